Background: an optimization exercise with open tools, aiming at a short achievable clock period and few clock cycles per item. Do not read the settings as production practice.
RTL that was checked went through simulation tests only; none was proved equivalent to the original.
Runs are listed by start time; runs that overlapped did not see each other's results, and the first one shown may already differ from the original design.
Not every run is shown, and edits may drop behaviour that the tests do not exercise.
Only the layout flow was run in run 2; the RTL was not checked for function there.
No activity file was given, so power comes from the tool's default toggle rates.

### design.v
package core_pkg;
    typedef enum logic [3:0] {
        OPC_ADDI = 4'h0,
        OPC_ADD  = 4'h1,
        OPC_SUB  = 4'h2,
        OPC_AND  = 4'h3,
        OPC_OR   = 4'h4,
        OPC_XOR  = 4'h5,
        OPC_SLL  = 4'h6,
        OPC_SRL  = 4'h7,
        OPC_LUI  = 4'h8,
        OPC_BEQ  = 4'h9,
        OPC_BNE  = 4'ha,
        OPC_JAL  = 4'hb
    } opcode_e;
    typedef enum logic [2:0] {
        ALU_ADD,
        ALU_SUB,
        ALU_AND,
        ALU_OR,
        ALU_XOR,
        ALU_SLL,
        ALU_SRL
    } alu_op_e;
    typedef struct packed {
        logic [32-1:0] pc;
        logic [32-1:0] instr;
    } fetch_entry_t;
    typedef struct packed {
        logic [32-1:0]   pc;
        alu_op_e                 alu_op;
        logic [3-1:0] rd;
        logic [3-1:0] rs1;
        logic [3-1:0] rs2;
        logic [32-1:0]   imm;
        logic                    use_imm;
        logic                    is_branch;
        logic                    branch_ne;
        logic                    is_jump;
        logic                    rd_we;
    } decoded_instr_t;
    typedef struct packed {
        decoded_instr_t        instr;
        logic [32-1:0] op_a;
        logic [32-1:0] op_b;
    } ex_entry_t;
    typedef struct packed {
        logic [32-1:0]   pc;
        logic [3-1:0] rd;
        logic [32-1:0]   wdata;
        logic                    we;
    } commit_t;
    typedef struct packed {
        logic                  valid;
        logic [32-1:0] target;
    } redirect_t;
endpackage
`timescale 1ns/1ps
module fetch_stage (
    input  logic                    clk_i,
    input  logic                    rst_ni,
    input  logic                    fetch_enable_i,
    input  logic [32-1:0]   boot_addr_i,
    input  core_pkg::redirect_t     redirect_i,
    output logic                    imem_req_o,
    output logic [32-1:0]   imem_addr_o,
    input  logic                    imem_valid_i,
    input  logic [32-1:0]   imem_rdata_i,
    output core_pkg::fetch_entry_t  fetch_entry_o,
    output logic                    fetch_valid_o
);
    logic [32-1:0] pc_q;
    logic [32-1:0] addr_q;
    logic [32-1:0] fetch_pc;
    logic                  boot_q;
    logic                  busy_q;
    logic                  drop_q;
    logic                  accept;
    logic                  valid_q;
    core_pkg::fetch_entry_t entry_q;
    assign fetch_pc = boot_q ? boot_addr_i : pc_q;
    assign imem_req_o  = busy_q | (fetch_enable_i & ~redirect_i.valid);
    assign imem_addr_o = busy_q ? addr_q : fetch_pc;
    assign accept = imem_valid_i & ~drop_q & ~redirect_i.valid;
    always_ff @(posedge clk_i or negedge rst_ni) begin
        if (!rst_ni) begin
            pc_q    <= '0;
            boot_q  <= 1'b1;
            busy_q  <= 1'b0;
            drop_q  <= 1'b0;
            valid_q <= 1'b0;
        end else begin
            busy_q  <= imem_req_o & ~imem_valid_i;
            drop_q  <= (drop_q | redirect_i.valid) & imem_req_o & ~imem_valid_i;
            valid_q <= accept;
            if (redirect_i.valid) begin
                pc_q   <= redirect_i.target;
                boot_q <= 1'b0;
            end else if (accept) begin
                pc_q   <= imem_addr_o + 32'd4;
                boot_q <= 1'b0;
            end
        end
    end
    always_ff @(posedge clk_i) begin
        addr_q <= imem_addr_o;
        if (accept) begin
            entry_q.pc    <= imem_addr_o;
            entry_q.instr <= imem_rdata_i;
        end
    end
    assign fetch_entry_o = entry_q;
    assign fetch_valid_o = valid_q;
endmodule
`timescale 1ns/1ps
module decode_stage (
    input  core_pkg::fetch_entry_t   fetch_entry_i,
    output core_pkg::decoded_instr_t decoded_o
);
    localparam int unsigned OPC_W = 4;
    core_pkg::opcode_e      opcode;
    logic [16-1:0] imm16;
    assign opcode = core_pkg::opcode_e'(fetch_entry_i.instr[28 +: OPC_W]);
    assign imm16  = fetch_entry_i.instr[16-1:0];
    always_comb begin
        decoded_o        = '0;
        decoded_o.pc     = fetch_entry_i.pc;
        decoded_o.rd     = fetch_entry_i.instr[25 +: 3];
        decoded_o.rs1    = fetch_entry_i.instr[22 +: 3];
        decoded_o.rs2    = fetch_entry_i.instr[19 +: 3];
        decoded_o.imm    = {{(32-16){imm16[16-1]}}, imm16};
        decoded_o.alu_op = core_pkg::ALU_ADD;
        case (opcode)
            core_pkg::OPC_ADDI: begin
                decoded_o.use_imm = 1'b1;
                decoded_o.rd_we   = 1'b1;
            end
            core_pkg::OPC_ADD: decoded_o.rd_we = 1'b1;
            core_pkg::OPC_SUB: begin
                decoded_o.alu_op = core_pkg::ALU_SUB;
                decoded_o.rd_we  = 1'b1;
            end
            core_pkg::OPC_AND: begin
                decoded_o.alu_op = core_pkg::ALU_AND;
                decoded_o.rd_we  = 1'b1;
            end
            core_pkg::OPC_OR: begin
                decoded_o.alu_op = core_pkg::ALU_OR;
                decoded_o.rd_we  = 1'b1;
            end
            core_pkg::OPC_XOR: begin
                decoded_o.alu_op = core_pkg::ALU_XOR;
                decoded_o.rd_we  = 1'b1;
            end
            core_pkg::OPC_SLL: begin
                decoded_o.alu_op = core_pkg::ALU_SLL;
                decoded_o.rd_we  = 1'b1;
            end
            core_pkg::OPC_SRL: begin
                decoded_o.alu_op = core_pkg::ALU_SRL;
                decoded_o.rd_we  = 1'b1;
            end
            core_pkg::OPC_LUI: begin
                decoded_o.rs1     = '0;
                decoded_o.imm     = {imm16, {(32-16){1'b0}}};
                decoded_o.use_imm = 1'b1;
                decoded_o.rd_we   = 1'b1;
            end
            core_pkg::OPC_BEQ: decoded_o.is_branch = 1'b1;
            core_pkg::OPC_BNE: begin
                decoded_o.is_branch = 1'b1;
                decoded_o.branch_ne = 1'b1;
            end
            core_pkg::OPC_JAL: begin
                decoded_o.is_jump = 1'b1;
                decoded_o.rd_we   = 1'b1;
            end
            default: ;
        endcase
        if (decoded_o.rd == '0) begin
            decoded_o.rd_we = 1'b0;
        end
    end
endmodule
`timescale 1ns/1ps
module issue_stage (
    input  logic                   clk_i,
    input  logic                   rst_ni,
    input  core_pkg::fetch_entry_t fetch_entry_i,
    input  logic                   fetch_valid_i,
    input  logic                   flush_i,
    input  core_pkg::commit_t      ex_fwd_i,
    input  logic                   ex_fwd_valid_i,
    input  core_pkg::commit_t      wb_i,
    input  logic                   wb_valid_i,
    output core_pkg::ex_entry_t    ex_entry_o,
    output logic                   ex_valid_o
);
    core_pkg::decoded_instr_t decoded;
    core_pkg::ex_entry_t      entry_q;
    logic                     valid_q;
    logic [32-1:0]    regs_q [8];
    logic [32-1:0]    op_a;
    logic [32-1:0]    op_b;
    decode_stage decode_stage_i (
        .fetch_entry_i ( fetch_entry_i ),
        .decoded_o     ( decoded       )
    );
    logic                  ex_fwd_we;
    logic                  wb_we;
    logic [3-1:0] ex_fwd_rd;
    logic [3-1:0] wb_rd;
    logic [32-1:0] ex_fwd_wdata;
    logic [32-1:0] wb_wdata;
    assign ex_fwd_we    = ex_fwd_valid_i & ex_fwd_i.we;
    assign ex_fwd_rd    = ex_fwd_i.rd;
    assign ex_fwd_wdata = ex_fwd_i.wdata;
    assign wb_we        = wb_valid_i & wb_i.we;
    assign wb_rd        = wb_i.rd;
    assign wb_wdata     = wb_i.wdata;
    always_comb begin
        if (decoded.rs1 == '0) begin
            op_a = '0;
        end else if (ex_fwd_we && ex_fwd_rd == decoded.rs1) begin
            op_a = ex_fwd_wdata;
        end else if (wb_we && wb_rd == decoded.rs1) begin
            op_a = wb_wdata;
        end else begin
            op_a = regs_q[decoded.rs1];
        end
        if (decoded.rs2 == '0) begin
            op_b = '0;
        end else if (ex_fwd_we && ex_fwd_rd == decoded.rs2) begin
            op_b = ex_fwd_wdata;
        end else if (wb_we && wb_rd == decoded.rs2) begin
            op_b = wb_wdata;
        end else begin
            op_b = regs_q[decoded.rs2];
        end
    end
    always_ff @(posedge clk_i) begin
        if (wb_we) begin
            regs_q[wb_rd] <= wb_wdata;
        end
    end
    always_ff @(posedge clk_i or negedge rst_ni) begin
        if (!rst_ni) begin
            valid_q <= 1'b0;
        end else begin
            valid_q <= fetch_valid_i & ~flush_i;
        end
    end
    always_ff @(posedge clk_i) begin
        entry_q.instr <= decoded;
        entry_q.op_a  <= op_a;
        entry_q.op_b  <= op_b;
    end
    assign ex_entry_o = entry_q;
    assign ex_valid_o = valid_q;
endmodule
`timescale 1ns/1ps
module ex_stage (
    input  logic                 clk_i,
    input  logic                 rst_ni,
    input  core_pkg::ex_entry_t  ex_entry_i,
    input  logic                 ex_valid_i,
    input  logic                 flush_i,
    output core_pkg::commit_t    result_o,
    output logic                 result_valid_o,
    output core_pkg::redirect_t  redirect_o
);
    localparam int unsigned SHAMT_W = $clog2(32);
    logic [32-1:0] op_b;
    logic [32-1:0] alu_res;
    logic [32-1:0] target;
    logic                  taken;
    logic                  redirect_valid_q;
    logic [32-1:0] redirect_target_q;
    assign op_b = ex_entry_i.instr.use_imm ? ex_entry_i.instr.imm : ex_entry_i.op_b;
    always_comb begin
        case (ex_entry_i.instr.alu_op)
            core_pkg::ALU_SUB: alu_res = ex_entry_i.op_a - op_b;
            core_pkg::ALU_AND: alu_res = ex_entry_i.op_a & op_b;
            core_pkg::ALU_OR:  alu_res = ex_entry_i.op_a | op_b;
            core_pkg::ALU_XOR: alu_res = ex_entry_i.op_a ^ op_b;
            core_pkg::ALU_SLL: alu_res = ex_entry_i.op_a << op_b[SHAMT_W-1:0];
            core_pkg::ALU_SRL: alu_res = ex_entry_i.op_a >> op_b[SHAMT_W-1:0];
            default:           alu_res = ex_entry_i.op_a + op_b;
        endcase
    end
    assign taken = ex_entry_i.instr.is_jump
                 | (ex_entry_i.instr.is_branch
                    & ((ex_entry_i.op_a == ex_entry_i.op_b) ^ ex_entry_i.instr.branch_ne));
    assign target = ex_entry_i.instr.pc + {ex_entry_i.instr.imm[32-3:0], 2'b00};
    assign result_o.pc    = ex_entry_i.instr.pc;
    assign result_o.rd    = ex_entry_i.instr.rd;
    assign result_o.we    = ex_entry_i.instr.rd_we;
    assign result_o.wdata = ex_entry_i.instr.is_jump ?
                            ex_entry_i.instr.pc + 32'd4 : alu_res;
    assign result_valid_o = ex_valid_i & ~flush_i;
    always_ff @(posedge clk_i or negedge rst_ni) begin
        if (!rst_ni) begin
            redirect_valid_q <= 1'b0;
        end else begin
            redirect_valid_q <= result_valid_o & taken;
        end
    end
    always_ff @(posedge clk_i) begin
        redirect_target_q <= target;
    end
    assign redirect_o.valid  = redirect_valid_q;
    assign redirect_o.target = redirect_target_q;
endmodule
`timescale 1ns/1ps
module commit_stage (
    input  logic              clk_i,
    input  logic              rst_ni,
    input  core_pkg::commit_t result_i,
    input  logic              result_valid_i,
    output core_pkg::commit_t commit_o,
    output logic              commit_valid_o
);
    core_pkg::commit_t commit_q;
    logic              commit_valid_q;
    always_ff @(posedge clk_i or negedge rst_ni) begin
        if (!rst_ni) begin
            commit_valid_q <= 1'b0;
        end else begin
            commit_valid_q <= result_valid_i;
        end
    end
    always_ff @(posedge clk_i) begin
        if (result_valid_i) begin
            commit_q <= result_i;
        end
    end
    assign commit_o       = commit_q;
    assign commit_valid_o = commit_valid_q;
endmodule
`timescale 1ns/1ps
module core_top (
    input  logic                  clk_i,
    input  logic                  rst_ni,
    input  logic                  fetch_enable_i,
    input  logic [32-1:0] boot_addr_i,
    output logic                  imem_req_o,
    output logic [32-1:0] imem_addr_o,
    input  logic                  imem_valid_i,
    input  logic [32-1:0] imem_rdata_i,
    output logic                  commit_valid_o,
    output logic [32-1:0] commit_pc_o,
    output logic [3-1:0] commit_rd_o,
    output logic [32-1:0] commit_wdata_o,
    output logic                  commit_we_o
);
    core_pkg::commit_t      commit_o;
    assign commit_pc_o    = commit_o.pc;
    assign commit_rd_o    = commit_o.rd;
    assign commit_wdata_o = commit_o.wdata;
    assign commit_we_o    = commit_o.we;
    logic                   fetch_enable;
    core_pkg::fetch_entry_t fetch_entry;
    logic                   fetch_valid;
    core_pkg::ex_entry_t    ex_entry;
    logic                   ex_valid;
    core_pkg::commit_t      ex_result;
    logic                   ex_result_valid;
    core_pkg::redirect_t    redirect;
    always_ff @(posedge clk_i or negedge rst_ni) begin
        if (!rst_ni) begin
            fetch_enable <= 1'b0;
        end else begin
            fetch_enable <= fetch_enable_i;
        end
    end
    fetch_stage fetch_stage_i (
        .clk_i          ( clk_i          ),
        .rst_ni         ( rst_ni         ),
        .fetch_enable_i ( fetch_enable   ),
        .boot_addr_i    ( boot_addr_i    ),
        .redirect_i     ( redirect       ),
        .imem_req_o     ( imem_req_o     ),
        .imem_addr_o    ( imem_addr_o    ),
        .imem_valid_i   ( imem_valid_i   ),
        .imem_rdata_i   ( imem_rdata_i   ),
        .fetch_entry_o  ( fetch_entry    ),
        .fetch_valid_o  ( fetch_valid    )
    );
    issue_stage issue_stage_i (
        .clk_i          ( clk_i           ),
        .rst_ni         ( rst_ni          ),
        .fetch_entry_i  ( fetch_entry     ),
        .fetch_valid_i  ( fetch_valid     ),
        .flush_i        ( redirect.valid  ),
        .ex_fwd_i       ( ex_result       ),
        .ex_fwd_valid_i ( ex_result_valid ),
        .wb_i           ( commit_o        ),
        .wb_valid_i     ( commit_valid_o  ),
        .ex_entry_o     ( ex_entry        ),
        .ex_valid_o     ( ex_valid        )
    );
    ex_stage ex_stage_i (
        .clk_i          ( clk_i           ),
        .rst_ni         ( rst_ni          ),
        .ex_entry_i     ( ex_entry        ),
        .ex_valid_i     ( ex_valid        ),
        .flush_i        ( redirect.valid  ),
        .result_o       ( ex_result       ),
        .result_valid_o ( ex_result_valid ),
        .redirect_o     ( redirect        )
    );
    commit_stage commit_stage_i (
        .clk_i          ( clk_i           ),
        .rst_ni         ( rst_ni          ),
        .result_i       ( ex_result       ),
        .result_valid_i ( ex_result_valid ),
        .commit_o       ( commit_o        ),
        .commit_valid_o ( commit_valid_o  )
    );
endmodule
### run.sh
#!/bin/bash
# synth_recipe.tcl (not shown) runs the flow's synth.tcl, then flattens the netlist and writes it again
# the make line also repeats each setting of config.mk as NAME=value (left out here)
make -C /OpenROAD-flow-scripts/flow DESIGN_CONFIG=/design/flow/config.mk WORK_HOME=/design/flow/orfs CLKGATE_MAP_FILE= SYNTH_SCRIPT=/design/flow/synth_recipe.tcl finish
### config.mk
export PLATFORM = sky130hd
export DESIGN_NAME = core_top
export DESIGN_NICKNAME = core_top
export VERILOG_FILES = /design/flow/design.v
export SDC_FILE = /design/flow/constraint.sdc
export NUM_CORES = 4
export LEC_CHECK = 0
export CAP_MARGIN = 20
export CORE_MARGIN = 2
export CORE_UTILIZATION = 40
export SLEW_MARGIN = 20
### constraint.sdc
create_clock -name core_clock -period 6.0 [get_ports {clk_i}]
set_input_delay 1.2000 -clock core_clock [delete_from_list [all_inputs] [get_ports {clk_i}]]
set_output_delay 1.2000 -clock core_clock [all_outputs]
set_load 0.01 [all_outputs]
==> notes.md, run 1 <==
- The primary flip-flop cell chosen by synthesis mapping is sky130_fd_sc_hd__edfxtp_1.
- The floorplan step defined a core boundary enclosing between 80000 and 90000 um2.
- The master of the slowest instance on the critical path is sky130_fd_sc_hd__dfxtp_2.
- Once layout is done, the placed cells without fillers occupy 40600 um2.
- The detail route stage leaves a number of antenna-violating nets equal to 0.
- The share of flip-flops with an asynchronous set or reset after synthesis is 0.0634.
- The relative slew slack is 0.280.
- After detailed routing, the average wire length per cell comes to 26.8 um.
- STA classifies the critical path startpoint as a flop.
- The final count of pins violating max slew is 0.
- Setup repair after global routing left no endpoint under its margin.
- The DRC violation count after routing is 0.
- The hold violation total from the final report is 0.
- The via count of the first global-routing pass came to between 20000 and 30000.
- The detailed placer's ending HPWL is 86000 um.
- Detailed routing inserted a total of between 20000 and 30000 vias.
- Post-CTS repair changed the size of 0 cells.
- The static power due to leakage is 15.0 nW.
- The root buffer selected by CTS is sky130_fd_sc_hd__clkbuf_16.
- The remaining global-route overflow is 0.
- Setup total negative slack on the finished layout was measured at 0 ps.
- The total power per unit cell area is roughly 380 nW/um2.
- The cell family contributing the most delay on the critical path is simple AND/OR/NAND/NOR gates.
- The detailed-route wire length is 123000 um.
- At the end of the flow the core is filled with cells to 0.461.
- The peak per-stage delay on the critical path is approximately 760 ps.
- The first TritonRoute pass finished after 6 iterations.
- The mean instance size in the synthesized netlist is ~11 um2.
- The post-placement cell area is approximately 38000 um2.
- After detailed routing, the number of vias per cell comes to ~6.1.
- The number of distinct library cells after synthesis is 101.
- The cell seen most often among critical-path stages is sky130_fd_sc_hd__a21oi_1.
- Of the total synthesized cell area, the portion taken by full adders, half adders and majority gates is 0.0464.
- The routed length on met1 is between 50000 and 60000 um.
- The H-tree level count is 3.
- The final layout contains roughly 3600 nets.
- The mapped netlist covers around 35000 um2.
- The routed design uses ~10000 um of met3 wire.
- Dividing the final minimum period by the clock period gives 0.905.
- The signal on the critical path passes through or3b_1, o22ai_1, nand2_1, or3_1, nor3_2, nand3_1, nand2_1, xnor2_1, ha_1, and2_1, a21oi_1, o21bai_1, a21oi_1, o21ai_0, a21oi_1, nand3_1, a32oi_1, o221a_2.
- Synthesis handed over a netlist of 3265 instances.
- The die covers ~90000 um2.
- STA classifies the critical path endpoint as a flop.
- The synthesized design contains ~630 register bits.
- At the worst endpoint, the required time is about 6600 ps.
- Counting every net in the synthesized netlist gives around 3500.
- The sum of buffers and inverters on the critical path is 0.
- After the first detailed-routing iteration, the DRC count stood at around 2800.
- The clock arrives with between 30 and 40 ps of skew.
- The share of synthesized area spent on multiplexers is 0.141.
- Row generation in the floorplan step produced roughly 110 rows.
- For this run, the top clock speed supported by timing is ~0.18 GHz.
- Across every metal layer, demand over resource in global routing totals 0.267.
- TritonCTS built the clock tree.
- After synthesis, the largest family of logic cells by area is compound AO/OA/AOI/OAI gates.
- Clock-pin slew was measured on the worst setup and hold paths at ~60 ps.
- The slew at the pin closest to its max-slew limit is about 1100 ps.
- The synthesized-area fraction occupied by xor and xnor cells is 0.0425.
- The path class of the tightest hold or removal check is flop to flop.
- The number of antenna violations at the first check in global routing was 0.
- The hold slack is ~340 ps.
- The routed design uses between 50000 and 60000 um of met2 wire.
- The sequential fraction of the synthesis area is 0.471.
- The time the final worst path needs with I/O delays and setup is 5430 ps.
- The later pin in the worst-skew pair is clocked with a latency of 620 ps.
- The synthesis-to-layout area growth is 14.8%.
- Yosys mapped a number of flops with a built-in enable equal to between 300 and 400.
- The setup violation total in the final timing report is 0.
- The count of hold-fix buffers inserted at cts is 0.
- Pin placement for this block handled 170 I/O pins.
- In the final layout, the share of cells above drive strength 1 is 0.124.
- The worst supply voltage drop on vdd is 0.000210 V.
- The count of input and output buffers is 166.
- The number of setup buffers added after CTS is 0.
- In this run the top signal layer used is met4.
- From bottom edge to top edge, the die measures 301 um.
- The initial cell density of the core is 0.402.
- The horizontal die dimension is around 300 um.
- The area fraction in and, or, nand and nor cells after synthesis is 0.111.
- Counting every sink on the clock net gives between 600 and 700.
- The compound-cell area share of the yosys netlist is 0.145.
- Of all nets on the critical path, the largest fanout is 20.
- The maximum number of pins on one net before global-route repair is 66.
- The flow ran to the end and the layout has no timing, DRC or antenna violations.
- The number of maximum-capacitance constraint violations is 0.
- The Yosys step of the flow raised 6 warnings.
- STA puts the critical path data arrival time at roughly 6000 ps.
- The critical setup path kind is flop to flop.
- The global-route wire length before repair is ~180000 um.
- Routability-driven placement finished with a final weighted congestion of 1.00.
- The filler cell count in the final layout is 8256.
- The number of buffers on the longest clock path is 3.
- Clock tree synthesis inserted a total of 69 buffers.
[routing by layer]
| layer | vias up | global-route usage |
|---|---|---|
| li1 | 12454 | - |
| met2 | 1283 | 0.407 |
| met1 | 13821 | 0.372 |
| met5 | - | 0 |
| met3 | 265 | 0.0475 |
| met4 | 0 | 0.120 |
[cell type report]
type	count	area [um2]	area share
antenna	1	2.50	0.0000616
timing repair buffer	253	2320	0.0572
clock inverter	36	438	0.0108
tap	1165	1460	0.0359
sequential	631	16700	0.411
multi-input combinational	2283	17300	0.426
clock buffer	90	1880	0.0462
inverter	136	510	0.0126
[worst register-to-register path: cells and delay by family (launching register included)]
| kind | cells | cell delay [ps] |
|---|---|---|
| AND/OR/NAND/NOR | 8 | 2180 |
| AO/OA/AOI/OAI | 8 | 1990 |
| flip-flops | 1 | 760 |
| adder cells (fa/ha/maj) | 1 | 300 |
| XOR/XNOR | 1 | 130 |
[power by group]
| group | leakage [nW] | switching [mW] | internal [mW] |
|---|---|---|---|
| clock network | 1.13 | 1.79 | 2.54 |
| logic | 8.05 | 3.04 | 1.98 |
| registers | 5.83 | 0.738 | 5.45 |
[cells in the final DEF (no fill, tap or decap), types with 27 or more instances in the layout]
master	n
sky130_fd_sc_hd__and3_1	46
sky130_fd_sc_hd__mux4_2	102
sky130_fd_sc_hd__xor2_1	45
sky130_fd_sc_hd__dfxtp_1	201
sky130_fd_sc_hd__edfxtp_1	385
sky130_fd_sc_hd__a21o_1	28
sky130_fd_sc_hd__clkdlybuf4s50_1	165
sky130_fd_sc_hd__a22oi_1	43
sky130_fd_sc_hd__a311oi_1	35
sky130_fd_sc_hd__nor2_1	190
sky130_fd_sc_hd__dfrtp_1	38
sky130_fd_sc_hd__buf_4	86
sky130_fd_sc_hd__o22ai_1	29
sky130_fd_sc_hd__clkbuf_16	71
sky130_fd_sc_hd__ha_1	128
sky130_fd_sc_hd__inv_1	129
sky130_fd_sc_hd__nand3_1	86
sky130_fd_sc_hd__o21ai_0	171
sky130_fd_sc_hd__and2_1	28
sky130_fd_sc_hd__xnor2_1	125
sky130_fd_sc_hd__nand2_1	309
sky130_fd_sc_hd__mux2_2	55
sky130_fd_sc_hd__mux2i_1	186
sky130_fd_sc_hd__a21oi_1	188
sky130_fd_sc_hd__nand4_1	27
sky130_fd_sc_hd__a211oi_1	113
sky130_fd_sc_hd__nor3_1	45
[final timing paths]
check / from / to / slack [ps] / cells after the start
hold / removal: fetch_stage_i.entry_q[33] / issue_stage_i.entry_q[114] / 340 / 0
min in group asynchronous: rst_ni / fetch_stage_i.busy_q / 670 / 2
setup / recovery: issue_stage_i.entry_q[68] / issue_stage_i.entry_q[61] / 570 / 18
max in group asynchronous: rst_ni / fetch_stage_i.pc_q[27] / 4870 / 2
hold reg to reg: fetch_stage_i.entry_q[33] / issue_stage_i.entry_q[114] / 340 / 0
setup reg to reg: issue_stage_i.entry_q[68] / issue_stage_i.entry_q[61] / 570 / 18
[through the flow]
step	setup WS [ps]	total power [mW]	instances
after floorplan	809	9.10	3265
after global placement	683	11.2	4468
after detailed placement	687	11.2	4468
after CTS	671	15.5	4594
after global routing	216	16.2	4594
final	567	15.5	4595
[cells in the mapped netlist (11+ instances only)]
library cell               number  area [um2]
sky130_fd_sc_hd__nor2_1       193         724
sky130_fd_sc_hd__buf_2         17        85.1
sky130_fd_sc_hd__nor2b_1       16         100
sky130_fd_sc_hd__buf_1         28         105
sky130_fd_sc_hd__and3_1        46         288
sky130_fd_sc_hd__xor2_1        45         394
sky130_fd_sc_hd__a31oi_1       16         100
sky130_fd_sc_hd__buf_4         11        82.6
sky130_fd_sc_hd__clkbuf_1     145         544
sky130_fd_sc_hd__nand2b_1      14        87.6
sky130_fd_sc_hd__o21ai_0      171         856
sky130_fd_sc_hd__o21ai_1       17        85.1
sky130_fd_sc_hd__nor4_1        15        93.8
sky130_fd_sc_hd__mux4_2       102        2300
sky130_fd_sc_hd__inv_1        130         488
sky130_fd_sc_hd__o22ai_1       29         181
sky130_fd_sc_hd__xnor2_1      125        1090
sky130_fd_sc_hd__a21oi_1      188         941
sky130_fd_sc_hd__a311oi_1      35         307
sky130_fd_sc_hd__or3_1         11        68.8
sky130_fd_sc_hd__a22oi_1       43         323
sky130_fd_sc_hd__nand2_1      312        1170
sky130_fd_sc_hd__a211oi_1     113         848
sky130_fd_sc_hd__dfxtp_1      206        4120
sky130_fd_sc_hd__edfxtp_1     385       11600
sky130_fd_sc_hd__mux2i_1      188        1880
sky130_fd_sc_hd__nor3_1        47         235
sky130_fd_sc_hd__ha_1         128        1600
sky130_fd_sc_hd__a21o_1        28         210
sky130_fd_sc_hd__o211ai_1      22         165
sky130_fd_sc_hd__nand4_1       27         169
sky130_fd_sc_hd__mux2_2        55         619
sky130_fd_sc_hd__and2_1        29         181
sky130_fd_sc_hd__nand3_1       86         430
sky130_fd_sc_hd__dfrtp_1       39         976
[sequential cells by signal, indices dropped and copies added, names as in the netlist, 32 cells and up, named ones only]
| name | count |
|---|---|
| issue_stage_i.regs_q | 256 |
| fetch_stage_i.addr_q | 32 |
| commit_stage_i.commit_q | 68 |
| ex_stage_i.redirect_target_q | 32 |
| fetch_stage_i.entry_q | 61 |
| issue_stage_i.entry_q | 139 |
| fetch_stage_i.pc_q | 32 |
[logic make-up after synthesis]
group	after synthesis
adder cells (fa/ha/maj)	130
AO/OA/AOI/OAI	788
XOR/XNOR	171
flip-flops	631
AND/OR/NAND/NOR	838
multiplexers	356
buffers and inverters	351
Testbench counts, summed over its fixed seeds: cycles 49,831, instrs 32,000.
==> run 2, diff against run 1 <==
==> design.v (replaced) <==
package core_pkg;
    typedef enum logic [3:0] {
        OPC_ADDI = 4'h0,
        OPC_ADD  = 4'h1,
        OPC_SUB  = 4'h2,
        OPC_AND  = 4'h3,
        OPC_OR   = 4'h4,
        OPC_XOR  = 4'h5,
        OPC_SLL  = 4'h6,
        OPC_SRL  = 4'h7,
        OPC_LUI  = 4'h8,
        OPC_BEQ  = 4'h9,
        OPC_BNE  = 4'ha,
        OPC_JAL  = 4'hb
    } opcode_e;
    typedef enum logic [2:0] {
        ALU_ADD,
        ALU_SUB,
        ALU_AND,
        ALU_OR,
        ALU_XOR,
        ALU_SLL,
        ALU_SRL
    } alu_op_e;
    typedef struct packed {
        logic [32-1:0] pc;
        logic [32-1:0] instr;
    } fetch_entry_t;
    typedef struct packed {
        logic [32-1:0]   pc;
        alu_op_e                 alu_op;
        logic [3-1:0] rd;
        logic [3-1:0] rs1;
        logic [3-1:0] rs2;
        logic [32-1:0]   imm;
        logic                    use_imm;
        logic                    is_branch;
        logic                    branch_ne;
        logic                    is_jump;
        logic                    rd_we;
    } decoded_instr_t;
    typedef struct packed {
        decoded_instr_t        instr;
        logic [32-1:0] op_a;
        logic [32-1:0] op_b;
    } ex_entry_t;
    typedef struct packed {
        logic [32-1:0]   pc;
        logic [3-1:0] rd;
        logic [32-1:0]   wdata;
        logic                    we;
    } commit_t;
    typedef struct packed {
        logic                  valid;
        logic [32-1:0] target;
    } redirect_t;
endpackage
`timescale 1ns/1ps
module core_top (
    input  logic                  clk_i,
    input  logic                  rst_ni,
    input  logic                  fetch_enable_i,
    input  logic [32-1:0] boot_addr_i,
    output logic                  imem_req_o,
    output logic [32-1:0] imem_addr_o,
    input  logic                  imem_valid_i,
    input  logic [32-1:0] imem_rdata_i,
    output logic                  commit_valid_o,
    output logic [32-1:0] commit_pc_o,
    output logic [3-1:0] commit_rd_o,
    output logic [32-1:0] commit_wdata_o,
    output logic                  commit_we_o
);
    localparam int unsigned BP_AW = 6;
    localparam int unsigned BP_N  = 1 << BP_AW;
    logic        fe_q;
    logic        boot_q;
    logic        busy_q;
    logic        drop_q;
    logic [31:0] pc_q;
    logic [31:0] rpc_q;
    logic        i_valid_q;
    logic [31:0] i_ir_q;
    logic [31:0] i_pc_q;
    logic [31:0] i_pnext_q;
    logic [31:0] i_pc4_q;
    logic [31:0] i_tgt_q;
    logic        ex_valid_q;
    logic [31:0] ex_a_q;
    logic [31:0] ex_b_q;
    logic        ex_sub_q;
    logic        ex_and_q;
    logic        ex_or_q;
    logic        ex_xor_q;
    logic        ex_sll_q;
    logic        ex_srl_q;
    logic        ex_arith_q;
    logic        ex_br_q;
    logic        ex_jal_q;
    logic        ex_ne_q;
    logic        ex_eqt_q;
    logic        ex_eqn_q;
    logic [31:0] ex_pc4_q;
    logic [31:0] ex_tgt_q;
    logic [31:0] ex_pc_q;
    logic [2:0]  ex_rd_q;
    logic        ex_we_q;
    logic        c_valid_q;
    logic [31:0] c_pc_q;
    logic [2:0]  c_rd_q;
    logic [31:0] c_wdata_q;
    logic        c_we_q;
    logic [31:0] regs_q [1:7];
    logic [1:0]  bt_cnt_q [BP_N];
    logic [15:0] bt_tgt_q [BP_N];
    logic        redirect;
    logic [31:0] fix;
    logic [31:0] ex_res;
    logic        ans;
    logic        accept;
    logic        f_taken;
    logic [31:0] f_pc4;
    logic [31:0] f_tgt;
    logic [31:0] f_pnext;
    assign imem_req_o  = busy_q | (fe_q & ~boot_q);
    assign imem_addr_o = pc_q;
    assign f_taken = bt_cnt_q[pc_q[BP_AW+1:2]][1];
    assign f_pc4   = {pc_q[7:2] == 6'h3f ? pc_q[31:8] + 24'd1 : pc_q[31:8],
                      pc_q[7:2] + 6'd1, 2'b00};
    assign f_pnext = f_taken ? {pc_q[31:18], bt_tgt_q[pc_q[BP_AW+1:2]], 2'b00} : f_pc4;
    assign f_tgt = pc_q + {{14{imem_rdata_i[15]}}, imem_rdata_i[15:0], 2'b00};
    assign ans    = imem_req_o & imem_valid_i;
    assign accept = ans & ~drop_q & ~redirect;
    always_ff @(posedge clk_i or negedge rst_ni) begin
        if (!rst_ni) begin
            fe_q   <= 1'b0;
            boot_q <= 1'b1;
            busy_q <= 1'b0;
            drop_q <= 1'b0;
        end else begin
            fe_q   <= fetch_enable_i;
            boot_q <= 1'b0;
            busy_q <= imem_req_o & ~imem_valid_i;
            drop_q <= imem_req_o & ~imem_valid_i & (drop_q | redirect);
        end
    end
    always_ff @(posedge clk_i) begin
        if (boot_q) begin
            pc_q <= boot_addr_i;
        end else if (redirect) begin
            if (!(imem_req_o & ~imem_valid_i)) pc_q <= fix;
        end else if (ans) begin
            pc_q <= drop_q ? rpc_q : f_pnext;
        end
        if (redirect) begin
            rpc_q <= fix;
        end
    end
    always_ff @(posedge clk_i or negedge rst_ni) begin
        if (!rst_ni) begin
            i_valid_q <= 1'b0;
        end else begin
            i_valid_q <= accept;
        end
    end
    always_ff @(posedge clk_i) begin
        i_ir_q    <= imem_rdata_i;
        i_pc_q    <= pc_q;
        i_pnext_q <= f_pnext;
        i_pc4_q   <= f_pc4;
        i_tgt_q   <= f_tgt;
    end
    logic [3:0]  opc;
    logic [2:0]  rd;
    logic [2:0]  rs1;
    logic [2:0]  rs2;
    logic [31:0] simm;
    logic        d_we;
    logic        d_lui;
    logic        d_jal;
    logic        d_addi;
    logic        d_sub;
    logic        d_br;
    logic [31:0] pc4;
    logic [31:0] tgt;
    logic [31:0] ra;
    logic [31:0] rb;
    logic        fwd_a;
    logic        fwd_b;
    logic [31:0] op_a;
    logic [31:0] op_b;
    assign opc  = i_ir_q[31:28];
    assign rd   = i_ir_q[27:25];
    assign rs1  = i_ir_q[24:22];
    assign rs2  = i_ir_q[21:19];
    assign simm = {{16{i_ir_q[15]}}, i_ir_q[15:0]};
    assign d_addi = (opc == 4'h0);
    assign d_sub  = (opc == 4'h2);
    assign d_lui  = (opc == 4'h8);
    assign d_jal  = (opc == 4'hb);
    assign d_br   = (opc == 4'h9) | (opc == 4'ha);
    assign d_we   = ((opc <= 4'h8) | d_jal) & (rd != 3'd0);
    assign pc4 = i_pc4_q;
    assign tgt = i_tgt_q;
    assign ra = (rs1 == 3'd0) ? 32'h0 : regs_q[rs1];
    assign rb = (rs2 == 3'd0) ? 32'h0 : regs_q[rs2];
    assign fwd_a = ex_valid_q & ex_we_q & (ex_rd_q == rs1);
    assign fwd_b = ex_valid_q & ex_we_q & (ex_rd_q == rs2);
    always_comb begin
        if (d_lui) begin
            op_a = 32'h0;
        end else if (d_jal) begin
            op_a = pc4;
        end else if (fwd_a) begin
            op_a = ex_res;
        end else begin
            op_a = ra;
        end
        if (d_sub) begin
            op_b = fwd_b ? ~ex_res : ~rb;
        end else if (d_addi) begin
            op_b = simm;
        end else if (d_lui) begin
            op_b = {i_ir_q[15:0], 16'h0};
        end else if (d_jal) begin
            op_b = 32'h0;
        end else if (fwd_b) begin
            op_b = ex_res;
        end else begin
            op_b = rb;
        end
    end
    always_ff @(posedge clk_i or negedge rst_ni) begin
        if (!rst_ni) begin
            ex_valid_q <= 1'b0;
        end else begin
            ex_valid_q <= i_valid_q & ~redirect;
        end
    end
    always_ff @(posedge clk_i) begin
        ex_a_q     <= op_a;
        ex_b_q     <= op_b;
        ex_sub_q   <= (opc == 4'h2);
        ex_and_q   <= (opc == 4'h3);
        ex_or_q    <= (opc == 4'h4);
        ex_xor_q   <= (opc == 4'h5);
        ex_sll_q   <= (opc == 4'h6);
        ex_srl_q   <= (opc == 4'h7);
        ex_arith_q <= ~((opc >= 4'h3) & (opc <= 4'h7));
        ex_br_q    <= d_br;
        ex_jal_q   <= d_jal;
        ex_ne_q    <= opc[1];
        ex_eqt_q   <= (tgt == i_pnext_q);
        ex_eqn_q   <= (pc4 == i_pnext_q);
        ex_pc4_q   <= pc4;
        ex_tgt_q   <= tgt;
        ex_pc_q    <= i_pc_q;
        ex_rd_q    <= rd;
        ex_we_q    <= d_we;
    end
    logic [31:0] sum;
    logic        take;
    assign sum = ex_a_q + ex_b_q + {31'h0, ex_sub_q};
    always_comb begin
        ex_res = ({32{ex_arith_q}} & sum)
               | ({32{ex_and_q}} & (ex_a_q & ex_b_q))
               | ({32{ex_or_q}}  & (ex_a_q | ex_b_q))
               | ({32{ex_xor_q}} & (ex_a_q ^ ex_b_q))
               | ({32{ex_sll_q}} & (ex_a_q << ex_b_q[4:0]))
               | ({32{ex_srl_q}} & (ex_a_q >> ex_b_q[4:0]));
    end
    assign take     = ex_jal_q | (ex_br_q & ((ex_a_q == ex_b_q) ^ ex_ne_q));
    assign redirect = ex_valid_q & ~(take ? ex_eqt_q : ex_eqn_q);
    assign fix      = take ? ex_tgt_q : ex_pc4_q;
    always_ff @(posedge clk_i) begin
        if (ex_valid_q & ex_we_q) begin
            regs_q[ex_rd_q] <= ex_res;
        end
    end
    logic             u_valid_q;
    logic             u_jal_q;
    logic             u_br_q;
    logic             u_take_q;
    logic [BP_AW-1:0] u_idx_q;
    logic [15:0]      u_tgt_q;
    always_ff @(posedge clk_i or negedge rst_ni) begin
        if (!rst_ni) begin
            u_valid_q <= 1'b0;
        end else begin
            u_valid_q <= ex_valid_q;
        end
    end
    always_ff @(posedge clk_i) begin
        u_jal_q  <= ex_jal_q;
        u_br_q   <= ex_br_q;
        u_take_q <= take;
        u_idx_q  <= ex_pc_q[BP_AW+1:2];
        u_tgt_q  <= ex_tgt_q[17:2];
    end
    always_ff @(posedge clk_i or negedge rst_ni) begin
        if (!rst_ni) begin
            for (int i = 0; i < BP_N; i++) bt_cnt_q[i] <= 2'd0;
        end else if (u_valid_q) begin
            if (u_jal_q) begin
                bt_cnt_q[u_idx_q] <= 2'd3;
            end else if (u_br_q) begin
                if (u_take_q) begin
                    if (bt_cnt_q[u_idx_q] != 2'd3) bt_cnt_q[u_idx_q] <= bt_cnt_q[u_idx_q] + 2'd1;
                end else begin
                    if (bt_cnt_q[u_idx_q] != 2'd0) bt_cnt_q[u_idx_q] <= bt_cnt_q[u_idx_q] - 2'd1;
                end
            end else begin
                bt_cnt_q[u_idx_q] <= 2'd0;
            end
        end
    end
    always_ff @(posedge clk_i) begin
        if (u_valid_q & (u_jal_q | u_br_q)) begin
            bt_tgt_q[u_idx_q] <= u_tgt_q;
        end
    end
    always_ff @(posedge clk_i or negedge rst_ni) begin
        if (!rst_ni) begin
            c_valid_q <= 1'b0;
        end else begin
            c_valid_q <= ex_valid_q;
        end
    end
    always_ff @(posedge clk_i) begin
        if (ex_valid_q) begin
            c_pc_q    <= ex_pc_q;
            c_rd_q    <= ex_rd_q;
            c_wdata_q <= ex_res;
            c_we_q    <= ex_we_q;
        end
    end
    assign commit_valid_o = c_valid_q;
    assign commit_pc_o    = c_pc_q;
    assign commit_rd_o    = c_rd_q;
    assign commit_wdata_o = c_wdata_q;
    assign commit_we_o    = c_we_q;
endmodule
--- a/config.mk
+++ b/config.mk
@@ -7,2 +7,3 @@
 export LEC_CHECK = 0
+export ABC_CLOCK_PERIOD_IN_PS = 2500
 export CAP_MARGIN = 20
@@ -10,2 +11,3 @@
 export CORE_UTILIZATION = 40
+export SETUP_SLACK_MARGIN = 2.5
 export SLEW_MARGIN = 20
==> notes.md, run 2 <==
- Entering global routing, the biggest net connects 77 pins.
- The cell family contributing the most delay on the critical path is compound AO/OA/AOI/OAI gates.
- The final count of pins violating max slew is 0.
- Ranked by total cell area, the synthesized netlist is headed by sky130_fd_sc_hd__edfxtp_1, sky130_fd_sc_hd__mux4_2, sky130_fd_sc_hd__dfxtp_1.
- The area growth from synthesis to layout is 20.7%.
- The congestion estimate from routability-driven global placement came to about 0.95.
- After detailed routing, the number of vias per cell comes to between 5 and 6.
- The share of the Yosys chip area taken by registers is 0.639.
- For this design, the slowest cell found on the critical path is sky130_fd_sc_hd__or4_4.
- For the pin with the worst max-slew slack, the measured transition is between 1000 and 1500 ps.
- In the layout the commonest cells are sky130_fd_sc_hd__edfxtp_1, sky130_fd_sc_hd__mux4_2, sky130_fd_sc_hd__nor2_1.
- Row generation in the floorplan step produced 165 rows.
- The run finished with no timing, DRC or antenna violations.
- The critical path contains buffers and inverters numbering 2 combined.
- Measured in cells, the most critical reg-to-reg path has a length of 13.
- The tool flagged a number of max-cap violations equal to 0.
- The final net count is roughly 5800.
- After synthesis, the most frequently instantiated cells are sky130_fd_sc_hd__edfxtp_1, sky130_fd_sc_hd__mux4_2, sky130_fd_sc_hd__dfxtp_1.
- The post-synthesis cell type with the largest combined area is sky130_fd_sc_hd__edfxtp_1.
- The most common cell in the netlist is sky130_fd_sc_hd__edfxtp_1.
- The clock tree from TritonCTS is built.
- The die is between 400 and 500 um wide.
- Summed over all failing endpoints, the final setup total negative slack is 0 ps.
- The cell sitting at the root of the clock tree is a sky130_fd_sc_hd__clkbuf_16.
- The arrival time at the worst endpoint is approximately 4500 ps.
- After the flow finishes, the layout carries non-filler instances totaling around 8500.
- Port buffering added 166 buffers.
- Once detail routing completed, the nets flagged for antenna violations numbered 0.
- During synthesis, Yosys emitted a total of 2 warnings.
- The worst supply voltage drop on vdd is 0.000365 V.
- STA classifies the critical path endpoint as a flop.
- The number of distinct library cells after synthesis is 90.
- Detailed placement ended at an HPWL of 160000 um.
- The total area inside the core boundary comes to ~200000 um2.
- The die height is around 450 um.
- The number of buffers on the longest clock path is 3.
- For this design, the CTS-stage hold fixing added 0 buffers.
- The synthesized instance count is between 5000 and 6000.
- The layout cell share with drive strength beyond 1 is 0.296.
- Walking the worst path, the cells encountered are buf_12, clkinvlp_4, ha_4, a22o_1, a221o_1, a311oi_2, a22oi_1, or4_4, mux2_4, mux2_4, mux2i_2, a21oi_2, o22a_1.
- The startpoint identified for the worst hold timing path is ex_tgt_q[12].
- The share of flip-flops with an asynchronous set or reset after synthesis is 0.0722.
- The analysis attributes to cell leakage a power of about 34 nW.
- The routed design could run at a clock period as short as roughly 3800 ps.
- Setup repair after global routing could not meet its margin everywhere.
- The launch instance of the worst register-to-register path is pc_q[2].
- Pin placement for this block handled 170 I/O pins.
- The type of element launching the critical path is a flop.
- The flip-flop count of the largest register after layout is 1024.
- The worst slack at placement is approximately 1200 ps.
- The average wire per cell in the routed design is a little under 30 um.
- The cell seen most often among critical-path stages is sky130_fd_sc_hd__mux2_4.
- For hold timing, the worst endpoint is u_tgt_q[10].
- The largest registers in the layout are bt_tgt_q x1024, regs_q x224, bt_cnt_q x128.
- The number of nets handed over by synthesis was 5434.
- In the finished design, the share of the clock period the worst path needs comes to 0.626.
- The number of iterations in the first detailed-routing pass is 6.
- Once placement completed, the tool counted placed cells totaling approximately 8000.
- In this run, synthesis produced a sequential element count of 1869.
- The critical setup path kind is flop to flop.
- The layout has 16889 filler cells.
- The share of the synthesized area in the top cell type is 0.510.
- The worst pin sits at a relative slew slack of 0.279.
- The first global-routing pass estimated between 300000 and 400000 um of wire.
- The number of enable-type register cells in the synthesized netlist is approximately 1400.
- The library cell used most frequently in the layout, excluding fill and tap cells, is sky130_fd_sc_hd__edfxtp_1.
- The routed layout has approximately 50000 vias.
- The clock sink count is around 1900.
- For this run, design rule violations remaining after detail routing come to 0.
- The worst-skew pair later-pin latency is 840 ps.
- Buffers inserted during clock tree synthesis total ~190.
- The via count of the first global-routing pass is 49914.
- The register-to-register path setup slack is around 2200 ps.
- Setup violations remaining at the end of the flow were counted as 0.
- The minimum setup slack in the final design is about 2200 ps.
- Of all nets on the critical path, the largest fanout is 8.
- For this design the ratio of total power to cell area is approximately 450 nW/um2.
- Counting instances, the worst hold path has a depth of 0.
- The type of the most critical hold path is flop to flop.
- The area enclosed by the die boundary is 207000 um2.
- The mean instance size in the synthesized netlist is around 15 um2.
- The first routing iteration left about 5400 violations.
- The initial cell density of the core is 0.402.
- The critical path required time is 6690 ps.
- Based on the critical path, the design can be clocked at up to around 0.27 GHz.
- The setup clock skew after layout is 74.8 ps.
- The total power after layout is 43.8 mW.
- The number of antenna violations at the first check in global routing was 7.
- The H-tree was split into 4 levels.
- The post-synthesis instance area is between 80000 and 90000 um2.
- Ranked by flip-flop count, first place goes to bt_tgt_q.
- In this design, the stage delay of the slowest critical-path cell is around 560 ps.
- Among all flip-flop cells after synthesis, the most frequent one is sky130_fd_sc_hd__edfxtp_1.
- In the global route stage, overall resource usage came out at 0.237.
- The detailed-route wire length is around 250000 um.
- The hold violation total from the final report is 0.
- The clock slew at the register clock pins of the worst setup and hold paths is roughly 60 ps.
- For this run the aggregate overflow at the end of global routing stands at 0.
## run 2: worst max-delay path by stage
stage | start | endpoint | depth (start not counted)
4_1_cts | pc_q[3] | pc_q[28] | 11
5_1_grt | pc_q[2] | flop | 13
3_3_place_gp | imem_rdata_i[9] | i_tgt_q[30] | 11
2_1_floorplan | ex_b_q[1] | flop | 14
6_report | pc_q[2] | flop | 13
3_5_place_dp | imem_rdata_i[9] | i_tgt_q[30] | 11
## run 2: per-stage QoR
step / hold WS, ps / utilization / cell area, um2
CTS: 261 / 0.477 / 96300
finish: 285 / 0.485 / 98100
detailed placement: 312 / 0.429 / 86800
global route: 279 / 0.485 / 98100
floorplan: 310 / - / 81500
global placement: 310 / 0.429 / 86700
## run 2: power breakdown
part	internal (mW)	total, mW	switching (mW)
combinational	6.13	13.9	7.77
clock	6.83	12.0	5.20
sequential	16.2	17.9	1.68
total	29.2	43.8	14.6
## run 2: logic make-up after synthesis
kind of cell               count (synthesis)  synth area share
AOI/OAI and AO/OA                        908            0.0733
xor gates and xnor gates                 153            0.0165
adders and majority gates                102            0.0160
buffers and inverters                    480            0.0239
DFF                                     1869             0.639
muxes                                    803             0.173
other                                      1         0.0000461
and+or+nand+nor                          948            0.0590
## run 2: repair_timing
action / in CTS / in global routing
setup buffers: 119 / 63
gates resized for setup: 406 / 261
setup endpoints to repair: 652 / 370
pin swaps: 94 / 106
cloned: 19 / 5
## run 2: cell type report
class	count	area [um2]	share of cell area
flip-flops and latches	1869	52100	0.531
multi-input cells	2919	29900	0.305
repair buffers	567	5810	0.0593
clock buffers	232	5090	0.0519
well taps	2672	3340	0.0341
clock inverters	124	1300	0.0132
inverters	129	532	0.00542
repair inverters	1	6.26	0.0000638
diodes	1	2.50	0.0000255
## run 2: metal layers
metal / vias up / wire [um] / track usage
met5: - / 0 / 0
met4: 0 / 12700 / 0.107
met3: 469 / 15200 / 0.0341
met2: 2001 / 121000 / 0.389
met1: 26027 / 100000 / 0.314
li1: 21614 / - / -
==> run 3, diff against run 2 <==
--- a/design.v
+++ b/design.v
@@ -126,6 +126,16 @@
     assign imem_addr_o = pc_q;
-    assign f_taken = bt_cnt_q[pc_q[BP_AW+1:2]][1];
+    logic [BP_N-1:0] f_sel;
+    logic [15:0]     f_btgt;
+    always_comb begin
+        f_taken = 1'b0;
+        f_btgt  = '0;
+        for (int i = 0; i < BP_N; i++) begin
+            f_sel[i] = (pc_q[BP_AW+1:2] == BP_AW'(i));
+            f_taken  = f_taken | (f_sel[i] & bt_cnt_q[i][1]);
+            f_btgt   = f_btgt | ({16{f_sel[i]}} & bt_tgt_q[i]);
+        end
+    end
     assign f_pc4   = {pc_q[7:2] == 6'h3f ? pc_q[31:8] + 24'd1 : pc_q[31:8],
                       pc_q[7:2] + 6'd1, 2'b00};
-    assign f_pnext = f_taken ? {pc_q[31:18], bt_tgt_q[pc_q[BP_AW+1:2]], 2'b00} : f_pc4;
+    assign f_pnext = f_taken ? {pc_q[31:18], f_btgt, 2'b00} : f_pc4;
     assign f_tgt = pc_q + {{14{imem_rdata_i[15]}}, imem_rdata_i[15:0], 2'b00};
@@ -262,3 +272,5 @@
     logic        take;
-    assign sum = ex_a_q + ex_b_q + {31'h0, ex_sub_q};
+    logic [32:0] sum33;
+    assign sum33 = {ex_a_q, 1'b1} + {ex_b_q, ex_sub_q};
+    assign sum   = sum33[32:1];
     always_comb begin
==> notes.md, run 3 <==
- The flow ran to the end and the layout has no timing, DRC or antenna violations.
- Across the VDD grid, the largest voltage drop is about 0.0003 V.
- The H-tree level count is 4.
- At the later pin of the worst-skew pair, clock insertion delay measures slightly below 900 ps.
- Of the total synthesized cell area, the portion taken by full adders, half adders and majority gates is 0.0163.
- Counting the fill cells in the layout gives approximately 17000.
- The critical path is of the flop to flop type.
- The leading cell type in the layout, fill and taps excluded is sky130_fd_sc_hd__edfxtp_1.
- The first detailed-routing pass took 6 iterations.
- The register bank with the most flops is bt_tgt_q.
- The horizontal die dimension is about 450 um.
- In the synthesized netlist, the cells that appear most often are sky130_fd_sc_hd__edfxtp_1, sky130_fd_sc_hd__a22oi_1, sky130_fd_sc_hd__nor2_1.
- The uppermost layer routed is met5.
- The via count of the first global-routing pass is around 55000.
- The final count of pins violating max slew is 0.
- The largest individual stage delay along the critical path comes from the cell sky130_fd_sc_hd__edfxtp_1.
- When the netlist entered floorplanning its net count stood at between 5000 and 6000.
- The CTS buffer count is between 150 and 200.
- The number of ports placed on the die boundary is 170.
- The share of the Yosys chip area taken by registers is 0.660.
- The accumulated negative setup slack is 0 ps.
- The register with the most flip-flops in the layout has 1024 of them.
- In the post-synthesis netlist, the biggest area contributors are sky130_fd_sc_hd__edfxtp_1, sky130_fd_sc_hd__dfxtp_1, sky130_fd_sc_hd__a22oi_1.
- Of the total synthesized cell area, the portion taken by AND, OR, NAND and NOR gates is 0.0898.
- The routability congestion estimate from global placement is just under 1.
- The portion of synthesized area spent on multiplexers is 0.0702.
- The type of the most critical hold path is flop to flop.
- The final core utilization is 0.497.
- The tool flagged a number of max-cap violations equal to 0.
- The met3 wirelength from detailed routing is between 30000 and 40000 um.
- The DRC violation count after routing is 0.
- Together, buffers and inverters on the worst path number 4.
- The number of warnings printed during yosys synthesis is 2.
- The synthesized-area fraction occupied by xor and xnor cells is 0.0162.
- The capture endpoint of the worst hold path is ex_pc_q[12].
- Summed over all instances, the cell type with the most area after synthesis is sky130_fd_sc_hd__edfxtp_1.
- Headroom to the max-slew limit came out at 0.160.
- The maximum fanout along the worst path is 8.
- The netlist uses 89 different library cells.
- In this run the most critical hold path is launched from i_pc_q[12].
- The routed length on met1 is roughly 120000 um.
- The static power due to leakage is roughly 34 nW.
- The slew at the pin closest to its max-slew limit is ~1300 ps.
- By area, the combinational part of the netlist is dominated by compound AO/OA/AOI/OAI gates.
- Entering global routing, the biggest net connects 76 pins.
- The count of hold-fix buffers inserted at cts is 0.
- The detailed placer's ending HPWL is 200000 um.
- For this run the aggregate overflow at the end of global routing stands at 0.
- STA puts the critical path data required time at about 6600 ps.
- The type of destination of the critical path is a flop.
- Power spread over the standard cell area amounts to ~360 nW/um2.
- The share of flip-flops with an asynchronous set or reset after synthesis is 0.0725.
- Of the post-synthesis cell area, the dominant cell type holds 0.528.
- In the final layout, the share of cells above drive strength 1 is 0.254.
- The hold violation total from the final report came to 0.
- The root buffer cell chosen for the clock tree is sky130_fd_sc_hd__clkbuf_16.
- The arrival time at the worst endpoint is about 4300 ps.
- For this run, the leading register cell type out of synthesis is sky130_fd_sc_hd__edfxtp_1.
- The start point of the critical path is pc_q[4].
- The final cycle utilization of the critical path is 0.627.
- Synthesis produced roughly 5800 cells.
- Clock skew on the completed layout was measured at 85.1 ps.
- After detailed routing, the average wire length per cell comes to between 30 and 40 um.
- The type of element launching the critical path is a flop.
- The cell family contributing the most delay on the critical path is simple AND/OR/NAND/NOR gates.
- After floorplanning, the core was divided into between 150 and 200 placement rows.
- Summing every instance area after synthesis gives between 70000 and 80000 um2.
- The region available for standard cell placement spans roughly 190000 um2.
- The worst path needs about 3800 ps of the cycle, external delays included.
- Setup slack on the worst reg-to-reg path comes out at around 2200 ps.
- The setup violation total in the final timing report is 0.
- The synthesized design contains between 1000 and 1500 enable-type register cells.
- The global routing usage summed across all routing layers is 0.309.
- The path depth of the worst reg2reg path is 13.
- The clock tree from TritonCTS is built.
- The peak per-stage delay on the critical path is 570 ps.
- Setup repair after global routing could not meet its margin everywhere.
- The die covers 200000 um2.
- The count of input and output buffers is between 150 and 200.
- The initial cell density of the core is 0.403.
- In the layout the commonest cells are sky130_fd_sc_hd__edfxtp_1, sky130_fd_sc_hd__a22oi_1, sky130_fd_sc_hd__buf_4.
- Wires add up to roughly 320000 um.
- The global-route wire length before repair is around 430000 um.
- In this run the vertical extent of the chip is roughly 450 um.
- In this run the remaining antenna-violating nets after routing total 0.
- The number of antenna violations at the first check in global routing is 21.
- The compound-cell area share of the yosys netlist was 0.123.
- The destination of the worst register-to-register timing path is pc_q[9].
- The area growth from synthesis to layout is 23.4%.
- The mean instance size in the synthesized netlist is 13.5 um2.
- The clock sink count is 1863.
- For this block, the via count after detailed routing is 57919.
- In the final layout, the registers with the most flip-flops are bt_tgt_q x1024, regs_q x224, bt_cnt_q x128.
- The detailed route wirelength on metal2 is 146000 um.
- Walking the worst path, the cells encountered are or3b_4, buf_6, buf_6, nor2_4, buf_12, buf_12, a22oi_2, nand2_2, nor3_4, nand4_1, mux2_4, a211oi_2, o31ai_1.
- After the last flow step, the layout net total stands at around 6500.
- The most common cell in the synthesized netlist is sky130_fd_sc_hd__edfxtp_1.
- Using the TritonRoute via totals, the vias-per-cell ratio works out to between 6 and 7.
- Derived from the worst setup path, the maximum achievable clock frequency is about 0.27 GHz.
- In this run, synthesis produced a sequential element count of around 1900.
- After clock tree synthesis, the clock-pin slew on the worst setup and hold paths is ~60 ps.
- The launch instance of the worst register-to-register path is pc_q[4].
- The number of buffers on the longest clock path is 3.
- The initial DRC count is roughly 8400.
- The cell depth of the worst hold path is 0.
## run 3: cell types whose count changed in the layout (fill, tap and decap cells not counted), sizes merged, moves of 28 or more
cell   change
mux4     -338
a221o     -28
mux2      -74
nor4      +34
nand4     +75
nor3      +39
nand2    +186
a21oi     -48
nor2     +135
o22a      +40
o21ai     -41
a22oi    +511
buf      +126
## run 3: final cells by class
cell class | instances | area (um2) | share of cell area
sequential | 1863 | 52000 | 0.537
multi-input combinational | 3475 | 27900 | 0.289
timing repair buffer | 690 | 6750 | 0.0697
clock buffer | 244 | 5020 | 0.0518
tap | 2624 | 3280 | 0.0339
clock inverter | 111 | 1380 | 0.0142
inverter | 115 | 450 | 0.00465
antenna | 9 | 22.5 | 0.000233
timing repair inverter | 1 | 3.75 | 0.0000388
## run 3: how the worst max path moves through the flow
stage / slack, ps / cells past startpoint / to
final: 2240 / 13 / pc_q[9]
after global routing: 2280 / 15 / pc_q[13]
after CTS: 2400 / 13 / pc_q[29]
after detailed placement: 1220 / 14 / i_tgt_q[30]
after global placement: 1200 / 14 / i_tgt_q[30]
after floorplan: 1320 / 16 / pc_q[0]
## run 3: report_power, final
group / leakage (nW) / internal [mW] / switching (mW)
logic: 14.0 / 2.32 / 4.26
clock network: 3.10 / 6.78 / 5.34
registers: 17.3 / 15.5 / 0.906
total: 34.3 / 24.6 / 10.5
## run 3: worst register-to-register path, stage by stage (launching register included)
cell and delay [ps]:
sky130_fd_sc_hd__edfxtp_1 570, sky130_fd_sc_hd__or3b_4 400, sky130_fd_sc_hd__buf_6 130, sky130_fd_sc_hd__buf_6 110
sky130_fd_sc_hd__nor2_4 40, sky130_fd_sc_hd__buf_12 140, sky130_fd_sc_hd__buf_12 160, sky130_fd_sc_hd__a22oi_2 170
sky130_fd_sc_hd__nand2_2 120, sky130_fd_sc_hd__nor3_4 350, sky130_fd_sc_hd__nand4_1 530, sky130_fd_sc_hd__mux2_4 480
sky130_fd_sc_hd__a211oi_2 220, sky130_fd_sc_hd__o31ai_1 80
## run 3: what timing repair did
action,4_1_cts,5_1_grt
pin swaps,94,141
gates resized for setup,461,313
setup buffers,169,115
cloned,6,7
endpoints found under the setup margin,704,267
## run 3: through the flow
step | total power, mW | instances | setup slack, ps | hold WS (ps) | area (um2)
after floorplan | 19.1 | 5806 | 1320 | 310 | 78600
after global placement | 21.9 | 8468 | 1200 | 310 | 84500
after detailed placement | 21.9 | 8469 | 1220 | 312 | 84500
after CTS | 34.5 | 8999 | 2400 | 324 | 94300
after global routing | 35.9 | 9126 | 2280 | 327 | 96800
final | 35.1 | 9132 | 2240 | 321 | 96800
## run 3: kinds of logic (layout without fill, tap and decap cells)
| logic type | count (synthesis) | in the layout |
|---|---|---|
| AO/OA/AOI/OAI | 1365 | 1367 |
| XOR/XNOR | 145 | 145 |
| adder cells (fa/ha/maj) | 101 | 101 |
| buffers and inverters | 473 | 1161 |
| flip-flops | 1863 | 1863 |
| multiplexers | 383 | 383 |
| other | 1 | 10 |
| AND/OR/NAND/NOR | 1475 | 1478 |
## run 3: layer usage
metal,GRT usage,up-vias
met5,0,-
met4,0.174,16
met3,0.0773,951
met2,0.486,3996
met1,0.389,29314
li1,-,23642
Testbench counts for the RTL of run 3, summed over its fixed seeds: cycles 33,070, instrs 32,000.
==> run 4, diff against run 3 <==
--- a/design.v
+++ b/design.v
@@ -90,2 +90,3 @@
     logic [31:0] ex_b_q;
+    logic        ex_add_q;
     logic        ex_sub_q;
@@ -96,9 +97,10 @@
     logic        ex_srl_q;
-    logic        ex_arith_q;
     logic        ex_br_q;
     logic        ex_jal_q;
-    logic        ex_ne_q;
-    logic        ex_eqt_q;
-    logic        ex_eqn_q;
-    logic [31:0] ex_pc4_q;
+    logic        ex_take_eq_q;
+    logic        ex_take_ne_q;
+    logic        ex_mis_eq_q;
+    logic        ex_mis_ne_q;
+    logic [31:0] ex_fix_eq_q;
+    logic [31:0] ex_fix_ne_q;
     logic [31:0] ex_tgt_q;
@@ -117,13 +119,13 @@
     logic [31:0] fix;
-    logic [31:0] ex_res;
-    logic        ans;
-    logic        accept;
-    logic        f_taken;
-    logic [31:0] f_pc4;
-    logic [31:0] f_tgt;
-    logic [31:0] f_pnext;
-    assign imem_req_o  = busy_q | (fe_q & ~boot_q);
-    assign imem_addr_o = pc_q;
+    logic            ans;
+    logic            open;
     logic [BP_N-1:0] f_sel;
+    logic            f_taken;
     logic [15:0]     f_btgt;
+    logic [31:0]     f_pc4;
+    logic [31:0]     f_tgt;
+    logic [31:0]     f_pnext;
+    logic [31:0]     f_nrm;
+    assign imem_req_o  = busy_q | (fe_q & ~boot_q);
+    assign imem_addr_o = pc_q;
     always_comb begin
@@ -141,4 +143,13 @@
     assign f_tgt = pc_q + {{14{imem_rdata_i[15]}}, imem_rdata_i[15:0], 2'b00};
-    assign ans    = imem_req_o & imem_valid_i;
-    assign accept = ans & ~drop_q & ~redirect;
+    assign ans  = imem_req_o & imem_valid_i;
+    assign open = imem_req_o & ~imem_valid_i;
+    always_comb begin
+        if (boot_q) begin
+            f_nrm = boot_addr_i;
+        end else if (ans) begin
+            f_nrm = drop_q ? rpc_q : f_pnext;
+        end else begin
+            f_nrm = pc_q;
+        end
+    end
     always_ff @(posedge clk_i or negedge rst_ni) begin
@@ -152,4 +163,4 @@
             boot_q <= 1'b0;
-            busy_q <= imem_req_o & ~imem_valid_i;
-            drop_q <= imem_req_o & ~imem_valid_i & (drop_q | redirect);
+            busy_q <= open;
+            drop_q <= open & (drop_q | redirect);
         end
@@ -157,10 +168,4 @@
     always_ff @(posedge clk_i) begin
-        if (boot_q) begin
-            pc_q <= boot_addr_i;
-        end else if (redirect) begin
-            if (!(imem_req_o & ~imem_valid_i)) pc_q <= fix;
-        end else if (ans) begin
-            pc_q <= drop_q ? rpc_q : f_pnext;
-        end
-        if (redirect) begin
+        pc_q <= (redirect & ~open) ? fix : f_nrm;
+        if (!drop_q) begin
             rpc_q <= fix;
@@ -172,3 +177,3 @@
         end else begin
-            i_valid_q <= accept;
+            i_valid_q <= ans & ~drop_q & ~redirect;
         end
@@ -187,2 +192,3 @@
     logic [31:0] simm;
+    logic        d_valid;
     logic        d_we;
@@ -191,6 +197,7 @@
     logic        d_addi;
-    logic        d_sub;
     logic        d_br;
-    logic [31:0] pc4;
-    logic [31:0] tgt;
+    logic        d_take_eq;
+    logic        d_take_ne;
+    logic        d_eqt;
+    logic        d_eqn;
     logic [31:0] ra;
@@ -199,2 +206,4 @@
     logic        fwd_b;
+    logic [31:0] base_a;
+    logic [31:0] base_b;
     logic [31:0] op_a;
@@ -207,3 +216,2 @@
     assign d_addi = (opc == 4'h0);
-    assign d_sub  = (opc == 4'h2);
     assign d_lui  = (opc == 4'h8);
@@ -212,37 +220,68 @@
     assign d_we   = ((opc <= 4'h8) | d_jal) & (rd != 3'd0);
-    assign pc4 = i_pc4_q;
-    assign tgt = i_tgt_q;
+    assign d_take_eq = d_jal | (d_br & ~opc[1]);
+    assign d_take_ne = d_jal | (d_br & opc[1]);
+    assign d_eqt     = (i_tgt_q == i_pnext_q);
+    assign d_eqn     = (i_pc4_q == i_pnext_q);
+    assign d_valid   = i_valid_q & ~redirect;
     assign ra = (rs1 == 3'd0) ? 32'h0 : regs_q[rs1];
     assign rb = (rs2 == 3'd0) ? 32'h0 : regs_q[rs2];
-    assign fwd_a = ex_valid_q & ex_we_q & (ex_rd_q == rs1);
-    assign fwd_b = ex_valid_q & ex_we_q & (ex_rd_q == rs2);
+    assign fwd_a = ex_valid_q & ex_we_q & (ex_rd_q == rs1) & ~d_lui & ~d_jal;
+    assign fwd_b = ex_valid_q & ex_we_q & (ex_rd_q == rs2) & ~d_lui & ~d_jal & ~d_addi;
     always_comb begin
         if (d_lui) begin
-            op_a = 32'h0;
+            base_a = 32'h0;
         end else if (d_jal) begin
-            op_a = pc4;
-        end else if (fwd_a) begin
-            op_a = ex_res;
-        end else begin
-            op_a = ra;
-        end
-        if (d_sub) begin
-            op_b = fwd_b ? ~ex_res : ~rb;
-        end else if (d_addi) begin
-            op_b = simm;
+            base_a = i_pc4_q;
+        end else begin
+            base_a = ra;
+        end
+        if (d_addi) begin
+            base_b = simm;
         end else if (d_lui) begin
-            op_b = {i_ir_q[15:0], 16'h0};
+            base_b = {i_ir_q[15:0], 16'h0};
         end else if (d_jal) begin
-            op_b = 32'h0;
-        end else if (fwd_b) begin
-            op_b = ex_res;
+            base_b = 32'h0;
         end else begin
-            op_b = rb;
+            base_b = rb;
         end
     end
+    logic [31:0] sum_add;
+    logic [31:0] sum_sub;
+    logic [32:0] sub33;
+    logic [31:0] res_and;
+    logic [31:0] res_or;
+    logic [31:0] res_xor;
+    logic [31:0] res_sll;
+    logic [31:0] res_srl;
+    logic [31:0] ex_res;
+    logic        eq;
+    logic        take;
+    assign sum_add = ex_a_q + ex_b_q;
+    assign sub33   = {ex_a_q, 1'b1} + {~ex_b_q, 1'b1};
+    assign sum_sub = sub33[32:1];
+    assign res_and = ex_a_q & ex_b_q;
+    assign res_or  = ex_a_q | ex_b_q;
+    assign res_xor = ex_a_q ^ ex_b_q;
+    assign res_sll = ex_a_q << ex_b_q[4:0];
+    assign res_srl = ex_a_q >> ex_b_q[4:0];
+    assign ex_res = ({32{ex_add_q}} & sum_add)
+                  | ({32{ex_sub_q}} & sum_sub)
+                  | ({32{ex_and_q}} & res_and)
+                  | ({32{ex_or_q}}  & res_or)
+                  | ({32{ex_xor_q}} & res_xor)
+                  | ({32{ex_sll_q}} & res_sll)
+                  | ({32{ex_srl_q}} & res_srl);
+    always_comb begin
+        op_a = fwd_a ? ex_res : base_a;
+        op_b = fwd_b ? ex_res : base_b;
+    end
     always_ff @(posedge clk_i or negedge rst_ni) begin
         if (!rst_ni) begin
-            ex_valid_q <= 1'b0;
+            ex_valid_q  <= 1'b0;
+            ex_mis_eq_q <= 1'b0;
+            ex_mis_ne_q <= 1'b0;
         end else begin
-            ex_valid_q <= i_valid_q & ~redirect;
+            ex_valid_q  <= d_valid;
+            ex_mis_eq_q <= d_valid & ~(d_take_eq ? d_eqt : d_eqn);
+            ex_mis_ne_q <= d_valid & ~(d_take_ne ? d_eqt : d_eqn);
         end
@@ -250,38 +289,26 @@
     always_ff @(posedge clk_i) begin
-        ex_a_q     <= op_a;
-        ex_b_q     <= op_b;
-        ex_sub_q   <= (opc == 4'h2);
-        ex_and_q   <= (opc == 4'h3);
-        ex_or_q    <= (opc == 4'h4);
-        ex_xor_q   <= (opc == 4'h5);
-        ex_sll_q   <= (opc == 4'h6);
-        ex_srl_q   <= (opc == 4'h7);
-        ex_arith_q <= ~((opc >= 4'h3) & (opc <= 4'h7));
-        ex_br_q    <= d_br;
-        ex_jal_q   <= d_jal;
-        ex_ne_q    <= opc[1];
-        ex_eqt_q   <= (tgt == i_pnext_q);
-        ex_eqn_q   <= (pc4 == i_pnext_q);
-        ex_pc4_q   <= pc4;
-        ex_tgt_q   <= tgt;
-        ex_pc_q    <= i_pc_q;
-        ex_rd_q    <= rd;
-        ex_we_q    <= d_we;
-    end
-    logic [31:0] sum;
-    logic        take;
-    logic [32:0] sum33;
-    assign sum33 = {ex_a_q, 1'b1} + {ex_b_q, ex_sub_q};
-    assign sum   = sum33[32:1];
-    always_comb begin
-        ex_res = ({32{ex_arith_q}} & sum)
-               | ({32{ex_and_q}} & (ex_a_q & ex_b_q))
-               | ({32{ex_or_q}}  & (ex_a_q | ex_b_q))
-               | ({32{ex_xor_q}} & (ex_a_q ^ ex_b_q))
-               | ({32{ex_sll_q}} & (ex_a_q << ex_b_q[4:0]))
-               | ({32{ex_srl_q}} & (ex_a_q >> ex_b_q[4:0]));
-    end
-    assign take     = ex_jal_q | (ex_br_q & ((ex_a_q == ex_b_q) ^ ex_ne_q));
-    assign redirect = ex_valid_q & ~(take ? ex_eqt_q : ex_eqn_q);
-    assign fix      = take ? ex_tgt_q : ex_pc4_q;
+        ex_a_q       <= op_a;
+        ex_b_q       <= op_b;
+        ex_add_q     <= ~((opc >= 4'h2) & (opc <= 4'h7));
+        ex_sub_q     <= (opc == 4'h2);
+        ex_and_q     <= (opc == 4'h3);
+        ex_or_q      <= (opc == 4'h4);
+        ex_xor_q     <= (opc == 4'h5);
+        ex_sll_q     <= (opc == 4'h6);
+        ex_srl_q     <= (opc == 4'h7);
+        ex_br_q      <= d_br;
+        ex_jal_q     <= d_jal;
+        ex_take_eq_q <= d_take_eq;
+        ex_take_ne_q <= d_take_ne;
+        ex_fix_eq_q  <= d_take_eq ? i_tgt_q : i_pc4_q;
+        ex_fix_ne_q  <= d_take_ne ? i_tgt_q : i_pc4_q;
+        ex_tgt_q     <= i_tgt_q;
+        ex_pc_q      <= i_pc_q;
+        ex_rd_q      <= rd;
+        ex_we_q      <= d_we;
+    end
+    assign eq       = (ex_a_q == ex_b_q);
+    assign take     = eq ? ex_take_eq_q : ex_take_ne_q;
+    assign redirect = eq ? ex_mis_eq_q : ex_mis_ne_q;
+    assign fix      = eq ? ex_fix_eq_q : ex_fix_ne_q;
     always_ff @(posedge clk_i) begin
@@ -314,13 +341,17 @@
             for (int i = 0; i < BP_N; i++) bt_cnt_q[i] <= 2'd0;
-        end else if (u_valid_q) begin
-            if (u_jal_q) begin
-                bt_cnt_q[u_idx_q] <= 2'd3;
-            end else if (u_br_q) begin
-                if (u_take_q) begin
-                    if (bt_cnt_q[u_idx_q] != 2'd3) bt_cnt_q[u_idx_q] <= bt_cnt_q[u_idx_q] + 2'd1;
-                end else begin
-                    if (bt_cnt_q[u_idx_q] != 2'd0) bt_cnt_q[u_idx_q] <= bt_cnt_q[u_idx_q] - 2'd1;
+        end else begin
+            for (int i = 0; i < BP_N; i++) begin
+                if (u_valid_q && u_idx_q == BP_AW'(i)) begin
+                    if (u_jal_q) begin
+                        bt_cnt_q[i] <= 2'd3;
+                    end else if (u_br_q) begin
+                        if (u_take_q) begin
+                            if (bt_cnt_q[i] != 2'd3) bt_cnt_q[i] <= bt_cnt_q[i] + 2'd1;
+                        end else begin
+                            if (bt_cnt_q[i] != 2'd0) bt_cnt_q[i] <= bt_cnt_q[i] - 2'd1;
+                        end
+                    end else begin
+                        bt_cnt_q[i] <= 2'd0;
+                    end
                 end
-            end else begin
-                bt_cnt_q[u_idx_q] <= 2'd0;
             end
--- a/config.mk
+++ b/config.mk
@@ -7,7 +7,6 @@
 export LEC_CHECK = 0
-export ABC_CLOCK_PERIOD_IN_PS = 2500
 export CAP_MARGIN = 20
 export CORE_MARGIN = 2
-export CORE_UTILIZATION = 40
-export SETUP_SLACK_MARGIN = 2.5
+export CORE_UTILIZATION = 60
+export SETUP_SLACK_MARGIN = 3.0
 export SLEW_MARGIN = 20
==> notes.md, run 4 <==
- The initial cell density of the core is 0.606.
- In the layout the commonest cells are sky130_fd_sc_hd__edfxtp_1, sky130_fd_sc_hd__nand2_1, sky130_fd_sc_hd__a22oi_1.
- The share of flip-flops with an asynchronous set or reset after synthesis is 0.0727.
- Row generation in the floorplan step produced ~140 rows.
- The combinational share of power is 0.239.
- The slew at the pin closest to its max-slew limit is between 1000 and 1500 ps.
- The master of the slowest instance on the critical path is sky130_fd_sc_hd__nor4_4.
- Summing internal, switching and leakage power gives 38.0 mW.
- The number of nets handed over by synthesis was ~7000.
- The cell family contributing the most delay on the critical path is simple AND/OR/NAND/NOR gates.
- For this run, the number of standard cells in the final layout without fillers is 9481.
- Across all setup checks in the final design, the least slack found is ~1900 ps.
- In this run the mean area of a mapped cell was around 12 um2.
- The number of antenna-violating nets in the routed design is 0.
- Counting tap cells, the placed design contains a total of 8535 instances.
- In the post-synthesis netlist, the biggest area contributors are sky130_fd_sc_hd__edfxtp_1, sky130_fd_sc_hd__dfxtp_1, sky130_fd_sc_hd__a22oi_1.
- The average wire per cell in the routed design is about 36 um.
- After detailed routing, the number of remaining DRC violations is 0.
- The number of clock buffers added by TritonCTS is approximately 190.
- The number of buffers on the longest clock path is 3.
- The type of destination of the critical path is a flop.
- The detailed-route wire length is approximately 340000 um.
- The via count of the first global-routing pass is about 62000.
- The start point of the critical path is pc_q[7].
- The hold violation total from the final report is 0.
- The critical setup path kind is flop to flop.
- The final net count is around 7700.
- In the final layout, the share of cells above drive strength 1 is 0.261.
- The number of buffers and inverters on the critical path is 6.
- The worst slack at placement is approximately 1300 ps.
- The critical path runs through a total of 14 cells.
- The area of the placeable core is between 100000 and 150000 um2.
- The sequential fraction of the synthesis area is 0.634.
- The mean number of vias per cell is 7.14.
- The accumulated negative setup slack is 0 ps.
- The number of distinct library cells after synthesis is 85.
- Setup repair after global routing could not meet its margin everywhere.
- The area enclosed by the die boundary is roughly 140000 um2.
- The root buffer selected by CTS is sky130_fd_sc_hd__clkbuf_16.
- The initial DRC count is 11956.
- Leaving out fill and tap cells, the most frequent cell in the layout is sky130_fd_sc_hd__edfxtp_1.
- The static power due to leakage is between 30 and 40 nW.
- Counting flops and latches in the post-synthesis netlist gives 1884.
- The final route contains ~68000 vias.
- Ranked by instance count, the synthesized netlist is headed by sky130_fd_sc_hd__edfxtp_1, sky130_fd_sc_hd__nand2_1, sky130_fd_sc_hd__a22oi_1.
- Of all cell types, the one taking the most synthesized area is sky130_fd_sc_hd__edfxtp_1.
- The global-route wire length before repair is around 450000 um.
- The floorplan step set the die height to about 370 um.
- The number of warnings printed during yosys synthesis is 2.
- Clock latency on the worst-skew pair, taken at its later pin, is ~860 ps.
- The count of input and output buffers is 166.
- The worst hold path passes through 0 cells.
- The largest registers in the layout are bt_tgt_q x1024, regs_q x224, bt_cnt_q x128.
- The beginning of the worst hold path is i_pc_q[14].
- For this run, the leading register cell type out of synthesis is sky130_fd_sc_hd__edfxtp_1.
- The critical path required time is 6580 ps.
- Across the run, the number of max-cap violations was 0.
- The register with the most flip-flops in the layout has slightly above 1000 of them.
- The run finished with no timing, DRC or antenna violations.
- The synthesis-to-layout area growth is 26.9%.
- Across every metal layer, demand over resource in global routing totals 0.454.
- For the finished layout, the period the worst path requires is ~4100 ps.
- In this run the power density over the cells is between 300 and 400 nW/um2.
- The maximum number of pins on one net before global-route repair is between 80 and 90.
- In this run the cell area of the synthesized design comes to between 80000 and 90000 um2.
- The number of ports placed on the die boundary is 170.
- The share of the synthesized area in the top cell type is 0.503.
- The net switching component of the power is 12.0 mW.
- STA puts the critical path data arrival time at 4680 ps.
- The relative slew slack is 0.0808.
- The final count of pins violating max slew is 0.
- The maximum fanout along the worst path is 6.
- The share of total power dissipated in the clock network is 0.316.
- The number of iterations in the first detailed-routing pass is 10.
- The final cycle utilization of the critical path is 0.683.
- The clock slew at the register clock pins of the worst setup and hold paths is around 60 ps.
- Summed over all nets, the half-perimeter wirelength after detailed placement is ~190000 um.
- The type of element launching the critical path is a flop.
- The internal power consumption is 25.9 mW.
- The sequential cell fraction of total power is 0.445.
- The launch instance of the worst register-to-register path is pc_q[7].
- Based on the critical path, the design can be clocked at up to 0.244 GHz.
- Across the routed clock network, the largest skew measured is 91.6 ps.
- The number of enable-type register cells in the synthesized netlist is around 1400.
- The routability congestion estimate from global placement is between 1 and 1.5.
- Walking the worst path, the cells encountered are buf_6, buf_6, or3b_4, buf_4, nor2_4, buf_12, buf_12, buf_4, a221oi_2, nand3_2, nor4_4, a31oi_4, a21oi_2, o21ai_1.
- The clock sink count is 1884.
- The H-tree level count is 4.
- The type of the most critical hold path is flop to flop.
- The count of hold-fix buffers inserted at cts is 0.
- For this run, the slowest stage of the critical path takes just over 1000 ps.
- Measured in cells, the most critical reg-to-reg path has a length of 14.
- TritonCTS built the clock tree.
- The fraction of power spent switching nets is 0.317.
- The remaining global-route overflow is 0.
- From left edge to right edge, the die measures approximately 370 um.
- The worst supply voltage drop on vdd is 0.000332 V.
- The setup violation total in the final timing report is 0.
- The number of antenna violations at the first check in global routing was 20.
- The register bank with the most flops is bt_tgt_q.
- The synthesized instance count is 6770.
- The most common cell in the netlist is sky130_fd_sc_hd__edfxtp_1.
==> run 4: cell type report <==
class,count,area (um2)
Timing Repair inverter,1,11.3
Timing Repair Buffer,923,9800
Tap cell,1781,2230
Multi-Input combinational cell,4316,32900
Fill cell,8187,31300
Antenna cell,13,32.5
Clock buffer,251,5160
Inverter,209,900
Sequential cell,1884,52400
Clock inverter,103,1140
==> run 4: final timing paths <==
path                                         to  slack [ps]
worst max-delay path                   pc_q[14]        1900
min in group asynchronous       bt_cnt_q[35][1]         400
worst max register to register         pc_q[14]        1900
worst min register to register      ex_pc_q[14]         320
max in group asynchronous            ex_valid_q        4400
worst min-delay path                ex_pc_q[14]         320
==> run 4: power groups by stage <==
stage	Combinational, mW	Sequential (mW)	Clock (mW)
after floorplan	3.30	17.1	0
after global placement	5.98	17.2	0
after detailed placement	6.07	17.3	0
after CTS	7.50	16.9	11.9
after global routing	9.25	16.9	12.5
final	9.06	16.9	12.0
==> run 4: repair_timing <==
action                     in CTS  in global routing
setup buffers                 328                211
setup endpoints to repair    1056                740
cloned                         18                 21
pin swaps                     178                279
resized for setup             689                492
==> run 4: kinds of logic (layout without fill, tap and decap cells) <==
group | after synthesis | in the layout | share of synthesized area
AOI/OAI and AO/OA | 1638 | 1649 | 0.130
xor gates and xnor gates | 228 | 228 | 0.0242
adders and majority gates | 133 | 133 | 0.0205
buffers and inverters | 584 | 1487 | 0.0271
DFF | 1884 | 1884 | 0.634
muxes | 286 | 286 | 0.0515
other | 1 | 14 | 0.0000455
and+or+nand+nor | 2016 | 2019 | 0.113
==> run 4: routing by layer <==
metal  up-vias  GRT usage  part of all wire
met2      6058      0.644              0.41
met3      1549      0.178              0.17
li1      27132          -                 -
met4        22      0.275             0.086
met1     32933      0.589              0.33
met5         -    0.00617            0.0012
==> run 4: per-stage QoR <==
stage	hold WS (ps)	util	area, um2
global route	327	0.770	105000
global placement	310	0.644	87400
floorplan	310	-	83200
detailed placement	312	0.644	87500
finish	320	0.770	105000
CTS	325	0.736	100000
Testbench counts for the RTL of run 4, summed over its fixed seeds: cycles 33,070, instrs 32,000.
==> run 5, diff against run 4 <==
--- a/design.v
+++ b/design.v
@@ -76,2 +76,3 @@
     logic        fe_q;
+    logic        req_q;
     logic        boot_q;
@@ -90,2 +91,4 @@
     logic [31:0] ex_b_q;
+    logic [31:0] ex_na_q;
+    logic [31:0] ex_nb_q;
     logic        ex_add_q;
@@ -103,2 +106,3 @@
     logic        ex_mis_ne_q;
+    logic        ex_mis_nb_q;
     logic [31:0] ex_fix_eq_q;
@@ -118,2 +122,4 @@
     logic        redirect;
+    logic        ex_ok;
+    logic        eq;
     logic [31:0] fix;
@@ -121,3 +127,2 @@
     logic            open;
-    logic [BP_N-1:0] f_sel;
     logic            f_taken;
@@ -128,11 +133,41 @@
     logic [31:0]     f_nrm;
-    assign imem_req_o  = busy_q | (fe_q & ~boot_q);
+    assign imem_req_o  = req_q;
     assign imem_addr_o = pc_q;
+    logic        lk_taken_q;
+    logic [15:0] lk_tgt_q;
+    logic [16:0] lk_seq;
+    logic [16:0] lk_tk;
+    logic [16:0] lk_lfix;
+    logic [16:0] lk_fnb;
+    logic [16:0] lk_d;
+    assign f_taken = lk_taken_q;
+    assign f_btgt  = lk_tgt_q;
+    logic [BP_N-1:0] oh_q;
+    logic [BP_N-1:0] oh_seq;
+    logic [BP_N-1:0] oh_tk;
+    logic [BP_N-1:0] oh_feq;
+    logic [BP_N-1:0] oh_fne;
+    logic [BP_N-1:0] oh_rpc;
+    logic [BP_N-1:0] oh_boot;
+    logic [BP_N-1:0] oh_d;
+    assign oh_seq = {oh_q[BP_N-2:0], oh_q[BP_N-1]};
+    always_comb begin
+        for (int i = 0; i < BP_N; i++) begin
+            oh_tk[i]   = (lk_tgt_q[BP_AW-1:0] == BP_AW'(i));
+            oh_feq[i]  = (ex_fix_eq_q[BP_AW+1:2] == BP_AW'(i));
+            oh_fne[i]  = (ex_fix_ne_q[BP_AW+1:2] == BP_AW'(i));
+            oh_rpc[i]  = (rpc_q[BP_AW+1:2] == BP_AW'(i));
+            oh_boot[i] = (boot_addr_i[BP_AW+1:2] == BP_AW'(i));
+        end
+    end
     always_comb begin
-        f_taken = 1'b0;
-        f_btgt  = '0;
+        lk_seq = '0;
+        lk_tk  = '0;
+        lk_lfix = '0;
+        lk_fnb  = '0;
         for (int i = 0; i < BP_N; i++) begin
-            f_sel[i] = (pc_q[BP_AW+1:2] == BP_AW'(i));
-            f_taken  = f_taken | (f_sel[i] & bt_cnt_q[i][1]);
-            f_btgt   = f_btgt | ({16{f_sel[i]}} & bt_tgt_q[i]);
+            lk_lfix = lk_lfix | ({17{oh_feq[i]}} & {bt_cnt_q[i][1], bt_tgt_q[i]});
+            lk_fnb  = lk_fnb  | ({17{oh_fne[i]}} & {bt_cnt_q[i][1], bt_tgt_q[i]});
+            lk_seq = lk_seq | ({17{oh_seq[i]}} & {bt_cnt_q[i][1], bt_tgt_q[i]});
+            lk_tk  = lk_tk  | ({17{oh_tk[i]}}  & {bt_cnt_q[i][1], bt_tgt_q[i]});
         end
@@ -147,3 +182,3 @@
         if (boot_q) begin
-            f_nrm = boot_addr_i;
+            f_nrm = {boot_addr_i[31:2], 2'b00};
         end else if (ans) begin
@@ -157,2 +192,3 @@
             fe_q   <= 1'b0;
+            req_q  <= 1'b0;
             boot_q <= 1'b1;
@@ -162,2 +198,3 @@
             fe_q   <= fetch_enable_i;
+            req_q  <= open | fetch_enable_i;
             boot_q <= 1'b0;
@@ -167,3 +204,28 @@
     end
+    always_comb begin
+        if (redirect & ~open) begin
+            lk_d = eq ? lk_lfix : lk_fnb;
+        end else if (boot_q | redirect) begin
+            lk_d = '0;
+        end else if (ans) begin
+            lk_d = drop_q ? 17'h0 : (f_taken ? lk_tk : lk_seq);
+        end else begin
+            lk_d = {lk_taken_q, lk_tgt_q};
+        end
+    end
+    always_comb begin
+        if (redirect & ~open) begin
+            oh_d = eq ? oh_feq : oh_fne;
+        end else if (boot_q) begin
+            oh_d = oh_boot;
+        end else if (ans) begin
+            oh_d = drop_q ? oh_rpc : (f_taken ? oh_tk : oh_seq);
+        end else begin
+            oh_d = oh_q;
+        end
+    end
     always_ff @(posedge clk_i) begin
+        oh_q       <= oh_d;
+        lk_taken_q <= lk_d[16];
+        lk_tgt_q   <= lk_d[15:0];
         pc_q <= (redirect & ~open) ? fix : f_nrm;
@@ -249,3 +311,2 @@
     logic [31:0] sum_sub;
-    logic [32:0] sub33;
     logic [31:0] res_and;
@@ -256,7 +317,5 @@
     logic [31:0] ex_res;
-    logic        eq;
     logic        take;
     assign sum_add = ex_a_q + ex_b_q;
-    assign sub33   = {ex_a_q, 1'b1} + {~ex_b_q, 1'b1};
-    assign sum_sub = sub33[32:1];
+    assign sum_sub = ~(ex_na_q + ex_b_q);
     assign res_and = ex_a_q & ex_b_q;
@@ -264,14 +323,24 @@
     assign res_xor = ex_a_q ^ ex_b_q;
-    assign res_sll = ex_a_q << ex_b_q[4:0];
-    assign res_srl = ex_a_q >> ex_b_q[4:0];
+    assign res_sll = (~ex_na_q) << (~ex_nb_q[4:0]);
+    assign res_srl = (~ex_na_q) >> (~ex_nb_q[4:0]);
+    logic [31:0] res_oth;
+    logic [31:0] oth_a;
+    logic [31:0] oth_b;
+    assign res_oth = ({32{ex_and_q}} & res_and)
+                   | ({32{ex_or_q}}  & res_or)
+                   | ({32{ex_xor_q}} & res_xor)
+                   | ({32{ex_sll_q}} & res_sll)
+                   | ({32{ex_srl_q}} & res_srl);
     assign ex_res = ({32{ex_add_q}} & sum_add)
                   | ({32{ex_sub_q}} & sum_sub)
-                  | ({32{ex_and_q}} & res_and)
-                  | ({32{ex_or_q}}  & res_or)
-                  | ({32{ex_xor_q}} & res_xor)
-                  | ({32{ex_sll_q}} & res_sll)
-                  | ({32{ex_srl_q}} & res_srl);
+                  | res_oth;
+    assign oth_a = fwd_a ? res_oth : base_a;
+    assign oth_b = fwd_b ? res_oth : base_b;
     always_comb begin
-        op_a = fwd_a ? ex_res : base_a;
-        op_b = fwd_b ? ex_res : base_b;
+        op_a = ({32{fwd_a & ex_add_q}} & sum_add)
+             | ({32{fwd_a & ex_sub_q}} & sum_sub)
+             | oth_a;
+        op_b = ({32{fwd_b & ex_add_q}} & sum_add)
+             | ({32{fwd_b & ex_sub_q}} & sum_sub)
+             | oth_b;
     end
@@ -282,6 +351,8 @@
             ex_mis_ne_q <= 1'b0;
+            ex_mis_nb_q <= 1'b0;
         end else begin
             ex_valid_q  <= d_valid;
-            ex_mis_eq_q <= d_valid & ~(d_take_eq ? d_eqt : d_eqn);
-            ex_mis_ne_q <= d_valid & ~(d_take_ne ? d_eqt : d_eqn);
+            ex_mis_eq_q <= d_valid & d_br & ~(d_take_eq ? d_eqt : d_eqn);
+            ex_mis_ne_q <= d_valid & d_br & ~(d_take_ne ? d_eqt : d_eqn);
+            ex_mis_nb_q <= d_valid & ~d_br & ~(d_jal ? d_eqt : d_eqn);
         end
@@ -291,2 +362,4 @@
         ex_b_q       <= op_b;
+        ex_na_q      <= ~op_a;
+        ex_nb_q      <= ~op_b;
         ex_add_q     <= ~((opc >= 4'h2) & (opc <= 4'h7));
@@ -309,8 +382,9 @@
     end
-    assign eq       = (ex_a_q == ex_b_q);
+    assign eq       = (ex_na_q == ex_nb_q);
     assign take     = eq ? ex_take_eq_q : ex_take_ne_q;
-    assign redirect = eq ? ex_mis_eq_q : ex_mis_ne_q;
+    assign ex_ok    = ex_valid_q;
+    assign redirect = ex_mis_nb_q | (eq ? ex_mis_eq_q : ex_mis_ne_q);
     assign fix      = eq ? ex_fix_eq_q : ex_fix_ne_q;
     always_ff @(posedge clk_i) begin
-        if (ex_valid_q & ex_we_q) begin
+        if (ex_ok & ex_we_q) begin
             regs_q[ex_rd_q] <= ex_res;
@@ -324,2 +398,3 @@
     logic [15:0]      u_tgt_q;
+    logic [BP_N-1:0]  u_sel_q;
     always_ff @(posedge clk_i or negedge rst_ni) begin
@@ -327,4 +402,8 @@
             u_valid_q <= 1'b0;
+            u_sel_q   <= '0;
         end else begin
-            u_valid_q <= ex_valid_q;
+            u_valid_q <= ex_ok;
+            for (int i = 0; i < BP_N; i++) begin
+                u_sel_q[i] <= ex_ok & (ex_pc_q[BP_AW+1:2] == BP_AW'(i));
+            end
         end
@@ -343,3 +422,3 @@
             for (int i = 0; i < BP_N; i++) begin
-                if (u_valid_q && u_idx_q == BP_AW'(i)) begin
+                if (u_sel_q[i]) begin
                     if (u_jal_q) begin
@@ -360,4 +439,6 @@
     always_ff @(posedge clk_i) begin
-        if (u_valid_q & (u_jal_q | u_br_q)) begin
-            bt_tgt_q[u_idx_q] <= u_tgt_q;
+        for (int i = 0; i < BP_N; i++) begin
+            if (u_sel_q[i] & (u_jal_q | u_br_q)) begin
+                bt_tgt_q[i] <= u_tgt_q;
+            end
         end
@@ -368,3 +449,3 @@
         end else begin
-            c_valid_q <= ex_valid_q;
+            c_valid_q <= ex_ok;
         end
--- a/config.mk
+++ b/config.mk
@@ -9,3 +9,3 @@
 export CORE_MARGIN = 2
-export CORE_UTILIZATION = 60
+export CORE_UTILIZATION = 45
 export SETUP_SLACK_MARGIN = 3.0
==> notes.md, run 5 <==
- The synthesized instance count is 10067.
- The mean instance size in the synthesized netlist is 10.9 um2.
- During placement, the flow inserted port buffers numbering ~160.
- The number of synthesized register bits is ~2100.
- The detailed placer's ending HPWL is 585000 um.
- The horizontal die dimension is 498 um.
- Of all flip-flops after synthesis, the portion carrying an async set or reset was 0.0963.
- In the post-synthesis netlist, the biggest area contributors are sky130_fd_sc_hd__edfxtp_1, sky130_fd_sc_hd__a22oi_1, sky130_fd_sc_hd__dfxtp_1.
- The Yosys step of the flow raised 3 warnings.
- Yosys mapped the design onto 96 distinct sky130hd cell types.
- The global routing usage summed across all routing layers is 0.812.
- CTS placed an instance of sky130_fd_sc_hd__clkbuf_16 at the clock tree root.
- The longest clock path from root to sink contains 3 buffers.
- The synthesized net count is around 10000.
- In this run the core area contains 181 standard-cell rows.
- The die height is 498 um.
- The run stopped with a tool error.
- Counting instances in the post-synthesis netlist gives the leading cell types as sky130_fd_sc_hd__a22oi_1, sky130_fd_sc_hd__edfxtp_1, sky130_fd_sc_hd__nand2_1.
- The congestion estimate from routability-driven global placement came to approximately 1.2.
- The post-synthesis instance area is approximately 110000 um2.
- For this run, the leading register cell type out of synthesis is sky130_fd_sc_hd__edfxtp_1.
- In this run, CTS created clock tree buffers numbering 224.
- The clock sink count is approximately 2100.
- Summed over all instances, the cell type with the most area after synthesis is sky130_fd_sc_hd__edfxtp_1.
- For this configuration, the core starts out at a cell density of 0.451.
- The first error in the log reads "[ERROR GRT-0232] Routing congestion too high. Check the congestion heatmap in the GUI".
- The number of placed instances with taps included is approximately 13000.
- The number of enable-type register cells in the synthesized netlist is between 1000 and 1500.
- The count of hold-fix buffers inserted at cts is 0.
- Global routing finished with a remaining overflow of 22.
- The share of the synthesized area in the top cell type is 0.400.
- Entering global routing, the biggest net connects ~160 pins.
- The number of ports placed on the die boundary is 170.
- The most common cell in the netlist is sky130_fd_sc_hd__a22oi_1.
- The H-tree level count is 4.
- For this run, the register share of the synthesized area comes to 0.524.
- It got as far as global routing and failed there.
==> run 5: worst max-delay path by stage <==
| stage | endpoint | slack, ps | startpoint | depth (start not counted) |
|---|---|---|---|---|
| 2_1_floorplan | i_tgt_q[30] | 2940 | imem_rdata_i[0] | 12 |
| 3_3_place_gp | lk_tgt_q[1] | 1680 | ex_fix_ne_q[2] | 10 |
| 3_5_place_dp | ex_b_q[23] | 1620 | ex_nb_q[0] | 10 |
| 4_1_cts | regs_q[1][22] | 2760 | ex_b_q[0] | 12 |
==> run 5: kinds of logic after synthesis <==
family                   share of synthesized area
other                                    0.0000342
adder cells (fa/ha/maj)                     0.0150
multiplexers                                0.0541
flip-flops                                   0.524
AO/OA/AOI/OAI                                0.236
AND/OR/NAND/NOR                              0.123
buffers and inverters                       0.0323
XOR/XNOR                                    0.0159
==> run 5: per-layer routing <==
layer	overflow	GRT usage
met1	2	0.830
met2	5	0.909
met3	5	0.731
met4	9	0.752
met5	1	0.543
==> run 5: power groups by stage <==
stage,clock network (mW),logic (mW),registers (mW)
after floorplan,0,6.49,19.2
after global placement,0,13.6,20.6
after detailed placement,0,13.6,20.7
after CTS,15.0,15.8,20.2
==> run 5: per-stage QoR <==
stage,setup WS [ps],cell area [um2]
floorplan,2940,110000
global placement,1680,119000
detailed placement,1620,119000
CTS,2760,134000
==> run 5: what timing repair did <==
action / in CTS
setup endpoints to repair: 797
pin swaps: 193
resized for setup: 986
setup buffers: 377
cloned: 21
Testbench counts for the RTL of run 5, summed over its fixed seeds: cycles 33,070, instrs 32,000.
==> run 6, diff against run 5 <==
--- a/design.v
+++ b/design.v
@@ -75,6 +75,5 @@
     localparam int unsigned BP_N  = 1 << BP_AW;
-    logic        fe_q;
+    localparam int unsigned TW    = 10;
     logic        req_q;
     logic        boot_q;
-    logic        busy_q;
     logic        drop_q;
@@ -120,3 +119,3 @@
     logic [1:0]  bt_cnt_q [BP_N];
-    logic [15:0] bt_tgt_q [BP_N];
+    logic [TW-1:0] bt_tgt_q [BP_N];
     logic        redirect;
@@ -128,3 +127,3 @@
     logic            f_taken;
-    logic [15:0]     f_btgt;
+    logic [TW-1:0]   f_btgt;
     logic [31:0]     f_pc4;
@@ -136,8 +135,6 @@
     logic        lk_taken_q;
-    logic [15:0] lk_tgt_q;
-    logic [16:0] lk_seq;
-    logic [16:0] lk_tk;
-    logic [16:0] lk_lfix;
-    logic [16:0] lk_fnb;
-    logic [16:0] lk_d;
+    logic [TW-1:0] lk_tgt_q;
+    logic [TW:0] lk_seq;
+    logic [TW:0] lk_tk;
+    logic [TW:0] lk_d;
     assign f_taken = lk_taken_q;
@@ -165,9 +162,5 @@
         lk_tk  = '0;
-        lk_lfix = '0;
-        lk_fnb  = '0;
         for (int i = 0; i < BP_N; i++) begin
-            lk_lfix = lk_lfix | ({17{oh_feq[i]}} & {bt_cnt_q[i][1], bt_tgt_q[i]});
-            lk_fnb  = lk_fnb  | ({17{oh_fne[i]}} & {bt_cnt_q[i][1], bt_tgt_q[i]});
-            lk_seq = lk_seq | ({17{oh_seq[i]}} & {bt_cnt_q[i][1], bt_tgt_q[i]});
-            lk_tk  = lk_tk  | ({17{oh_tk[i]}}  & {bt_cnt_q[i][1], bt_tgt_q[i]});
+            lk_seq = lk_seq | ({(TW+1){oh_seq[i]}} & {bt_cnt_q[i][1], bt_tgt_q[i]});
+            lk_tk  = lk_tk  | ({(TW+1){oh_tk[i]}}  & {bt_cnt_q[i][1], bt_tgt_q[i]});
         end
@@ -176,3 +169,3 @@
                       pc_q[7:2] + 6'd1, 2'b00};
-    assign f_pnext = f_taken ? {pc_q[31:18], f_btgt, 2'b00} : f_pc4;
+    assign f_pnext = f_taken ? {pc_q[31:TW+2], f_btgt, 2'b00} : f_pc4;
     assign f_tgt = pc_q + {{14{imem_rdata_i[15]}}, imem_rdata_i[15:0], 2'b00};
@@ -191,12 +184,8 @@
         if (!rst_ni) begin
-            fe_q   <= 1'b0;
             req_q  <= 1'b0;
             boot_q <= 1'b1;
-            busy_q <= 1'b0;
             drop_q <= 1'b0;
         end else begin
-            fe_q   <= fetch_enable_i;
             req_q  <= open | fetch_enable_i;
             boot_q <= 1'b0;
-            busy_q <= open;
             drop_q <= open & (drop_q | redirect);
@@ -206,3 +195,3 @@
         if (redirect & ~open) begin
-            lk_d = eq ? lk_lfix : lk_fnb;
+            lk_d = '0;
         end else if (boot_q | redirect) begin
@@ -210,3 +199,3 @@
         end else if (ans) begin
-            lk_d = drop_q ? 17'h0 : (f_taken ? lk_tk : lk_seq);
+            lk_d = drop_q ? '0 : (f_taken ? lk_tk : lk_seq);
         end else begin
@@ -228,4 +217,4 @@
         oh_q       <= oh_d;
-        lk_taken_q <= lk_d[16];
-        lk_tgt_q   <= lk_d[15:0];
+        lk_taken_q <= lk_d[TW];
+        lk_tgt_q   <= lk_d[TW-1:0];
         pc_q <= (redirect & ~open) ? fix : f_nrm;
@@ -392,3 +381,2 @@
     end
-    logic             u_valid_q;
     logic             u_jal_q;
@@ -396,4 +384,3 @@
     logic             u_take_q;
-    logic [BP_AW-1:0] u_idx_q;
-    logic [15:0]      u_tgt_q;
+    logic [TW-1:0]    u_tgt_q;
     logic [BP_N-1:0]  u_sel_q;
@@ -401,6 +388,4 @@
         if (!rst_ni) begin
-            u_valid_q <= 1'b0;
             u_sel_q   <= '0;
         end else begin
-            u_valid_q <= ex_ok;
             for (int i = 0; i < BP_N; i++) begin
@@ -414,4 +399,3 @@
         u_take_q <= take;
-        u_idx_q  <= ex_pc_q[BP_AW+1:2];
-        u_tgt_q  <= ex_tgt_q[17:2];
+        u_tgt_q  <= ex_tgt_q[TW+1:2];
     end
@@ -427,3 +411,3 @@
                         if (u_take_q) begin
-                            if (bt_cnt_q[i] != 2'd3) bt_cnt_q[i] <= bt_cnt_q[i] + 2'd1;
+                            bt_cnt_q[i] <= 2'd3;
                         end else begin
--- a/config.mk
+++ b/config.mk
@@ -9,4 +9,4 @@
 export CORE_MARGIN = 2
-export CORE_UTILIZATION = 45
-export SETUP_SLACK_MARGIN = 3.0
+export CORE_UTILIZATION = 35
+export SETUP_SLACK_MARGIN = 2.5
 export SLEW_MARGIN = 20
==> notes.md, run 6 <==
- The run finished, with violations left.
- The violated checks flagged are antenna violations.
- The final net count is between 7000 and 8000.
- The DRC violation count after routing is 0.
- The global-route wire length before repair is 544000 um.
- The number of iterations in the first detailed-routing pass is 11.
- Entering global routing, the biggest net connects 113 pins.
- The synthesis-to-layout area growth is 17.4%.
- The leading cell type in the layout, fill and taps excluded is sky130_fd_sc_hd__edfxtp_1.
- The routed length on met1 is 148000 um.
- The number of antenna-violating nets in the routed design is 1.
- The register-to-register path setup slack is roughly 2300 ps.
- The number of nets in the synthesized netlist is slightly above 7000.
- Signal routing reaches up to met5.
- The via total after detailed routing is roughly 71000.
- In the final layout, the share of cells above drive strength 1 is 0.147.
- The number of ports placed on the die boundary is between 150 and 200.
- After detailed routing, the average wire length per cell comes to 38.9 um.
- The register bank with the most flops is bt_tgt_q.
- The top cell types in the final layout, fill and taps aside, are sky130_fd_sc_hd__edfxtp_1, sky130_fd_sc_hd__nand2_1, sky130_fd_sc_hd__nor2_1.
- The routability congestion estimate from global placement is 1.02.
- The mean number of vias per cell is 6.76.
- After the flow finishes, the layout carries non-filler instances totaling between 10000 and 15000.
- The floorplan has between 150 and 200 rows.
- The first routing iteration left approximately 13000 violations.
- Measured in cells, the most critical reg-to-reg path has a length of 9.
- Counting the buffers created by CTS gives around 180.
- The accumulated negative setup slack is 0 ps.
- The global routing usage summed across all routing layers is 0.339.
- The maximum fanout along the worst path is 13.
- The number of distinct library cells after synthesis is 92.
- The number of enable-type register cells in the synthesized netlist is ~1100.
- For this run, asynchronously set or reset flops after synthesis account for 0.119.
- The hold violation total from the final report is 0.
- Dividing the final minimum period by the clock period gives 0.622.
- The number of warnings printed during yosys synthesis is 3.
- The worst supply voltage drop on vdd is approximately 0.00034 V.
- The remaining global-route overflow is 0.
- The number of placed instances with taps included is approximately 10000.
- The die is 483 um tall.
- The critical setup path kind is flop to flop.
- Clock-pin slew was measured on the worst setup and hold paths at 60 ps.
- The relative slew slack is 0.122.
- Synthesis produced around 7000 cells.
- During placement, the flow inserted port buffers numbering between 150 and 200.
- The maximum achievable frequency is ~0.27 GHz.
- The synthesized design contains ~1700 register bits.
- The arrival time at the worst endpoint is between 4000 and 5000 ps.
- By area the synthesized netlist is led by sky130_fd_sc_hd__edfxtp_1, sky130_fd_sc_hd__dfxtp_1, sky130_fd_sc_hd__dfrtp_1.
- The share of synthesized area in the top cell type comes to 0.397.
- The H-tree was split into 4 levels.
- The capture endpoint of the worst hold path is ex_pc_q[14].
- The synthesized netlist occupies a cell area of about 80000 um2.
- The detailed-route wire length is 408000 um.
- STA classifies the critical path startpoint as a flop.
- The mean instance size in the synthesized netlist is approximately 11 um2.
- The flip-flop count of the largest register after layout is 640.
- The filler cells instantiated in the layout total between 20000 and 25000.
- The die is between 400 and 500 um wide.
- In this run the critical register-to-register path is captured at lk_taken_q.
- The largest registers in the layout are bt_tgt_q x640, regs_q x224, bt_cnt_q x128.
- For the worst setup path, the data required time is roughly 6800 ps.
- The worst-skew pair later-pin latency is about 870 ps.
- The launch instance of the worst register-to-register path is lk_tgt_q[1].
- The area enclosed by the die boundary is 233000 um2.
- TritonCTS built the clock tree.
- The root buffer selected by CTS is sky130_fd_sc_hd__clkbuf_16.
- The post-synthesis cell type with the largest combined area is sky130_fd_sc_hd__edfxtp_1.
- In this run the most critical hold path is launched from i_pc_q[14].
- Setup repair after global routing could not meet its margin everywhere.
- The final count of pins violating max slew is 0.
- The sequential fraction of the synthesis area is 0.565.
- The worst hold path was traced through 0 stages.
- For this design the static power due to leakage is roughly 34 nW.
- Yosys instantiated no cell more often than sky130_fd_sc_hd__edfxtp_1.
- The area used by multi-input combinational logic is ~33000 um2.
- The via count of the first global-routing pass is 64390.
- The most used flip-flop cell after synthesis is sky130_fd_sc_hd__edfxtp_1.
- In the detailed route, the total length drawn on met2 is around 170000 um.
- The longest clock path from root to sink contains 3 buffers.
- For this design, the sink count on the clock tree is approximately 1700.
- In the detailed route, the total length drawn on met3 is around 60000 um.
- Dividing total power by cell area gives a power density of 389 nW/um2.
- The initial cell density of the core is 0.352.
- The path class of the tightest hold or removal check is flop to flop.
- The sequential cell area is ~45000 um2.
- Ranked by instance count, the synthesized netlist is headed by sky130_fd_sc_hd__edfxtp_1, sky130_fd_sc_hd__nand2_1, sky130_fd_sc_hd__nor2_1.
- The number of antenna violations at the first check in global routing is 53.
- For the pin with the worst max-slew slack, the measured transition is around 1300 ps.
- Setup violations remaining at the end of the flow were counted as 0.
- The type of destination of the critical path is a flop.
- Counting I/O delays and the setup requirement, the final critical path takes approximately 3700 ps.
- Across the run, the number of max-cap violations was 0.
- After legalization and detailed placement, the total HPWL measured 261000 um.
- On the final layout, the worst clock skew is ~76 ps.
- The area of the placeable core is approximately 230000 um2.
==> run 6: cells by family after synthesis <==
group / after synthesis / synth area share
simple gates: 1649 / 0.0940
mux: 417 / 0.0669
compound gates: 2075 / 0.183
buf+inv: 776 / 0.0371
xor+xnor: 213 / 0.0232
flops: 1685 / 0.565
fa+ha+maj: 194 / 0.0305
other cells: 1 / 0.0000467
==> run 6: critical path: stages, from the launching register on <==
cell and delay, ps:
sky130_fd_sc_hd__dfxtp_1 300, sky130_fd_sc_hd__buf_4 230, sky130_fd_sc_hd__nor2b_1 360, sky130_fd_sc_hd__nand3_1 390, sky130_fd_sc_hd__nor2_4 1100, sky130_fd_sc_hd__a221oi_1 350
sky130_fd_sc_hd__nand4_1 260, sky130_fd_sc_hd__o31ai_2 140, sky130_fd_sc_hd__buf_4 210, sky130_fd_sc_hd__a311oi_1 250
==> run 6: repair_timing <==
item                       CTS  global route
pin swaps                   25            24
setup endpoints to repair  515           415
cloned                       1             0
gates resized for setup     90           100
hold buffers                 0             0
setup buffers               34            22
==> run 6: how the worst max path moves through the flow <==
stage | start | end | cells after the start
floorplan | imem_rdata_i[0] | i_tgt_q[30] | 13
finish | lk_tgt_q[1] | lk_taken_q | 9
detailed placement | imem_rdata_i[1] | i_tgt_q[31] | 12
global route | ex_b_q[3] | ex_b_q[31] | 13
CTS | ex_na_q[25] | oh_q[53] | 12
global placement | imem_rdata_i[1] | i_tgt_q[31] | 12
==> run 6: routing by layer <==
layer  up-vias  track usage
met5         -       0.0204
met3      1879        0.157
met2      6352        0.474
met4        45        0.225
met1     35189        0.415
li1      27429            -
==> run 6: final cells by class <==
class,instances,share of cell area
Clock buffer,239,0.0531
Multi-Input combinational cell,4550,0.351
Sequential cell,1685,0.482
Clock inverter,99,0.0120
Antenna cell,86,0.00228
Timing Repair Buffer,491,0.0459
Tap cell,3009,0.0399
Inverter,333,0.0133
==> run 6: stage by stage <==
| stage | hold WS (ps) | worst slack, ps | total power [mW] | area, um2 | util |
|---|---|---|---|---|---|
| 5_1_grt | 330 | 2440 | 37.5 | 94100 | 0.413 |
| 4_1_cts | 324 | 2490 | 36.0 | 93400 | 0.410 |
| 2_1_floorplan | 310 | 2510 | 20.3 | 80300 | - |
| 3_5_place_dp | 312 | 1220 | 24.3 | 86600 | 0.380 |
| 3_3_place_gp | 310 | 1060 | 24.1 | 86500 | 0.380 |
| 6_report | 321 | 2270 | 36.7 | 94200 | 0.414 |
==> run 6: report_power, final <==
part	switching [mW]	internal [mW]	total, mW
sequential	1.84	14.4	16.2
combinational	5.78	3.01	8.80
clock	5.16	6.51	11.7
Testbench counts for the RTL of run 6, summed over its fixed seeds: cycles 33,434, instrs 32,000.

-- re-timing with driven ports --
The results above use ideal ports. As a check the final layouts listed here were re-extracted and re-timed, cells and wires unchanged. Step 1 sets driving cells, clkbuf_16 on the clock port and buf_2 on the other inputs (assumed; they add their load-dependent delay and slew). Step 2 adds t to the input delays and takes it off the output delays; t is the mean of the earliest and latest rising clock arrival at the registers after step 1. Input paths then give back, and output paths get back, about the clock's delay inside the block. a / b / c = no drivers / after step 1 / after step 2; a / b = the first two.
run	shift t [ns]	slack for setup (ns)	worst setup path after step 2	worst register clock-pin slew, ns	pins driven straight from the clock port
run 1	0.680	0.567 / 0.567 / 0.567	register to register	0.07 / 0.07	1
run 2	0.890	2.242 / 2.242 / 1.679	input to register	0.07 / 0.07	1
run 3	0.926	2.241 / 2.241 / 1.621	input to register	0.07 / 0.07	1
run 4	0.900	1.903 / 1.903 / 1.903	register to register	0.08 / 0.08	1
run 6	0.938	2.268 / 2.268 / 1.650	input to register	0.08 / 0.08	1
The setup slack of run 3, which loses most, moves by 0.000 ns with the drivers and by -0.620 ns with both steps.
